This design comes from an exercise in tuning for a short achievable clock period and few clock cycles on the open sky130 flow, not from production work. Function was checked by simulation only, so behaviour that the tests miss may differ from the original. The runs stand in the order in which they began. Some may have run side by side, so a run need not build on the results above it, and the first need not be the original design. Some runs may be left out. An edit can pass the tests and still lose a function that they never use. Power is estimated from default activity; no workload was simulated.

--- flow/constraint.sdc ---
create_clock -name core_clock -period 9.0 [get_ports {clk}]
set_input_delay 1.8000 -clock core_clock [delete_from_list [all_inputs] [get_ports {clk}]]
set_output_delay 1.8000 -clock core_clock [all_outputs]
set_load 0.01 [all_outputs]
--- flow/design.v ---
package mips_pkg;
	localparam int word_width = 32;
	localparam int reg_addr_width = 5;
	localparam int imem_depth = 64;
	localparam int dmem_depth = 64;
	localparam int imem_addr_width = $clog2(imem_depth);
	localparam int dmem_addr_width = $clog2(dmem_depth);
	localparam logic [5:0] op_rtype = 6'h00;
	localparam logic [5:0] op_j = 6'h02;
	localparam logic [5:0] op_beq = 6'h04;
	localparam logic [5:0] op_addiu = 6'h09;
	localparam logic [5:0] op_lw = 6'h23;
	localparam logic [5:0] op_sw = 6'h2b;
	localparam logic [5:0] funct_sll = 6'h00;
	localparam logic [5:0] funct_addu = 6'h21;
	localparam logic [5:0] funct_subu = 6'h23;
	localparam logic [5:0] funct_and = 6'h24;
	localparam logic [5:0] funct_or = 6'h25;
	localparam logic [5:0] funct_slt = 6'h2a;
	typedef enum logic [2:0] {
		alu_add,
		alu_sub,
		alu_and,
		alu_or,
		alu_slt,
		alu_sll
	} alu_op_t;
	localparam logic [word_width-1:0] nop_instruction = '0;
endpackage
`timescale 1ns/1ps
import mips_pkg::*;
module instruction_fetch (
	input logic clk,
	input logic reset,
	input logic imem_we,
	input logic [imem_addr_width-1:0] imem_addr,
	input logic [word_width-1:0] imem_data,
	input logic jump_taken,
	input logic [word_width-1:0] jump_target,
	input logic branch_taken,
	input logic [word_width-1:0] branch_target,
	output logic [word_width-1:0] pc_next,
	output logic [word_width-1:0] instruction
);
	logic [word_width-1:0] imem [imem_depth];
	logic [word_width-1:0] pc;
	logic [word_width-1:0] pc_plus4;
	logic [word_width-1:0] pc_target;
	logic redirect;
	assign pc_plus4 = pc + word_width'(4);
	assign redirect = branch_taken || jump_taken;
	always_comb begin
		if (branch_taken)
			pc_target = branch_target;
		else if (jump_taken)
			pc_target = jump_target;
		else
			pc_target = pc_plus4;
	end
	always_ff @(posedge clk) begin
		if (imem_we)
			imem[imem_addr] <= imem_data;
	end
	always_ff @(posedge clk) begin
		if (reset)
			pc <= '0;
		else
			pc <= pc_target;
	end
	always_ff @(posedge clk) begin
		if (reset || redirect)
			instruction <= nop_instruction;
		else
			instruction <= imem[pc[imem_addr_width+1:2]];
	end
	always_ff @(posedge clk) begin
		pc_next <= pc_plus4;
	end
endmodule
`timescale 1ns/1ps
import mips_pkg::*;
module decode (
	input logic clk,
	input logic reset,
	input logic [word_width-1:0] pc_next,
	input logic [word_width-1:0] instruction,
	input logic squash,
	input logic wb_valid,
	input logic [reg_addr_width-1:0] wb_reg,
	input logic [word_width-1:0] wb_data,
	output logic jump_taken,
	output logic [word_width-1:0] jump_target,
	output logic [word_width-1:0] ex_pc_next,
	output logic [word_width-1:0] ex_reg1,
	output logic [word_width-1:0] ex_reg2,
	output logic [word_width-1:0] ex_imm,
	output logic [reg_addr_width-1:0] ex_rs,
	output logic [reg_addr_width-1:0] ex_rt,
	output logic [reg_addr_width-1:0] ex_rd,
	output logic [reg_addr_width-1:0] ex_shamt,
	output mips_pkg::alu_op_t ex_alu_op,
	output logic ex_alu_src_imm,
	output logic ex_reg_dst_rd,
	output logic ex_mem_read,
	output logic ex_mem_write,
	output logic ex_reg_write,
	output logic ex_branch
);
	logic [word_width-1:0] regs [2**reg_addr_width];
	logic [5:0] opcode;
	logic [5:0] funct;
	logic [reg_addr_width-1:0] rs;
	logic [reg_addr_width-1:0] rt;
	logic [word_width-1:0] reg1;
	logic [word_width-1:0] reg2;
	logic [word_width-1:0] imm_ext;
	mips_pkg::alu_op_t alu_op;
	logic alu_src_imm;
	logic reg_dst_rd;
	logic mem_read;
	logic mem_write;
	logic reg_write;
	logic branch;
	assign opcode = instruction[31:26];
	assign funct = instruction[5:0];
	assign rs = instruction[25:21];
	assign rt = instruction[20:16];
	assign imm_ext = {{(word_width-16){instruction[15]}}, instruction[15:0]};
	always_ff @(posedge clk) begin
		if (wb_valid)
			regs[wb_reg] <= wb_data;
	end
	assign reg1 = (rs == '0) ? '0 : (wb_valid && wb_reg == rs) ? wb_data : regs[rs];
	assign reg2 = (rt == '0) ? '0 : (wb_valid && wb_reg == rt) ? wb_data : regs[rt];
	assign jump_taken = (opcode == op_j);
	assign jump_target = {pc_next[word_width-1:word_width-4], instruction[25:0], 2'b00};
	always_comb begin
		alu_op = alu_add;
		alu_src_imm = 1'b0;
		reg_dst_rd = 1'b0;
		mem_read = 1'b0;
		mem_write = 1'b0;
		reg_write = 1'b0;
		branch = 1'b0;
		case (opcode)
			op_rtype: begin
				reg_dst_rd = 1'b1;
				reg_write = 1'b1;
				case (funct)
					funct_addu: alu_op = alu_add;
					funct_subu: alu_op = alu_sub;
					funct_and: alu_op = alu_and;
					funct_or: alu_op = alu_or;
					funct_slt: alu_op = alu_slt;
					funct_sll: alu_op = alu_sll;
					default: reg_write = 1'b0;
				endcase
			end
			op_addiu: begin
				alu_src_imm = 1'b1;
				reg_write = 1'b1;
			end
			op_lw: begin
				alu_src_imm = 1'b1;
				mem_read = 1'b1;
				reg_write = 1'b1;
			end
			op_sw: begin
				alu_src_imm = 1'b1;
				mem_write = 1'b1;
			end
			op_beq: begin
				alu_op = alu_sub;
				branch = 1'b1;
			end
			default: ;
		endcase
	end
	always_ff @(posedge clk) begin
		if (reset || squash) begin
			ex_alu_op <= alu_add;
			ex_alu_src_imm <= 1'b0;
			ex_reg_dst_rd <= 1'b0;
			ex_mem_read <= 1'b0;
			ex_mem_write <= 1'b0;
			ex_reg_write <= 1'b0;
			ex_branch <= 1'b0;
		end else begin
			ex_alu_op <= alu_op;
			ex_alu_src_imm <= alu_src_imm;
			ex_reg_dst_rd <= reg_dst_rd;
			ex_mem_read <= mem_read;
			ex_mem_write <= mem_write;
			ex_reg_write <= reg_write;
			ex_branch <= branch;
		end
	end
	always_ff @(posedge clk) begin
		ex_pc_next <= pc_next;
		ex_reg1 <= reg1;
		ex_reg2 <= reg2;
		ex_imm <= imm_ext;
		ex_rs <= rs;
		ex_rt <= rt;
		ex_rd <= instruction[15:11];
		ex_shamt <= instruction[10:6];
	end
endmodule
`timescale 1ns/1ps
import mips_pkg::*;
module execute (
	input logic clk,
	input logic reset,
	input logic squash,
	input logic [word_width-1:0] ex_pc_next,
	input logic [word_width-1:0] ex_reg1,
	input logic [word_width-1:0] ex_reg2,
	input logic [word_width-1:0] ex_imm,
	input logic [reg_addr_width-1:0] ex_rs,
	input logic [reg_addr_width-1:0] ex_rt,
	input logic [reg_addr_width-1:0] ex_rd,
	input logic [reg_addr_width-1:0] ex_shamt,
	input mips_pkg::alu_op_t ex_alu_op,
	input logic ex_alu_src_imm,
	input logic ex_reg_dst_rd,
	input logic ex_mem_read,
	input logic ex_mem_write,
	input logic ex_reg_write,
	input logic ex_branch,
	input logic fwd_reg_write,
	input logic [reg_addr_width-1:0] fwd_dest,
	input logic [word_width-1:0] fwd_result,
	input logic wb_valid,
	input logic [reg_addr_width-1:0] wb_reg,
	input logic [word_width-1:0] wb_data,
	output logic [word_width-1:0] mem_result,
	output logic [word_width-1:0] mem_store_data,
	output logic [reg_addr_width-1:0] mem_dest,
	output logic [word_width-1:0] mem_branch_target,
	output logic mem_zero,
	output logic mem_mem_read,
	output logic mem_mem_write,
	output logic mem_reg_write,
	output logic mem_branch
);
	logic [word_width-1:0] op_a;
	logic [word_width-1:0] op_b_reg;
	logic [word_width-1:0] op_b;
	logic [word_width-1:0] alu_result;
	logic [reg_addr_width-1:0] dest;
	function automatic logic [word_width-1:0] forward(
		input logic [reg_addr_width-1:0] src,
		input logic [word_width-1:0] file_value
	);
		if (fwd_reg_write && fwd_dest != '0 && fwd_dest == src)
			forward = fwd_result;
		else if (wb_valid && wb_reg == src)
			forward = wb_data;
		else
			forward = file_value;
	endfunction
	always_comb begin
		op_a = forward(ex_rs, ex_reg1);
		op_b_reg = forward(ex_rt, ex_reg2);
	end
	assign op_b = ex_alu_src_imm ? ex_imm : op_b_reg;
	assign dest = ex_reg_dst_rd ? ex_rd : ex_rt;
	always_comb begin
		case (ex_alu_op)
			alu_add: alu_result = op_a + op_b;
			alu_sub: alu_result = op_a - op_b;
			alu_and: alu_result = op_a & op_b;
			alu_or: alu_result = op_a | op_b;
			alu_slt: alu_result = {{(word_width-1){1'b0}}, $signed(op_a) < $signed(op_b)};
			alu_sll: alu_result = op_b << ex_shamt;
			default: alu_result = '0;
		endcase
	end
	always_ff @(posedge clk) begin
		if (reset || squash) begin
			mem_mem_read <= 1'b0;
			mem_mem_write <= 1'b0;
			mem_reg_write <= 1'b0;
			mem_branch <= 1'b0;
		end else begin
			mem_mem_read <= ex_mem_read;
			mem_mem_write <= ex_mem_write;
			mem_reg_write <= ex_reg_write;
			mem_branch <= ex_branch;
		end
	end
	always_ff @(posedge clk) begin
		mem_result <= alu_result;
		mem_store_data <= op_b_reg;
		mem_dest <= dest;
		mem_zero <= (alu_result == '0);
		mem_branch_target <= ex_pc_next + {ex_imm[word_width-3:0], 2'b00};
	end
endmodule
`timescale 1ns/1ps
import mips_pkg::*;
module memory (
	input logic clk,
	input logic reset,
	input logic [word_width-1:0] mem_result,
	input logic [word_width-1:0] mem_store_data,
	input logic [reg_addr_width-1:0] mem_dest,
	input logic [word_width-1:0] mem_branch_target,
	input logic mem_zero,
	input logic mem_mem_read,
	input logic mem_mem_write,
	input logic mem_reg_write,
	input logic mem_branch,
	output logic branch_taken,
	output logic [word_width-1:0] branch_target,
	output logic [word_width-1:0] read_data,
	output logic [word_width-1:0] wb_result,
	output logic [reg_addr_width-1:0] wb_reg,
	output logic wb_mem_to_reg,
	output logic wb_valid
);
	logic [word_width-1:0] dmem [dmem_depth];
	logic [dmem_addr_width-1:0] dmem_index;
	assign dmem_index = mem_result[dmem_addr_width+1:2];
	assign branch_taken = mem_branch && mem_zero;
	assign branch_target = mem_branch_target;
	always_ff @(posedge clk) begin
		if (mem_mem_write)
			dmem[dmem_index] <= mem_store_data;
	end
	always_ff @(posedge clk) begin
		read_data <= dmem[dmem_index];
		wb_result <= mem_result;
		wb_reg <= mem_dest;
	end
	always_ff @(posedge clk) begin
		if (reset) begin
			wb_mem_to_reg <= 1'b0;
			wb_valid <= 1'b0;
		end else begin
			wb_mem_to_reg <= mem_mem_read;
			wb_valid <= mem_reg_write && mem_dest != '0;
		end
	end
endmodule
`timescale 1ns/1ps
import mips_pkg::*;
module mips_pipeline (
	input logic clk,
	input logic reset,
	input logic imem_we,
	input logic [imem_addr_width-1:0] imem_addr,
	input logic [word_width-1:0] imem_data,
	output logic wb_valid,
	output logic [reg_addr_width-1:0] wb_reg,
	output logic [word_width-1:0] wb_data
);
	logic [word_width-1:0] pc_next, instruction;
	logic jump_taken, branch_taken;
	logic [word_width-1:0] jump_target, branch_target;
	logic [word_width-1:0] ex_pc_next, ex_reg1, ex_reg2, ex_imm;
	logic [reg_addr_width-1:0] ex_rs, ex_rt, ex_rd, ex_shamt;
	mips_pkg::alu_op_t ex_alu_op;
	logic ex_alu_src_imm, ex_reg_dst_rd, ex_mem_read, ex_mem_write, ex_reg_write, ex_branch;
	logic [word_width-1:0] mem_result, mem_store_data, mem_branch_target;
	logic [reg_addr_width-1:0] mem_dest;
	logic mem_zero, mem_mem_read, mem_mem_write, mem_reg_write, mem_branch;
	logic [word_width-1:0] read_data, wb_result;
	logic wb_mem_to_reg;
	assign wb_data = wb_mem_to_reg ? read_data : wb_result;
	instruction_fetch u_instruction_fetch (
		.clk(clk),
		.reset(reset),
		.imem_we(imem_we),
		.imem_addr(imem_addr),
		.imem_data(imem_data),
		.jump_taken(jump_taken),
		.jump_target(jump_target),
		.branch_taken(branch_taken),
		.branch_target(branch_target),
		.pc_next(pc_next),
		.instruction(instruction)
	);
	decode u_decode (
		.clk(clk), .reset(reset),
		.pc_next(pc_next), .instruction(instruction), .squash(branch_taken),
		.wb_valid(wb_valid), .wb_reg(wb_reg), .wb_data(wb_data),
		.jump_taken(jump_taken), .jump_target(jump_target),
		.ex_pc_next(ex_pc_next), .ex_reg1(ex_reg1), .ex_reg2(ex_reg2), .ex_imm(ex_imm),
		.ex_rs(ex_rs), .ex_rt(ex_rt), .ex_rd(ex_rd), .ex_shamt(ex_shamt),
		.ex_alu_op(ex_alu_op), .ex_alu_src_imm(ex_alu_src_imm), .ex_reg_dst_rd(ex_reg_dst_rd),
		.ex_mem_read(ex_mem_read), .ex_mem_write(ex_mem_write),
		.ex_reg_write(ex_reg_write), .ex_branch(ex_branch)
	);
	execute u_execute (
		.clk(clk), .reset(reset), .squash(branch_taken),
		.ex_pc_next(ex_pc_next), .ex_reg1(ex_reg1), .ex_reg2(ex_reg2), .ex_imm(ex_imm),
		.ex_rs(ex_rs), .ex_rt(ex_rt), .ex_rd(ex_rd), .ex_shamt(ex_shamt),
		.ex_alu_op(ex_alu_op), .ex_alu_src_imm(ex_alu_src_imm), .ex_reg_dst_rd(ex_reg_dst_rd),
		.ex_mem_read(ex_mem_read), .ex_mem_write(ex_mem_write),
		.ex_reg_write(ex_reg_write), .ex_branch(ex_branch),
		.fwd_reg_write(mem_reg_write), .fwd_dest(mem_dest), .fwd_result(mem_result),
		.wb_valid(wb_valid), .wb_reg(wb_reg), .wb_data(wb_data),
		.mem_result(mem_result), .mem_store_data(mem_store_data), .mem_dest(mem_dest),
		.mem_branch_target(mem_branch_target), .mem_zero(mem_zero),
		.mem_mem_read(mem_mem_read), .mem_mem_write(mem_mem_write),
		.mem_reg_write(mem_reg_write), .mem_branch(mem_branch)
	);
	memory u_memory (
		.clk(clk), .reset(reset),
		.mem_result(mem_result), .mem_store_data(mem_store_data), .mem_dest(mem_dest),
		.mem_branch_target(mem_branch_target), .mem_zero(mem_zero),
		.mem_mem_read(mem_mem_read), .mem_mem_write(mem_mem_write),
		.mem_reg_write(mem_reg_write), .mem_branch(mem_branch),
		.branch_taken(branch_taken), .branch_target(branch_target),
		.read_data(read_data), .wb_result(wb_result), .wb_reg(wb_reg),
		.wb_mem_to_reg(wb_mem_to_reg), .wb_valid(wb_valid)
	);
endmodule
--- flow/config.mk ---
export PLATFORM = sky130hd
export DESIGN_NAME = mips_pipeline
export DESIGN_NICKNAME = mips_pipeline
export VERILOG_FILES = /design/flow/design.v
export SDC_FILE = /design/flow/constraint.sdc
export NUM_CORES = 4
export LEC_CHECK = 0
export CAP_MARGIN = 20
export CORE_MARGIN = 2
export CORE_UTILIZATION = 40
export PLACE_DENSITY = 0.6
export SLEW_MARGIN = 20
--- flow/run.sh ---
#!/bin/bash
# synth_recipe.tcl (not shown) runs the flow's synth.tcl, then flattens the netlist and writes it again
# the make line also repeats each setting of config.mk as NAME=value (left out here)
make -C /OpenROAD-flow-scripts/flow DESIGN_CONFIG=/design/flow/config.mk WORK_HOME=/design/flow/orfs CLKGATE_MAP_FILE= SYNTH_SCRIPT=/design/flow/synth_recipe.tcl finish
==> run summary, run 1 <==
- Largest net degree at the start of global routing: 127
- Slowest cell on crit path: o31ai_2
- R2R cell count: 19
- Min-delay src: u_instruction_fetch.pc_next[5]
- Clock latency on the worst-skew pair: about 1.1 ns
- Fmax: 137 MHz
- Crit path DAT: 8.28 ns
- Crit path max-delay family: compound AO/OA/AOI/OAI gates
- I/O Pins: 79
- Period utilization: 0.811
- Max FO, Critical Path: 33
- Routability cong.: between 0.9 and 1
- Number of port buffers: about 80
- Max-cap violation count: 0
- Share of layout cells above drive strength 1: 0.237
- Most common cell after layout, fill and taps aside: edfxtp_1
- Starting Density: 0.401
- Number of synthesized register bits: 5420
- Die height: around 740 µm
- DRC viols: 0
- Multi-input gate area: ~55000 µm²
- Number of synthesized flops with an enable pin: 5120
- Clock skew: 0.0860 ns
- R2r startpoint: u_execute.mem_dest[4]
- Post-Syn Area: 216000 µm²
- Routed Antenna Nets: 0
- Routed wl met3: slightly above 60 mm
- DP HPWL: 392 mm
- CTS buffer count: 568
- Worst-Margin Slew: approximately 1.2 ns
- Commonest cells after routing, fill and taps aside: edfxtp_1, mux4_2, a22oi_1
- DR vias: 121000
- Syn-to-layout area delta: 14.0%
- RSZ-0062 raised after global routing: no
- Post-synthesis async set-or-reset flop share: 0
- Post-Syn Nets: 11400
- Htree depth: 6
- Peak VDD IR: roughly 0.00031 V
- Hold path cells: 0
- Util after Layout: 0.457
- CTS resizes: 0
- Post-place setup slack: 1.83 ns
- Total chip power: 76.5 mW
- Die area: 546000 µm²
- Crit end category: flop
- Startpoint Class: flop
- Fin Setup TNS: 0 ns
- Slowest Stage Delay on Critical Path: 0.78 ns
- Final setup viols: 0
- Setup bufs post-CTS: 0
- Grt ovf: 0
- Critical path cell sequence: or4_4 -> o211a_4 -> and2_2 -> o31ai_2 -> o21ai_0 -> ha_1 -> nor2b_1 -> a2111oi_0 -> a2111oi_0 -> buf_4 -> o21ai_1 -> o2111a_1 -> o21ai_0 -> nand3b_1 -> nand4_1 -> nor4_1 -> nand4_1 -> nor4_1 -> and3_1
- Buf/Inv on CP: 1
- Storage cell area: roughly 160000 µm²
- Power per cell area: 311 nW/µm²
- Layout Cells excl Fill: 19300
- DP Area: 228000 µm²
- Vias per cell: 6.25
- Final slew viol count: 0
- Worst hold path class: flop to flop
- Worst EP required: ~10 ns
- Nets: 11700
- GRT Overall Usage: 0.241
- Die span in x: roughly 740 µm
- Pleak: 74.9 nW
- Avg Cell Area, Syn: between 15 and 20 µm²
- Hold Slack: 0.313 ns
- Final hold violations: 0
- Placed Cells: 18200
- TritonCTS clock tree: done
- Hold EP: u_decode.ex_pc_next[5]
- Worst r2r dst: u_execute.mem_zero
- Cells after Synth: 11200
- Headroom to the max-slew limit: 0.171
- DR WL met2: 319 mm
- Vias in the first global route: between 100k and 150k
- Reg2Reg Setup Slack: between 1.5 and 2 ns
- Yosys warns: 4
- Drt first pass iters: 6
- Cell area after layout: approximately 250000 µm²
- Post-route setup slack: 1.70 ns
- Filler instances: around 45000
- Initial antenna violation count: 69
- Max Used Layer: met5
- Part of the Yosys area used for sequential elements: 0.739
- Status: timing/DRC/antenna clean
- Core area: 540000 µm²
- First-pass GRT wire length: roughly 940 mm
- Final Critical Period: ~7.3 ns
- Synth cell types: just under 100
- Initial DRC Count: ~16000
- Clock Tree Buf Depth: 4
- Crit path kind: flop to flop
- Clock sink total: 5420
- Avg WL per Cell: 35.2 µm
- Cts hold-fix bufs: 0
- Post-synth top flop: edfxtp_1
- Routed Wire Length: just under 700 mm
- Number of cell rows: 270
- Root buffer cell: clkbuf_16
- Clk pin slew, worst setup/hold paths: 0.06 ns
- Biggest regs: u_instruction_fetch.imem x2048, u_memory.dmem x2048, u_decode.regs x1024
- Met1 WL: 271 mm
-- per-layer routing --
metal	GRT usage	up-vias
met5	0	-
met4	0.0884	16
met3	0.0429	1125
met2	0.381	6822
met1	0.337	64400
li1	-	48200
-- synth_stat cells (all sizes together) (11+ instances only) --
library cell	n	area (µm²)
and3	15	93.8
nand3b	15	113
ha	110	1380
clkbuf	553	2080
o31ai	53	467
dfxtp	300	6010
a22oi	623	4680
o211ai	50	375
o31a	12	106
edfxtp	5120	154000
nand4	70	438
a211oi	119	898
a31oi	217	1410
a221oi	247	2180
a21oi	230	1150
a32oi	13	148
nand3	117	606
buf	209	860
or3	14	87.6
nor2	365	1370
nand2b	37	231
nor4	45	282
a21o	16	120
mux4	1221	27500
o221ai	28	258
nor3	67	335
mux2i	157	1570
o22ai	54	338
mux2	39	439
a22o	209	1830
o311ai	11	96.4
nor2b	90	563
nand2	230	863
xnor2	53	464
xor2	20	175
inv	141	529
and2	16	100
o21ai	183	916
-- worst max path at each step --
stage | from | end | slack (ns) | depth (start not counted)
3_5_place_dp | u_execute.mem_dest[4] | u_execute.mem_zero | 1.83 | 19
3_3_place_gp | u_execute.mem_dest[4] | u_execute.mem_zero | 1.87 | 19
5_1_grt | u_execute.mem_dest[4] | u_execute.mem_zero | 1.36 | 19
2_1_floorplan | u_execute.mem_dest[4] | u_execute.mem_zero | 3.61 | 22
4_1_cts | u_execute.mem_dest[4] | u_execute.mem_zero | 1.78 | 19
6_report | u_execute.mem_dest[4] | u_execute.mem_zero | 1.70 | 19
-- power breakdown --
part	internal [mW]	switching [mW]
combinational	7.26	15.4
sequential	30.3	0.870
clock	12.8	9.82
total	50.4	26.1
-- cell families after synthesis --
family / Yosys count / synth area share
xor+xnor: 73 / 0.00296
mux: 1417 / 0.136
fa+ha+maj: 113 / 0.00664
simple gates: 1126 / 0.0252
compound gates: 2171 / 0.0737
flops: 5420 / 0.739
buf+inv: 905 / 0.0161
-- layout make-up --
type | count | share of cell area
diodes | 64 | 0.000650
clock buffers | 715 | 0.0612
clock inverters | 304 | 0.0110
inverters | 143 | 0.00218
multi-input cells | 4900 | 0.221
flip-flops and latches | 5420 | 0.649
well taps | 7208 | 0.0366
repair buffers | 528 | 0.0183
Testbench counts, summed over its fixed seeds: cycles 66,952.
==> inputs of run 2 (changes only) <==
==> flow/design.v (replaced) <==
package mips_pkg;
	localparam int word_width = 32;
	localparam int reg_addr_width = 5;
	localparam int imem_depth = 64;
	localparam int dmem_depth = 64;
	localparam int imem_addr_width = $clog2(imem_depth);
	localparam int dmem_addr_width = $clog2(dmem_depth);
	localparam logic [5:0] op_rtype = 6'h00;
	localparam logic [5:0] op_j = 6'h02;
	localparam logic [5:0] op_beq = 6'h04;
	localparam logic [5:0] op_addiu = 6'h09;
	localparam logic [5:0] op_lw = 6'h23;
	localparam logic [5:0] op_sw = 6'h2b;
	localparam logic [5:0] funct_sll = 6'h00;
	localparam logic [5:0] funct_addu = 6'h21;
	localparam logic [5:0] funct_subu = 6'h23;
	localparam logic [5:0] funct_and = 6'h24;
	localparam logic [5:0] funct_or = 6'h25;
	localparam logic [5:0] funct_slt = 6'h2a;
	typedef enum logic [2:0] {
		alu_add,
		alu_sub,
		alu_and,
		alu_or,
		alu_slt,
		alu_sll
	} alu_op_t;
	localparam logic [word_width-1:0] nop_instruction = '0;
endpackage
`timescale 1ns/1ps
import mips_pkg::*;
module mips_pipeline (
	input logic clk,
	input logic reset,
	input logic imem_we,
	input logic [imem_addr_width-1:0] imem_addr,
	input logic [word_width-1:0] imem_data,
	output logic wb_valid,
	output logic [reg_addr_width-1:0] wb_reg,
	output logic [word_width-1:0] wb_data
);
	localparam int AW = imem_addr_width;
	localparam int ID = imem_depth;
	localparam int DD = dmem_depth;
	localparam int W = word_width;
	logic ld_we;
	logic [AW-1:0] ld_addr;
	logic [W-1:0] ld_data;
	always_ff @(posedge clk) begin
		ld_we <= imem_we;
		ld_addr <= imem_addr;
		ld_data <= imem_data;
	end
	logic ld_is_j, ld_is_beq, ld_taken;
	logic [AW-1:0] ld_tgt, ld_prev, ld_next;
	assign ld_is_j = ld_data[31:26] == op_j;
	assign ld_is_beq = ld_data[31:26] == op_beq;
	assign ld_taken = ld_is_j || (ld_is_beq && (ld_data[25:21] == ld_data[20:16] || ld_data[15]));
	assign ld_tgt = ld_is_j ? ld_data[AW-1:0] : ld_addr + AW'(1) + ld_data[AW-1:0];
	assign ld_prev = ld_addr - AW'(1);
	assign ld_next = ld_addr + AW'(1);
	logic [ID-1:0][W-1:0] imem;
	logic [ID-1:0] pd_taken, nj_j, pr;
	logic [ID-1:0][AW-1:0] pd_tgt, nj_tgt;
	function automatic logic pairable(input logic [W-1:0] a, input logic [W-1:0] b);
		logic a_ok, a_wr, b_ok, dep;
		logic [4:0] a_dest;
		a_ok = a[31:26] == op_rtype || a[31:26] == op_addiu || a[31:26] == op_lw || a[31:26] == op_sw;
		a_wr = a[31:26] == op_rtype || a[31:26] == op_addiu || a[31:26] == op_lw;
		a_dest = (a[31:26] == op_rtype) ? a[15:11] : a[20:16];
		b_ok = b[31:26] == op_sw || b[31:26] == op_beq;
		dep = a_wr && a_dest != 5'd0 && (b[25:21] == a_dest || b[20:16] == a_dest);
		pairable = a_ok && b_ok && !dep;
	endfunction
	logic [W-1:0] ld_prev_word, ld_next_word;
	logic ld_pr_prev, ld_pr_this;
	always_comb begin
		ld_prev_word = '0;
		ld_next_word = '0;
		for (int k = 0; k < ID; k++) begin
			ld_prev_word = ld_prev_word | (imem[k] & {W{ld_prev == AW'(k)}});
			ld_next_word = ld_next_word | (imem[k] & {W{ld_next == AW'(k)}});
		end
	end
	assign ld_pr_prev = pairable(ld_prev_word, ld_data);
	assign ld_pr_this = pairable(ld_data, ld_next_word);
	for (genvar k = 0; k < ID; k++) begin : g_imem
		always_ff @(posedge clk) begin
			if (ld_we && ld_addr == AW'(k)) begin
				imem[k] <= ld_data;
				pd_taken[k] <= ld_taken;
				pd_tgt[k] <= ld_tgt;
				pr[k] <= ld_pr_this;
			end
			if (ld_we && ld_prev == AW'(k)) begin
				nj_j[k] <= ld_is_j;
				nj_tgt[k] <= ld_data[AW-1:0];
				pr[k] <= ld_pr_prev;
			end
		end
	end
	logic [AW-1:0] pc, pc_inc, pc_inc2;
	logic [ID-1:0] pc_oh, pc1_oh;
	logic [W-1:0] f_word, r_word, f_word1;
	logic f_taken, f_nj, r_taken, r_nj, r_pr, f_pair;
	logic f_taken1, f_nj1;
	logic [AW-1:0] f_tgt, f_njt, r_tgt, r_njt, f_tgt1, f_njt1;
	logic [AW-1:0] pc_pred, pc_alt, f_pred0, f_pred1;
	logic f_pred;
	logic [ID-1:0] pc_pred_oh;
	logic redirect;
	logic [AW-1:0] redirect_pc;
	logic [ID-1:0] redirect_oh;
	assign pc_inc = pc + AW'(1);
	assign pc_inc2 = pc + AW'(2);
	assign pc1_oh = {pc_oh[ID-2:0], pc_oh[ID-1]};
	always_comb begin
		r_word = '0;
		r_taken = 1'b0;
		r_tgt = '0;
		r_nj = 1'b0;
		r_njt = '0;
		r_pr = 1'b0;
		f_word1 = '0;
		f_taken1 = 1'b0;
		f_tgt1 = '0;
		f_nj1 = 1'b0;
		f_njt1 = '0;
		for (int k = 0; k < ID; k++) begin
			r_word = r_word | (imem[k] & {W{pc_oh[k]}});
			r_taken = r_taken | (pd_taken[k] & pc_oh[k]);
			r_tgt = r_tgt | (pd_tgt[k] & {AW{pc_oh[k]}});
			r_nj = r_nj | (nj_j[k] & pc_oh[k]);
			r_njt = r_njt | (nj_tgt[k] & {AW{pc_oh[k]}});
			r_pr = r_pr | (pr[k] & pc_oh[k]);
			f_word1 = f_word1 | (imem[k] & {W{pc1_oh[k]}});
			f_taken1 = f_taken1 | (pd_taken[k] & pc1_oh[k]);
			f_tgt1 = f_tgt1 | (pd_tgt[k] & {AW{pc1_oh[k]}});
			f_nj1 = f_nj1 | (nj_j[k] & pc1_oh[k]);
			f_njt1 = f_njt1 | (nj_tgt[k] & {AW{pc1_oh[k]}});
		end
	end
	always_comb begin
		if (ld_we && ld_addr == pc) begin
			f_word = ld_data;
			f_taken = ld_taken;
			f_tgt = ld_tgt;
		end else begin
			f_word = r_word;
			f_taken = r_taken;
			f_tgt = r_tgt;
		end
		if (ld_we && ld_addr == pc_inc) begin
			f_nj = ld_is_j;
			f_njt = ld_data[AW-1:0];
		end else begin
			f_nj = r_nj;
			f_njt = r_njt;
		end
	end
	assign f_pair = r_pr && !ld_we;
	always_comb begin
		if (f_taken)
			f_pred0 = f_tgt;
		else if (f_nj)
			f_pred0 = f_njt;
		else
			f_pred0 = pc_inc;
		if (f_taken1)
			f_pred1 = f_tgt1;
		else if (f_nj1)
			f_pred1 = f_njt1;
		else
			f_pred1 = pc_inc2;
	end
	assign pc_pred = f_pair ? f_pred1 : f_pred0;
	assign f_pred = f_pair ? f_taken1 : f_taken;
	assign pc_alt = f_pair ? (f_taken1 ? pc_inc2 : f_tgt1) : (f_taken ? pc_inc : f_tgt);
	always_comb begin
		for (int k = 0; k < ID; k++)
			pc_pred_oh[k] = pc_pred == AW'(k);
	end
	always_ff @(posedge clk) begin
		if (reset) begin
			pc <= '0;
			pc_oh <= ID'(1);
		end else if (redirect) begin
			pc <= redirect_pc;
			pc_oh <= redirect_oh;
		end else begin
			pc <= pc_pred;
			pc_oh <= pc_pred_oh;
		end
	end
	logic d_valid, d_pair, d_pred;
	logic [W-1:0] d_ins, d_ins1;
	logic [AW-1:0] d_alt;
	logic [ID-1:0] d_alt_oh;
	logic [31:0] d_rs_oh, d_rt_oh, d_rs1_oh, d_rt1_oh;
	logic [W-1:0] e_aw_ins;
	logic e_aw_pred;
	logic [AW-1:0] e_aw_alt;
	logic [ID-1:0] e_aw_alt_oh;
	logic [31:0] e_aw_rs_oh, e_aw_rt_oh;
	logic [ID-1:0] pc_alt_oh;
	logic [31:0] f_rs_oh, f_rt_oh, f_rs1_oh, f_rt1_oh;
	always_comb begin
		for (int k = 0; k < ID; k++)
			pc_alt_oh[k] = pc_alt == AW'(k);
		for (int k = 0; k < 32; k++) begin
			f_rs_oh[k] = f_word[25:21] == 5'(k);
			f_rt_oh[k] = f_word[20:16] == 5'(k);
			f_rs1_oh[k] = f_word1[25:21] == 5'(k);
			f_rt1_oh[k] = f_word1[20:16] == 5'(k);
		end
	end
	always_ff @(posedge clk) begin
		if (reset)
			d_valid <= 1'b0;
		else
			d_valid <= 1'b1;
		d_ins1 <= f_word1;
		d_rs1_oh <= f_rs1_oh;
		d_rt1_oh <= f_rt1_oh;
		if (redirect) begin
			d_pair <= 1'b0;
			d_ins <= e_aw_ins;
			d_pred <= e_aw_pred;
			d_alt <= e_aw_alt;
			d_alt_oh <= e_aw_alt_oh;
			d_rs_oh <= e_aw_rs_oh;
			d_rt_oh <= e_aw_rt_oh;
		end else begin
			d_pair <= f_pair;
			d_ins <= f_word;
			d_pred <= f_pred;
			d_alt <= pc_alt;
			d_alt_oh <= pc_alt_oh;
			d_rs_oh <= f_rs_oh;
			d_rt_oh <= f_rt_oh;
		end
	end
	logic [W-1:0] a_word;
	logic a_taken, a_nj;
	logic [AW-1:0] a_tgt, a_njt, a_inc, a_next, a_alt;
	always_comb begin
		a_word = '0;
		a_taken = 1'b0;
		a_tgt = '0;
		a_nj = 1'b0;
		a_njt = '0;
		for (int k = 0; k < ID; k++) begin
			a_word = a_word | (imem[k] & {W{d_alt_oh[k]}});
			a_taken = a_taken | (pd_taken[k] & d_alt_oh[k]);
			a_tgt = a_tgt | (pd_tgt[k] & {AW{d_alt_oh[k]}});
			a_nj = a_nj | (nj_j[k] & d_alt_oh[k]);
			a_njt = a_njt | (nj_tgt[k] & {AW{d_alt_oh[k]}});
		end
	end
	assign a_inc = d_alt + AW'(1);
	always_comb begin
		if (a_taken)
			a_next = a_tgt;
		else if (a_nj)
			a_next = a_njt;
		else
			a_next = a_inc;
	end
	assign a_alt = a_taken ? a_inc : a_tgt;
	logic [5:0] d_op, d_fn;
	logic [4:0] d_rs, d_rt, d_rd, d_dest, d_rs1, d_rt1;
	logic d_rtype, d_is_addiu, d_is_lw, d_is_sw, d_is_beq, d_wr, d_use_imm;
	logic d_add, d_sub, d_and, d_or, d_slt, d_sll;
	logic d_is_sw1, d_is_beq1;
	assign d_op = d_ins[31:26];
	assign d_fn = d_ins[5:0];
	assign d_rs = d_ins[25:21];
	assign d_rt = d_ins[20:16];
	assign d_rd = d_ins[15:11];
	assign d_rtype = d_op == op_rtype;
	assign d_is_addiu = d_op == op_addiu;
	assign d_is_lw = d_op == op_lw;
	assign d_is_sw = d_op == op_sw;
	assign d_is_beq = d_op == op_beq;
	assign d_use_imm = d_is_addiu || d_is_lw || d_is_sw;
	assign d_sll = d_rtype && d_fn == funct_sll;
	assign d_sub = d_rtype && (d_fn == funct_subu || d_fn == funct_slt);
	assign d_and = d_rtype && d_fn == funct_and;
	assign d_or = d_rtype && d_fn == funct_or;
	assign d_slt = d_rtype && d_fn == funct_slt;
	assign d_add = !(d_sll || d_and || d_or || d_slt);
	assign d_dest = d_rtype ? d_rd : d_rt;
	assign d_wr = (d_rtype || d_is_addiu || d_is_lw) && d_dest != '0;
	assign d_rs1 = d_ins1[25:21];
	assign d_rt1 = d_ins1[20:16];
	assign d_is_sw1 = d_ins1[31:26] == op_sw;
	assign d_is_beq1 = d_ins1[31:26] == op_beq;
	logic [31:0][W-1:0] rf;
	logic [31:0] w_oh;
	for (genvar k = 1; k < 32; k++) begin : g_rf
		always_ff @(posedge clk) begin
			if (w_oh[k])
				rf[k] <= wb_data;
		end
	end
	assign rf[0] = '0;
	logic [W-1:0] d_rf1, d_rf2, d_rv1, d_rv2, d_rf1_1, d_rf2_1, d_rv1_1, d_rv2_1;
	always_comb begin
		d_rf1 = '0;
		d_rf2 = '0;
		d_rf1_1 = '0;
		d_rf2_1 = '0;
		for (int k = 1; k < 32; k++) begin
			d_rf1 = d_rf1 | (rf[k] & {W{d_rs_oh[k]}});
			d_rf2 = d_rf2 | (rf[k] & {W{d_rt_oh[k]}});
			d_rf1_1 = d_rf1_1 | (rf[k] & {W{d_rs1_oh[k]}});
			d_rf2_1 = d_rf2_1 | (rf[k] & {W{d_rt1_oh[k]}});
		end
	end
	assign d_rv1 = |(w_oh & d_rs_oh) ? wb_data : d_rf1;
	assign d_rv2 = |(w_oh & d_rt_oh) ? wb_data : d_rf2;
	assign d_rv1_1 = |(w_oh & d_rs1_oh) ? wb_data : d_rf1_1;
	assign d_rv2_1 = |(w_oh & d_rt1_oh) ? wb_data : d_rf2_1;
	logic e_valid, e_wr, e_lw, e_sw, e_beq, e_pred;
	logic e_add, e_sub, e_and, e_or, e_slt, e_sll;
	logic [4:0] e_dest, e_sh;
	logic [7:0] e_off;
	logic [AW-1:0] e_aw_next;
	logic [ID-1:0] e_aw_next_oh;
	logic [W-1:0] e_a, e_b, e_sd;
	logic e_a_w, e_b_w, e_sd_w;
	logic e_sw1, e_beq1;
	logic [7:0] e_off1;
	logic [W-1:0] e_a1, e_b1;
	logic e_a1_w, e_b1_w;
	logic d_hit_rs, d_hit_rt, d_hit_rs1, d_hit_rt1;
	assign d_hit_rs = e_valid && e_wr && e_dest == d_rs;
	assign d_hit_rt = e_valid && e_wr && e_dest == d_rt;
	assign d_hit_rs1 = e_valid && e_wr && e_dest == d_rs1;
	assign d_hit_rt1 = e_valid && e_wr && e_dest == d_rt1;
	logic [ID-1:0] a_next_oh;
	logic [31:0] a_rs_oh, a_rt_oh;
	always_comb begin
		for (int k = 0; k < ID; k++)
			a_next_oh[k] = a_next == AW'(k);
		for (int k = 0; k < 32; k++) begin
			a_rs_oh[k] = a_word[25:21] == 5'(k);
			a_rt_oh[k] = a_word[20:16] == 5'(k);
		end
	end
	always_ff @(posedge clk) begin
		if (reset || redirect) begin
			e_valid <= 1'b0;
			e_sw1 <= 1'b0;
			e_beq1 <= 1'b0;
		end else begin
			e_valid <= d_valid;
			e_sw1 <= d_valid && d_pair && d_is_sw1;
			e_beq1 <= d_valid && d_pair && d_is_beq1;
		end
		e_wr <= d_wr;
		e_lw <= d_is_lw;
		e_sw <= d_is_sw;
		e_beq <= d_is_beq;
		e_pred <= d_pred;
		e_add <= d_add;
		e_sub <= d_sub;
		e_and <= d_and;
		e_or <= d_or;
		e_slt <= d_slt;
		e_sll <= d_sll;
		e_dest <= d_dest;
		e_sh <= d_ins[10:6];
		e_off <= d_ins[7:0];
		e_a <= d_rv1;
		e_b <= d_use_imm ? {{16{d_ins[15]}}, d_ins[15:0]} : d_rv2;
		e_sd <= d_rv2;
		e_a_w <= d_hit_rs;
		e_b_w <= !d_use_imm && d_hit_rt;
		e_sd_w <= d_hit_rt;
		e_off1 <= d_ins1[7:0];
		e_a1 <= d_rv1_1;
		e_b1 <= d_rv2_1;
		e_a1_w <= d_hit_rs1;
		e_b1_w <= d_hit_rt1;
		e_aw_ins <= a_word;
		e_aw_pred <= a_taken;
		e_aw_alt <= a_alt;
		e_aw_next <= a_next;
		e_aw_next_oh <= a_next_oh;
		e_aw_rs_oh <= a_rs_oh;
		e_aw_rt_oh <= a_rt_oh;
		for (int k = 0; k < ID; k++)
			e_aw_alt_oh[k] <= a_alt == AW'(k);
	end
	logic [W-1:0] x_a, x_b, x_sd, x_bx, x_sum, x_res, x_rd, x_a1, x_b1;
	logic x_lt, x_eq, x_eq1;
	logic [7:0] x_addr, x_addr1;
	logic [DD-1:0] x_idx_oh, x_idx1_oh;
	logic [DD-1:0][W-1:0] dmem;
	assign x_a = e_a_w ? wb_data : e_a;
	assign x_b = e_b_w ? wb_data : e_b;
	assign x_sd = e_sd_w ? wb_data : e_sd;
	assign x_a1 = e_a1_w ? wb_data : e_a1;
	assign x_b1 = e_b1_w ? wb_data : e_b1;
	assign x_bx = e_sub ? ~x_b : x_b;
	assign x_sum = x_a + x_bx + W'(e_sub);
	assign x_lt = (x_a[31] != x_b[31]) ? x_a[31] : x_sum[31];
	assign x_eq = x_a == x_b;
	assign x_eq1 = x_a1 == x_b1;
	always_comb begin
		x_res = '0;
		if (e_add || e_sub)
			x_res = x_sum;
		if (e_and)
			x_res = x_a & x_b;
		if (e_or)
			x_res = x_a | x_b;
		if (e_sll)
			x_res = x_b << e_sh;
		if (e_slt)
			x_res = {{(W-1){1'b0}}, x_lt};
	end
	assign redirect = e_valid && ((e_beq && (x_eq != e_pred)) || (e_beq1 && (x_eq1 != e_pred)));
	assign redirect_pc = e_aw_next;
	assign redirect_oh = e_aw_next_oh;
	assign x_addr = x_a[7:0] + e_off;
	assign x_addr1 = x_a1[7:0] + e_off1;
	always_comb begin
		for (int k = 0; k < DD; k++) begin
			x_idx_oh[k] = x_addr[dmem_addr_width+1:2] == dmem_addr_width'(k);
			x_idx1_oh[k] = x_addr1[dmem_addr_width+1:2] == dmem_addr_width'(k);
		end
	end
	for (genvar k = 0; k < DD; k++) begin : g_dmem
		always_ff @(posedge clk) begin
			if (e_sw1 && x_idx1_oh[k])
				dmem[k] <= x_b1;
			else if (e_valid && e_sw && x_idx_oh[k])
				dmem[k] <= x_sd;
		end
	end
	always_comb begin
		x_rd = '0;
		for (int k = 0; k < DD; k++)
			x_rd = x_rd | (dmem[k] & {W{x_idx_oh[k]}});
	end
	always_ff @(posedge clk) begin
		if (reset) begin
			wb_valid <= 1'b0;
			w_oh <= '0;
		end else begin
			wb_valid <= e_valid && e_wr;
			for (int k = 0; k < 32; k++)
				w_oh[k] <= e_valid && e_wr && e_dest == 5'(k);
		end
		wb_reg <= e_dest;
		wb_data <= e_lw ? x_rd : x_res;
	end
endmodule
--- a/flow/config.mk
+++ b/flow/config.mk
@@ -6,7 +6,9 @@
 export NUM_CORES = 4
 export LEC_CHECK = 0
+export ABC_CLOCK_PERIOD_IN_PS = 2500
 export CAP_MARGIN = 20
 export CORE_MARGIN = 2
 export CORE_UTILIZATION = 40
 export PLACE_DENSITY = 0.6
+export SETUP_SLACK_MARGIN = 5
 export SLEW_MARGIN = 20
==> run summary, run 2 <==
- Number of cell rows: 335 (+24%)
- XOR/XNOR Fraction of Synth Area: 0.00474 (+0.00178)
- Root buffer cell: clkbuf_16
- Share of the synthesized area in the top cell type: 0.546 (-0.166)
- CTS buffer count: 757 (+33%)
- Cts hold-fix bufs: 0 (unchanged)
- Clock Tree Buf Depth: 4 (unchanged)
- Synth area leader: edfxtp_1
- Top post-synthesis cells by area: edfxtp_1, a22o_1, a221oi_1
- Htree depth: 6 (unchanged)
- Post-synthesis adder-cell area fraction: 0.00463 (-0.00201)
- Starting Density: 0.401 (about the same)
- Error message: [ERROR GRT-0116] Global routing finished with congestion. Check the congestion regions in the DRC Viewer.
- Post-synthesis async set-or-reset flop share: 0 (unchanged)
- Die height: 916 µm (+24%)
- Number of synthesized register bits: 6924 (+28%)
- Clock sink total: 6924 (+28%)
- Routability cong.: 1.16 (+19%)
- Most frequent cells after synthesis: edfxtp_1, nor2_1, a22oi_1, a22o_1, a221oi_1
- DP Area: 358000 µm² (+57%)
- I/O Pins: 79 (unchanged)
- Largest net degree at the start of global routing: 86
- Fail Step: global routing
- Cells after Synth: 28300 (+150%)
- Post-Syn Nets: 28400 (+150%)
- Post-Syn Area: 333000 µm² (+54%)
- Post-synth top flop: edfxtp_1
- First-pass GRT wire length: 4850 mm
- Simple-Gate Fraction of Synth Area: 0.0874 (+0.0621)
- GRT Overall Usage: 0.876
- Top-count cell post-synth: edfxtp_1
- Grt ovf: 28900
- Status: did not finish
- Post-place setup slack: 1.19 ns (-0.634 ns)
- Number of synthesized flops with an enable pin: 6048 (+18%)
- Synth cell types: 104 (+6.1%)
- Avg Cell Area, Syn: 11.8 µm² (-39%)
- Compound-gate portion of the synthesized area: 0.256 (+0.182)
- Part of the Yosys area used for sequential elements: 0.598 (-0.141)
- Number of port buffers: 78 (unchanged)
- Main combinational cell family by area after synthesis: compound AO/OA/AOI/OAI gates
- Mux contribution to synthesized area: 0.0149 (-0.122)
- Vias in the first global route: 409000
- Die span in x: 916 µm (+24%)
- Yosys warns: 2 (-2)
- DP HPWL: 1860 mm (+370%)
run 2: cell types whose count changed after synthesis, moves of 558 or more:
cell / delta
nand2_1: +707
nand4_1: +929
a22o_1: +2309
mux4_2: -1220
a22oi_1: +2102
a21oi_1: +2051
dfxtp_1: +576
a221oi_1: +2253
edfxtp_1: +928
clkbuf_1: +1529
buf_1: +558
nor2_1: +2571
run 2: what timing repair did:
item / 4_1_cts
gates cloned: 459
endpoints found under the hold margin: 0
setup endpoints to repair: 6493
pin swaps: 691
gates resized for setup: 3811
setup buffers: 1550
run 2: power by group through the flow:
stage / logic [mW] / registers (mW) / clock network [mW]
CTS: 73.2 / 40.6 / 32.3
detailed placement: 56.8 / 41.6 / 0
global placement: 54.5 / 41.5 / 0
floorplan: 26.7 / 39.9 / 0
run 2: per-stage QoR:
stage	instances	util
2_1_floorplan	28300	-
3_3_place_gp	38600	0.430
3_5_place_dp	38600	0.430
4_1_cts	42000	0.512
run 2: how the worst max path moves through the flow:
stage / slack [ns] / end
2_1_floorplan: 3.56 / pc_oh[53]
3_3_place_gp: 1.17 / pr[57]
3_5_place_dp: 1.19 / pr[28]
4_1_cts: 3.24 / pr[25]
run 2: cell families after synthesis:
| kind of cell | after synthesis |
|---|---|
| and+or+nand+nor | 6307 |
| AOI/OAI and AO/OA | 11300 |
| buffers and inverters | 3011 |
| muxes | 468 |
| adders and majority gates | 122 |
| DFF | 6924 |
| xor gates and xnor gates | 180 |
run 2: per-layer routing:
layer / GRT usage / overflow
met5: 0.598 / 789
met2: 0.956 / 8051
met4: 0.805 / 3244
met1: 0.904 / 10900
met3: 0.809 / 5993
Testbench counts for the RTL of run 2, summed over its fixed seeds: cycles 43,822.
==> inputs of run 3 (changes only) <==
--- a/flow/design.v
+++ b/flow/design.v
@@ -47,9 +47,7 @@
 	logic [AW-1:0] ld_addr;
 	logic [W-1:0] ld_data;
-	always_ff @(posedge clk) begin
-		ld_we <= imem_we;
-		ld_addr <= imem_addr;
-		ld_data <= imem_data;
-	end
+	assign ld_we = imem_we;
+	assign ld_addr = imem_addr;
+	assign ld_data = imem_data;
 	logic ld_is_j, ld_is_beq, ld_taken;
 	logic [AW-1:0] ld_tgt, ld_prev, ld_next;
@@ -64,15 +62,26 @@
 	logic [ID-1:0][AW-1:0] pd_tgt, nj_tgt;
 	function automatic logic pairable(input logic [W-1:0] a, input logic [W-1:0] b);
-		logic a_ok, a_wr, b_ok, dep;
+		logic a_ok, a_alu, a_fuse, a_wr, b_ok, dep;
 		logic [4:0] a_dest;
-		a_ok = a[31:26] == op_rtype || a[31:26] == op_addiu || a[31:26] == op_lw || a[31:26] == op_sw;
-		a_wr = a[31:26] == op_rtype || a[31:26] == op_addiu || a[31:26] == op_lw;
+		a_alu = a[31:26] == op_rtype || a[31:26] == op_addiu;
+		a_fuse = a_alu && !(a[31:26] == op_rtype && a[5:0] == funct_sll);
+		a_ok = a_alu || a[31:26] == op_lw || a[31:26] == op_sw;
+		a_wr = a_alu || a[31:26] == op_lw;
 		a_dest = (a[31:26] == op_rtype) ? a[15:11] : a[20:16];
 		b_ok = b[31:26] == op_sw || b[31:26] == op_beq;
 		dep = a_wr && a_dest != 5'd0 && (b[25:21] == a_dest || b[20:16] == a_dest);
-		pairable = a_ok && b_ok && !dep;
+		pairable = a_ok && b_ok && (!dep || (a_fuse && b[31:26] == op_beq));
+	endfunction
+	function automatic logic sum_is(input logic [7:0] a, input logic [7:0] b, input logic [5:0] k);
+		logic [7:0] p, g;
+		logic c2, ok;
+		p = a ^ b;
+		c2 = (a[1] & b[1]) | (p[1] & a[0] & b[0]);
+		ok = (p[2] ^ k[0]) == c2;
+		for (int i = 3; i < 8; i++)
+			ok = ok && ((p[i] ^ k[i-2]) == ((a[i-1] & b[i-1]) | (p[i-1] & !k[i-3])));
+		sum_is = ok;
 	endfunction
 	logic [W-1:0] ld_prev_word, ld_next_word;
-	logic ld_pr_prev, ld_pr_this;
 	always_comb begin
 		ld_prev_word = '0;
@@ -83,6 +92,18 @@
 		end
 	end
-	assign ld_pr_prev = pairable(ld_prev_word, ld_data);
-	assign ld_pr_this = pairable(ld_data, ld_next_word);
+	logic pu_we;
+	logic [AW-1:0] pu_addr, pu_prev;
+	logic [W-1:0] pu_data, pu_prev_word, pu_next_word;
+	logic pu_pr_prev, pu_pr_this;
+	always_ff @(posedge clk) begin
+		pu_we <= ld_we;
+		pu_addr <= ld_addr;
+		pu_prev <= ld_prev;
+		pu_data <= ld_data;
+		pu_prev_word <= ld_prev_word;
+		pu_next_word <= ld_next_word;
+	end
+	assign pu_pr_prev = pairable(pu_prev_word, pu_data);
+	assign pu_pr_this = pairable(pu_data, pu_next_word);
 	for (genvar k = 0; k < ID; k++) begin : g_imem
 		always_ff @(posedge clk) begin
@@ -91,11 +112,13 @@
 				pd_taken[k] <= ld_taken;
 				pd_tgt[k] <= ld_tgt;
-				pr[k] <= ld_pr_this;
 			end
 			if (ld_we && ld_prev == AW'(k)) begin
 				nj_j[k] <= ld_is_j;
 				nj_tgt[k] <= ld_data[AW-1:0];
-				pr[k] <= ld_pr_prev;
 			end
+			if (pu_we && pu_addr == AW'(k))
+				pr[k] <= pu_pr_this;
+			if (pu_we && pu_prev == AW'(k))
+				pr[k] <= pu_pr_prev;
 		end
 	end
@@ -109,5 +132,5 @@
 	logic f_pred;
 	logic [ID-1:0] pc_pred_oh;
-	logic redirect;
+	logic redirect, stall;
 	logic [AW-1:0] redirect_pc;
 	logic [ID-1:0] redirect_oh;
@@ -141,23 +164,10 @@
 		end
 	end
-	always_comb begin
-		if (ld_we && ld_addr == pc) begin
-			f_word = ld_data;
-			f_taken = ld_taken;
-			f_tgt = ld_tgt;
-		end else begin
-			f_word = r_word;
-			f_taken = r_taken;
-			f_tgt = r_tgt;
-		end
-		if (ld_we && ld_addr == pc_inc) begin
-			f_nj = ld_is_j;
-			f_njt = ld_data[AW-1:0];
-		end else begin
-			f_nj = r_nj;
-			f_njt = r_njt;
-		end
-	end
-	assign f_pair = r_pr && !ld_we;
+	assign f_word = r_word;
+	assign f_taken = r_taken;
+	assign f_tgt = r_tgt;
+	assign f_nj = r_nj;
+	assign f_njt = r_njt;
+	assign f_pair = 1'b0;
 	always_comb begin
 		if (f_taken)
@@ -181,12 +191,28 @@
 			pc_pred_oh[k] = pc_pred == AW'(k);
 	end
+	logic rst_q, pf, pf_go, pf_hold, pf_clash;
+	assign pf_clash = ld_we && ld_addr <= AW'(2);
+	assign pf_go = rst_q && !pf && !pf_clash;
+	assign pf_hold = pf && !pf_clash;
+	always_ff @(posedge clk) begin
+		rst_q <= reset;
+		if (reset)
+			pf <= pf_go || pf_hold;
+		else
+			pf <= 1'b0;
+	end
 	always_ff @(posedge clk) begin
 		if (reset) begin
-			pc <= '0;
-			pc_oh <= ID'(1);
+			if (pf_go) begin
+				pc <= pc_pred;
+				pc_oh <= pc_pred_oh;
+			end else if (!pf_hold) begin
+				pc <= '0;
+				pc_oh <= ID'(1);
+			end
 		end else if (redirect) begin
 			pc <= redirect_pc;
 			pc_oh <= redirect_oh;
-		end else begin
+		end else if (!stall) begin
 			pc <= pc_pred;
 			pc_oh <= pc_pred_oh;
@@ -197,15 +223,15 @@
 	logic [AW-1:0] d_alt;
 	logic [ID-1:0] d_alt_oh;
+	always_comb begin
+		for (int k = 0; k < ID; k++)
+			d_alt_oh[k] = d_alt == AW'(k);
+	end
 	logic [31:0] d_rs_oh, d_rt_oh, d_rs1_oh, d_rt1_oh;
 	logic [W-1:0] e_aw_ins;
 	logic e_aw_pred;
 	logic [AW-1:0] e_aw_alt;
-	logic [ID-1:0] e_aw_alt_oh;
 	logic [31:0] e_aw_rs_oh, e_aw_rt_oh;
-	logic [ID-1:0] pc_alt_oh;
 	logic [31:0] f_rs_oh, f_rt_oh, f_rs1_oh, f_rt1_oh;
 	always_comb begin
-		for (int k = 0; k < ID; k++)
-			pc_alt_oh[k] = pc_alt == AW'(k);
 		for (int k = 0; k < 32; k++) begin
 			f_rs_oh[k] = f_word[25:21] == 5'(k);
@@ -217,24 +243,24 @@
 	always_ff @(posedge clk) begin
 		if (reset)
-			d_valid <= 1'b0;
+			d_valid <= pf_go || pf_hold;
 		else
 			d_valid <= 1'b1;
-		d_ins1 <= f_word1;
-		d_rs1_oh <= f_rs1_oh;
-		d_rt1_oh <= f_rt1_oh;
-		if (redirect) begin
+		if (!stall && !(reset && pf_hold)) begin
+			d_ins1 <= f_word1;
+			d_rs1_oh <= f_rs1_oh;
+			d_rt1_oh <= f_rt1_oh;
+		end
+		if (l_mis) begin
 			d_pair <= 1'b0;
-			d_ins <= e_aw_ins;
-			d_pred <= e_aw_pred;
-			d_alt <= e_aw_alt;
-			d_alt_oh <= e_aw_alt_oh;
-			d_rs_oh <= e_aw_rs_oh;
-			d_rt_oh <= e_aw_rt_oh;
-		end else begin
+			d_ins <= l_aw_ins;
+			d_pred <= l_aw_pred;
+			d_alt <= l_aw_alt;
+			d_rs_oh <= l_aw_rs_oh;
+			d_rt_oh <= l_aw_rt_oh;
+		end else if (!stall && !(reset && pf_hold)) begin
 			d_pair <= f_pair;
 			d_ins <= f_word;
 			d_pred <= f_pred;
 			d_alt <= pc_alt;
-			d_alt_oh <= pc_alt_oh;
 			d_rs_oh <= f_rs_oh;
 			d_rt_oh <= f_rt_oh;
@@ -296,5 +322,8 @@
 	assign d_is_sw1 = d_ins1[31:26] == op_sw;
 	assign d_is_beq1 = d_ins1[31:26] == op_beq;
-	logic [31:0][W-1:0] rf;
+	logic d_dep_a1, d_dep_b1;
+	assign d_dep_a1 = d_wr && d_dest == d_rs1;
+	assign d_dep_b1 = d_wr && d_dest == d_rt1;
+	logic [31:1][W-1:0] rf;
 	logic [31:0] w_oh;
 	for (genvar k = 1; k < 32; k++) begin : g_rf
@@ -304,5 +333,4 @@
 		end
 	end
-	assign rf[0] = '0;
 	logic [W-1:0] d_rf1, d_rf2, d_rv1, d_rv2, d_rf1_1, d_rf2_1, d_rv1_1, d_rv2_1;
 	always_comb begin
@@ -327,5 +355,4 @@
 	logic [7:0] e_off;
 	logic [AW-1:0] e_aw_next;
-	logic [ID-1:0] e_aw_next_oh;
 	logic [W-1:0] e_a, e_b, e_sd;
 	logic e_a_w, e_b_w, e_sd_w;
@@ -333,5 +360,7 @@
 	logic [7:0] e_off1;
 	logic [W-1:0] e_a1, e_b1;
-	logic e_a1_w, e_b1_w;
+	logic e_a1_w, e_b1_w, e_dep_a1, e_dep_b1;
+	logic [DD-1:0] e_idx_oh, e_idx1_oh;
+	logic l_mis, e_live;
 	logic d_hit_rs, d_hit_rt, d_hit_rs1, d_hit_rt1;
 	assign d_hit_rs = e_valid && e_wr && e_dest == d_rs;
@@ -339,9 +368,14 @@
 	assign d_hit_rs1 = e_valid && e_wr && e_dest == d_rs1;
 	assign d_hit_rt1 = e_valid && e_wr && e_dest == d_rt1;
-	logic [ID-1:0] a_next_oh;
+	assign stall = d_valid && d_is_lw && d_hit_rs;
+	logic [DD-1:0] d_idx_oh, d_idx1_oh;
+	always_comb begin
+		for (int k = 0; k < DD; k++) begin
+			d_idx_oh[k] = sum_is(d_rv1[7:0], d_ins[7:0], 6'(k));
+			d_idx1_oh[k] = sum_is(d_rv1_1[7:0], d_ins1[7:0], 6'(k));
+		end
+	end
 	logic [31:0] a_rs_oh, a_rt_oh;
 	always_comb begin
-		for (int k = 0; k < ID; k++)
-			a_next_oh[k] = a_next == AW'(k);
 		for (int k = 0; k < 32; k++) begin
 			a_rs_oh[k] = a_word[25:21] == 5'(k);
@@ -350,5 +384,5 @@
 	end
 	always_ff @(posedge clk) begin
-		if (reset || redirect) begin
+		if (reset || redirect || stall) begin
 			e_valid <= 1'b0;
 			e_sw1 <= 1'b0;
@@ -384,17 +418,17 @@
 		e_a1_w <= d_hit_rs1;
 		e_b1_w <= d_hit_rt1;
+		e_dep_a1 <= d_dep_a1;
+		e_dep_b1 <= d_dep_b1;
+		e_idx_oh <= d_idx_oh;
+		e_idx1_oh <= d_idx1_oh;
 		e_aw_ins <= a_word;
 		e_aw_pred <= a_taken;
 		e_aw_alt <= a_alt;
 		e_aw_next <= a_next;
-		e_aw_next_oh <= a_next_oh;
 		e_aw_rs_oh <= a_rs_oh;
 		e_aw_rt_oh <= a_rt_oh;
-		for (int k = 0; k < ID; k++)
-			e_aw_alt_oh[k] <= a_alt == AW'(k);
 	end
 	logic [W-1:0] x_a, x_b, x_sd, x_bx, x_sum, x_res, x_rd, x_a1, x_b1;
 	logic x_lt, x_eq, x_eq1;
-	logic [7:0] x_addr, x_addr1;
 	logic [DD-1:0] x_idx_oh, x_idx1_oh;
 	logic [DD-1:0][W-1:0] dmem;
@@ -408,5 +442,25 @@
 	assign x_lt = (x_a[31] != x_b[31]) ? x_a[31] : x_sum[31];
 	assign x_eq = x_a == x_b;
-	assign x_eq1 = x_a1 == x_b1;
+	logic [W-1:0] x_o, x_ab_p, x_ab_g, x_req, x_gen;
+	logic x_oeq, x_eq_add, x_eq_and, x_eq_or, x_eq_slt, x_eq1_r;
+	assign x_o = e_dep_a1 ? x_b1 : x_a1;
+	assign x_ab_p = x_a ^ x_bx;
+	assign x_req = x_ab_p ^ x_o;
+	assign x_gen = (x_a & x_bx) | (x_ab_p & ~x_o);
+	assign x_eq_add = (x_req[0] == e_sub) && (x_req[W-1:1] == x_gen[W-2:0]);
+	assign x_eq_and = (x_a & x_b) == x_o;
+	assign x_eq_or = (x_a | x_b) == x_o;
+	assign x_eq_slt = x_lt ? (x_o == W'(1)) : (x_o == '0);
+	always_comb begin
+		x_oeq = x_eq_add;
+		if (e_and)
+			x_oeq = x_eq_and;
+		if (e_or)
+			x_oeq = x_eq_or;
+		if (e_slt)
+			x_oeq = x_eq_slt;
+	end
+	assign x_eq1_r = x_a1 == x_b1;
+	assign x_eq1 = (e_dep_a1 && e_dep_b1) || ((e_dep_a1 || e_dep_b1) ? x_oeq : x_eq1_r);
 	always_comb begin
 		x_res = '0;
@@ -422,21 +476,52 @@
 			x_res = {{(W-1){1'b0}}, x_lt};
 	end
-	assign redirect = e_valid && ((e_beq && (x_eq != e_pred)) || (e_beq1 && (x_eq1 != e_pred)));
-	assign redirect_pc = e_aw_next;
-	assign redirect_oh = e_aw_next_oh;
-	assign x_addr = x_a[7:0] + e_off;
-	assign x_addr1 = x_a1[7:0] + e_off1;
+	logic [W-1:0] l_aw_ins;
+	logic l_aw_pred;
+	logic [AW-1:0] l_aw_alt, l_aw_next;
+	logic [ID-1:0] l_aw_next_oh;
+	logic [31:0] l_aw_rs_oh, l_aw_rt_oh;
+	assign e_live = e_valid && !l_mis;
+	assign redirect = l_mis;
+	assign redirect_pc = l_aw_next;
+	assign redirect_oh = l_aw_next_oh;
+	always_ff @(posedge clk) begin
+		if (reset)
+			l_mis <= 1'b0;
+		else
+			l_mis <= e_live && ((e_beq && (x_eq != e_pred)) || (e_beq1 && (x_eq1 != e_pred)));
+		l_aw_ins <= e_aw_ins;
+		l_aw_pred <= e_aw_pred;
+		l_aw_alt <= e_aw_alt;
+		l_aw_next <= e_aw_next;
+		for (int k = 0; k < ID; k++)
+			l_aw_next_oh[k] <= e_aw_next == AW'(k);
+		l_aw_rs_oh <= e_aw_rs_oh;
+		l_aw_rt_oh <= e_aw_rt_oh;
+	end
 	always_comb begin
 		for (int k = 0; k < DD; k++) begin
-			x_idx_oh[k] = x_addr[dmem_addr_width+1:2] == dmem_addr_width'(k);
-			x_idx1_oh[k] = x_addr1[dmem_addr_width+1:2] == dmem_addr_width'(k);
+			x_idx_oh[k] = e_a_w ? sum_is(wb_data[7:0], e_off, 6'(k)) : e_idx_oh[k];
+			x_idx1_oh[k] = e_a1_w ? sum_is(wb_data[7:0], e_off1, 6'(k)) : e_idx1_oh[k];
+		end
+	end
+	logic [DD-1:0] sb0_oh, sb1_oh;
+	logic [W-1:0] sb0_d, sb1_d;
+	logic [DD-1:0][W-1:0] dmem_now;
+	always_ff @(posedge clk) begin
+		if (reset) begin
+			sb0_oh <= '0;
+			sb1_oh <= '0;
+		end else begin
+			sb0_oh <= x_idx_oh & {DD{e_live && e_sw}};
+			sb1_oh <= x_idx1_oh & {DD{e_sw1 && !l_mis}};
 		end
+		sb0_d <= x_sd;
+		sb1_d <= x_b1;
 	end
 	for (genvar k = 0; k < DD; k++) begin : g_dmem
+		assign dmem_now[k] = sb1_oh[k] ? sb1_d : sb0_oh[k] ? sb0_d : dmem[k];
 		always_ff @(posedge clk) begin
-			if (e_sw1 && x_idx1_oh[k])
-				dmem[k] <= x_b1;
-			else if (e_valid && e_sw && x_idx_oh[k])
-				dmem[k] <= x_sd;
+			if (sb0_oh[k] || sb1_oh[k])
+				dmem[k] <= dmem_now[k];
 		end
 	end
@@ -444,5 +529,5 @@
 		x_rd = '0;
 		for (int k = 0; k < DD; k++)
-			x_rd = x_rd | (dmem[k] & {W{x_idx_oh[k]}});
+			x_rd = x_rd | (dmem_now[k] & {W{e_idx_oh[k]}});
 	end
 	always_ff @(posedge clk) begin
@@ -451,7 +536,7 @@
 			w_oh <= '0;
 		end else begin
-			wb_valid <= e_valid && e_wr;
+			wb_valid <= e_live && e_wr;
 			for (int k = 0; k < 32; k++)
-				w_oh[k] <= e_valid && e_wr && e_dest == 5'(k);
+				w_oh[k] <= e_live && e_wr && e_dest == 5'(k);
 		end
 		wb_reg <= e_dest;
--- a/flow/config.mk
+++ b/flow/config.mk
@@ -8,7 +8,9 @@
 export ABC_CLOCK_PERIOD_IN_PS = 2500
 export CAP_MARGIN = 20
+export CELL_PAD_IN_SITES_DETAIL_PLACEMENT = 1
+export CELL_PAD_IN_SITES_GLOBAL_PLACEMENT = 2
 export CORE_MARGIN = 2
-export CORE_UTILIZATION = 40
-export PLACE_DENSITY = 0.6
+export CORE_UTILIZATION = 30
+export PLACE_DENSITY = 0.42
 export SETUP_SLACK_MARGIN = 5
 export SLEW_MARGIN = 20
==> run summary, run 3 <==
- Cell area after layout: 348000 µm²
- DP Area: 315000 µm² (-12%)
- Worst hold path class: flop to flop
- Power per cell area: 226 nW/µm²
- Vias in the first global route: around 220k
- Number of port buffers: 78 (unchanged)
- Routed Wire Length: 2090 mm
- Largest net degree at the start of global routing: 80
- CTS buffer count: 821 (+8.5%)
- Hold EP: l_aw_ins[18]
- R2R cell count: 11
- Period utilization: 0.478
- Die height: 990 µm (+8.1%)
- Routability cong.: 0.942 (-19%)
- Pleak: 99.4 nW
- Critical path origin: pc_oh[0]
- Compound-gate portion of the synthesized area: 0.151 (-0.105)
- Clock sink total: 6800 (-1.8%)
- Root buffer cell: clkbuf_16
- Post-synthesis async set-or-reset flop share: 0 (unchanged)
- Internal power: roughly 56 mW
- Commonest cells after routing, fill and taps aside: edfxtp_1, a22oi_1, mux2_2
- Post-Syn Nets: 19800 (-31%)
- Initial DRC Count: 41700
- RSZ-0062 raised after global routing: yes
- Part of the Yosys area used for sequential elements: 0.678 (+0.0793)
- Clock latency on the worst-skew pair: 1.18 ns
- DR vias: 241000
- Number of synthesized flops with an enable pin: 6157 (+1.8%)
- Fmax: 232 MHz
- Nets: 20600
- Synth area leader: edfxtp_1
- Simple-Gate Fraction of Synth Area: 0.0510 (-0.0364)
- Post-synthesis adder-cell area fraction: 0.00554 (+0.000908)
- Clock power share: 0.425
- Crit end category: flop
- Most common cell after layout, fill and taps aside: edfxtp_1
- Routed Antenna Nets: 0
- Post-route setup slack: 4.70 ns
- Final Critical Period: 4.30 ns
- R2r startpoint: pc_oh[0]
- Starting Density: 0.301 (-0.100)
- TritonCTS clock tree: done
- Worst EP required: 9.94 ns
- Power share of the sequential group: 0.451
- Biggest regs: dmem x2048, imem x2048, rf x992
- Drt first pass iters: 7
- Htree depth: 6 (unchanged)
- Main combinational cell family by area after synthesis: compound AO/OA/AOI/OAI gates
- Combinational power share: 0.124
- Status: timing/DRC/antenna clean
- Peak VDD IR: 0.000147 V
- Die span in x: 990 µm (+8.1%)
- Final setup viols: 0
- Reg2Reg Setup Slack: between 4 and 5 ns
- Vias per cell: 6.99
- Final hold violations: 0
- Synth cell types: 89 (-14%)
- Top post-synthesis cells by area: edfxtp_1, mux2_2, a22oi_1
- Worst-Margin Slew: 1.43 ns
- Mux contribution to synthesized area: 0.0893 (+0.0745)
- Total chip power: slightly below 80 mW
- Crit path kind: flop to flop
- Filler instances: 97900
- Final slew viol count: 0
- Cells after Synth: 19600 (-31%)
- Yosys warns: 1 (-1)
- Avg WL per Cell: 60.6 µm
- Die area: 981000 µm²
- Core area: 971000 µm²
- Initial antenna violation count: roughly 290
- Worst r2r dst: pc_oh[54]
- First-pass GRT wire length: around 2600 mm
- DP HPWL: 1240 mm (-33%)
- Top-count cell post-synth: edfxtp_1
- P_sw: 22.5 mW
- DRC viols: 0
- Headroom to the max-slew limit: 0.0479
- Clock skew: 0.0806 ns
- Share of layout cells above drive strength 1: 0.261
- Share of the synthesized area in the top cell type: 0.633 (+0.0879)
- Switching share of power: 0.285
- Fin Setup TNS: 0 ns
- Max-cap violation count: 0
- Post-Syn Area: 292000 µm² (-12%)
- Crit path DAT: approximately 5.2 ns
- Clk pin slew, worst setup/hold paths: 0.06 ns
- Number of synthesized register bits: 6800 (-1.8%)
- Post-synth top flop: edfxtp_1
- XOR/XNOR Fraction of Synth Area: 0.00357 (-0.00116)
- Min-delay src: e_aw_ins[18]
- Max FO, Critical Path: 33
- Most frequent cells after synthesis: edfxtp_1, a22oi_1, mux2_2, clkbuf_1, a22o_1
- Cts hold-fix bufs: 0 (unchanged)
- GRT Overall Usage: 0.411
- Post-place setup slack: 2.70 ns (+1.51 ns)
- Grt ovf: 0
- Avg Cell Area, Syn: 14.9 µm² (+27%)
- Syn-to-layout area delta: 19.3%
- Hold path cells: 0
- I/O Pins: 79 (unchanged)
- Number of cell rows: 362 (+8.1%)
- Clock Tree Buf Depth: 5 (+1)
- Startpoint Class: flop
==> run 3: cell count changes after synthesis, sizes merged, moves of 898 or more <==
cell / delta
nor2: -2350
a21oi: -2064
mux2: +1966
a221oi: -1601
a22o: -1598
clkbuf: -898
==> run 3: kinds of logic (layout without fill, tap and decap cells) <==
logic type / after synthesis / count (layout)
adders and majority gates: 128 / 128
DFF: 6800 / 6800
muxes: 2296 / 2297
xor gates and xnor gates: 119 / 119
other: 0 / 433
and+or+nand+nor: 2922 / 2925
AOI/OAI and AO/OA: 5619 / 5620
buffers and inverters: 1703 / 3191
==> run 3: critical path, cell delays in order (launching register included) <==
cell,delay [ns]
edfxtp_1,0.45
buf_12,0.21
buf_8,0.48
a22o_1,0.30
a221oi_2,0.33
nand4_1,0.22
nor4_2,0.30
clkbuf_8,0.33
mux2_4,0.28
nand4_1,0.27
a211o_1,0.35
o21ai_0,0.08
==> run 3: how the worst max path moves through the flow <==
stage	slack (ns)	cells after the start	to
finish	4.70	11	pc_oh[54]
global route	4.94	11	pc_oh[54]
CTS	4.96	6	imem[43]
detailed placement	2.70	9	d_ins[31]
global placement	2.56	9	d_ins[4]
floorplan	4.33	4	imem[64]
==> run 3: power groups by stage <==
stage	registers (mW)	logic (mW)	clock network, mW
2_1_floorplan	36.1	3.31	0
3_3_place_gp	36.3	8.52	0
3_5_place_dp	36.2	8.49	0
4_1_cts	35.6	9.16	33.8
5_1_grt	35.6	9.66	34.8
6_report	35.6	9.76	33.5
==> run 3: repair_timing <==
| action | 4_1_cts | 5_1_grt |
|---|---|---|
| resized for setup | 483 | 172 |
| cloned | 17 | 5 |
| endpoints found under the setup margin | 2205 | 670 |
| pin swaps | 74 | 22 |
| setup buffers | 225 | 53 |
==> run 3: cell type report <==
| class | count | area, µm² | share of cell area |
|---|---|---|---|
| diodes | 433 | 1080 | 0.00311 |
| multi-input cells | 11100 | 90300 | 0.259 |
| well taps | 12900 | 16200 | 0.0464 |
| clock buffers | 1087 | 22600 | 0.0649 |
| clock inverters | 402 | 3250 | 0.00934 |
| repair buffers | 1568 | 15800 | 0.0454 |
| inverters | 134 | 512 | 0.00147 |
| flip-flops and latches | 6800 | 198000 | 0.570 |
==> run 3: metrics by stage <==
stage	instances	hold slack (ns)	util
6_report	34400	0.318	0.359
5_1_grt	34300	0.316	0.358
3_3_place_gp	32200	0.311	0.325
3_5_place_dp	32200	0.313	0.325
4_1_cts	33900	0.302	0.356
2_1_floorplan	19600	0.310	-
==> run 3: per-layer routing <==
metal	track usage	part of all wire	vias to the layer above
met1	0.524	0.39	130000
met3	0.0953	0.095	6549
li1	-	-	83500
met2	0.626	0.44	20600
met5	0	0.00021	-
met4	0.269	0.077	60
Testbench counts for the RTL of run 3, summed over its fixed seeds: cycles 49,146.

## port drivers added, routing unchanged
The flow's constraints put no driver on any port. The routed layouts listed below were extracted and timed again, unchanged, in two steps.
Step 1 (the two cells are an assumption about what drives the block):
set clk [get_ports {clk}]
set_driving_cell -lib_cell sky130_fd_sc_hd__clkbuf_16 $clk
set_driving_cell -lib_cell sky130_fd_sc_hd__buf_2 [delete_from_list [all_inputs] $clk]
Step 2 moves the port delays by t, midway between the first and last clock arrival at a register: inputs arrive t later, outputs are due t later. That takes back most of the time a late clock gives input paths.
Three values: ideal ports, drivers, drivers and shift; two values: the first two.
run | shift t [ns] | slack for setup (ns) | hold WS [ns] | latest minus earliest clock arrival (ns) | cell pins on the clock port's net
run 1 | 1.196 | 1.700 / 1.700 / 1.700 | 0.313 / 0.313 / 0.313 | 0.105 / 0.105 | 1
run 3 | 1.310 | 4.695 / 4.695 / 3.705 | 0.318 / 0.318 / 0.318 | 0.104 / 0.104 | 1
After both steps every run listed still meets setup and hold. For run 3, which loses most, drivers alone change the setup slack by 0.000 ns; drivers and shift together by -0.990 ns.
